From an optimization exercise on the open Yosys and OpenROAD flow, aimed at small area, a short achievable clock period and few clock cycles; shortcuts taken in it are not production practice. Only simulation tests tie the RTL to the original design; equivalence was not proved. Order is by start time. A run may have started before the one above it ended, and the first run may already hold edits. Not every run is shown, and edits may drop behaviour that the tests do not exercise. Power figures rest on the tool's default switching activity, not on a simulated workload.

--- constraint.sdc ---
create_clock -name core_clock -period 6.0 [get_ports {clk}]
set_input_delay 1.2000 -clock core_clock [delete_from_list [all_inputs] [get_ports {clk}]]
set_output_delay 1.2000 -clock core_clock [all_outputs]
set_load 0.01 [all_outputs]
--- run.sh ---
#!/bin/bash
# synth_recipe.tcl (not shown) runs the flow's synth.tcl, then flattens the netlist and writes it again
# the make line also repeats each setting of config.mk as NAME=value (left out here)
make -C /OpenROAD-flow-scripts/flow DESIGN_CONFIG=/design/flow/config.mk WORK_HOME=/design/flow/orfs CLKGATE_MAP_FILE= SYNTH_SCRIPT=/design/flow/synth_recipe.tcl finish
--- design.v ---
`timescale 1ns/100ps
`default_nettype none
module freq_table (
	input  logic       clk,
	input  logic       rst,
	input  logic       tbl_valid,
	input  logic [8:0] tbl_freq,
	input  logic [7:0] rd_sym,
	output logic [8:0] rd_freq,
	output logic [8:0] rd_start,
	output logic       table_done,
	output logic       table_ok
);
	localparam int PROB_SCALE = 256;
	localparam int NUM_SYMBOLS = 256;
	localparam int SUM_BITS = 17;
	logic [8:0]           freq_mem [0:NUM_SYMBOLS-1];
	logic [8:0]           start_mem [0:NUM_SYMBOLS-1];
	logic [7:0]           load_cnt;
	logic [SUM_BITS-1:0]  sum_q;
	logic [SUM_BITS-1:0]  sum_next;
	logic                 last_entry;
	assign sum_next = sum_q + {8'd0, tbl_freq};
	assign last_entry = (load_cnt == 8'd255);
	always_ff @(posedge clk) begin
		if (rst) begin
			load_cnt <= '0;
			sum_q <= '0;
			table_done <= 1'b0;
			table_ok <= 1'b0;
		end else begin
			table_done <= tbl_valid && last_entry;
			if (tbl_valid) begin
				load_cnt <= load_cnt + 1'b1;
				if (last_entry) begin
					sum_q <= '0;
					table_ok <= (sum_next == SUM_BITS'(PROB_SCALE));
				end else begin
					sum_q <= sum_next;
				end
			end
		end
	end
	always_ff @(posedge clk) begin
		if (tbl_valid) begin
			freq_mem[load_cnt] <= tbl_freq;
			start_mem[load_cnt] <= sum_q[8:0];
		end
	end
	always_ff @(posedge clk) begin
		rd_freq <= freq_mem[rd_sym];
		rd_start <= start_mem[rd_sym];
	end
endmodule
`default_nettype wire
`timescale 1ns/100ps
`default_nettype none
module state_divider (
	input  logic        clk,
	input  logic        rst,
	input  logic        div_start,
	input  logic [31:0] dividend,
	input  logic [8:0]  divisor,
	output logic [31:0] quotient,
	output logic [8:0]  remainder,
	output logic        div_done
);
	localparam int STATE_BITS = 32;
	localparam int CNT_BITS = 5;
	localparam int REM_BITS = 10;
	logic                busy;
	logic [CNT_BITS-1:0] bit_cnt;
	logic [REM_BITS-1:0] part_rem;
	logic [REM_BITS-1:0] shifted;
	logic                fits;
	logic [8:0]          divisor_q;
	logic [31:0]         quo_q;
	assign shifted = {part_rem[REM_BITS-2:0], quo_q[STATE_BITS-1]};
	assign fits = (shifted >= {1'b0, divisor_q});
	always_ff @(posedge clk) begin
		if (rst) begin
			busy <= 1'b0;
			bit_cnt <= '0;
			div_done <= 1'b0;
		end else begin
			div_done <= 1'b0;
			if (!busy) begin
				if (div_start) begin
					busy <= 1'b1;
					bit_cnt <= '0;
				end
			end else begin
				bit_cnt <= bit_cnt + 1'b1;
				if (bit_cnt == 5'd31) begin
					busy <= 1'b0;
					div_done <= 1'b1;
				end
			end
		end
	end
	always_ff @(posedge clk) begin
		if (!busy && div_start) begin
			part_rem <= '0;
			quo_q <= dividend;
			divisor_q <= divisor;
		end else if (busy) begin
			if (fits) begin
				part_rem <= shifted - {1'b0, divisor_q};
			end else begin
				part_rem <= shifted;
			end
			quo_q <= {quo_q[STATE_BITS-2:0], fits};
		end
	end
	assign quotient = quo_q;
	assign remainder = part_rem[REM_BITS-2:0];
endmodule
`default_nettype wire
`timescale 1ns/100ps
`default_nettype none
module rans_step (
	input  logic       clk,
	input  logic       rst,
	input  logic       sym_valid,
	input  logic       sym_last,
	input  logic [7:0] sym_data,
	output logic       sym_ready,
	output logic [7:0] rd_sym,
	input  logic [8:0] rd_freq,
	input  logic [8:0] rd_start,
	output logic       push,
	output logic       push_last,
	output logic [7:0] push_byte,
	input  logic       room,
	output logic       step_done
);
	localparam int RANS_L_SHIFT = 23;
	localparam int SCALE_BITS = 8;
	localparam logic [31:0] X_INIT = 32'd1 << RANS_L_SHIFT;
	localparam int BOUND_SHIFT = RANS_L_SHIFT + 8 - SCALE_BITS;
	localparam logic [2:0] READY  = 3'd0;
	localparam logic [2:0] LOOKUP = 3'd1;
	localparam logic [2:0] RENORM = 3'd2;
	localparam logic [2:0] DIVIDE = 3'd3;
	localparam logic [2:0] FLUSH  = 3'd4;
	logic [2:0]  st;
	logic [31:0] x_q;
	logic [31:0] bound;
	logic [31:0] x_div;
	logic [31:0] quotient;
	logic [8:0]  remainder;
	logic [7:0]  sym_q;
	logic        last_q;
	logic [1:0]  flush_cnt;
	logic        need_renorm;
	logic        renorm_push;
	logic        flush_push;
	logic        div_start;
	logic        div_done;
	assign bound = {23'd0, rd_freq} << BOUND_SHIFT;
	assign need_renorm = (x_q >= bound);
	assign x_div = (quotient << SCALE_BITS) + {23'd0, remainder} + {23'd0, rd_start};
	assign renorm_push = (st == RENORM) && need_renorm && room;
	assign flush_push = (st == FLUSH) && room;
	assign div_start = (st == RENORM) && !need_renorm;
	assign push = renorm_push || flush_push;
	assign push_byte = x_q[7:0];
	assign push_last = flush_push && (flush_cnt == 2'd3);
	assign step_done = push_last;
	assign sym_ready = (st == READY);
	assign rd_sym = sym_q;
	always_ff @(posedge clk) begin
		if (rst) begin
			st <= READY;
			x_q <= X_INIT;
			flush_cnt <= '0;
			last_q <= 1'b0;
		end else begin
			case (st)
				READY: begin
					if (sym_valid) begin
						last_q <= sym_last;
						st <= LOOKUP;
					end
				end
				LOOKUP: st <= RENORM;
				RENORM: begin
					if (renorm_push) begin
						x_q <= x_q >> 8;
					end else if (div_start) begin
						st <= DIVIDE;
					end
				end
				DIVIDE: begin
					if (div_done) begin
						x_q <= x_div;
						flush_cnt <= '0;
						st <= last_q ? FLUSH : READY;
					end
				end
				FLUSH: begin
					if (flush_push) begin
						flush_cnt <= flush_cnt + 1'b1;
						x_q <= x_q >> 8;
						if (flush_cnt == 2'd3) begin
							x_q <= X_INIT;
							st <= READY;
						end
					end
				end
				default: st <= READY;
			endcase
		end
	end
	always_ff @(posedge clk) begin
		if (st == READY && sym_valid) begin
			sym_q <= sym_data;
		end
	end
	state_divider state_divider_i (
		.clk       (clk),
		.rst       (rst),
		.div_start (div_start),
		.dividend  (x_q),
		.divisor   (rd_freq),
		.quotient  (quotient),
		.remainder (remainder),
		.div_done  (div_done)
	);
endmodule
`default_nettype wire
`timescale 1ns/100ps
`default_nettype none
module byte_queue #(
	parameter int FIFO_DEPTH = 16
) (
	input  logic       clk,
	input  logic       rst,
	input  logic       push,
	input  logic       push_last,
	input  logic [7:0] push_byte,
	output logic       room,
	output logic       m_tvalid,
	output logic       m_tlast,
	input  logic       m_tready,
	output logic [7:0] m_tdata
);
	localparam int PTR_BITS = $clog2(FIFO_DEPTH);
	logic [7:0]          data_mem [0:FIFO_DEPTH-1];
	logic                last_mem [0:FIFO_DEPTH-1];
	logic [PTR_BITS-1:0] wr_ptr;
	logic [PTR_BITS-1:0] rd_ptr;
	logic [PTR_BITS:0]   fill;
	logic                do_push;
	logic                do_pop;
	assign room = (fill != FIFO_DEPTH);
	assign m_tvalid = (fill != '0);
	assign do_push = push && room;
	assign do_pop = m_tvalid && m_tready;
	assign m_tdata = data_mem[rd_ptr];
	assign m_tlast = last_mem[rd_ptr];
	always_ff @(posedge clk) begin
		if (rst) begin
			wr_ptr <= '0;
			rd_ptr <= '0;
			fill <= '0;
		end else begin
			if (do_push) begin
				wr_ptr <= wr_ptr + 1'b1;
			end
			if (do_pop) begin
				rd_ptr <= rd_ptr + 1'b1;
			end
			if (do_push && !do_pop) begin
				fill <= fill + 1'b1;
			end else if (do_pop && !do_push) begin
				fill <= fill - 1'b1;
			end
		end
	end
	always_ff @(posedge clk) begin
		if (do_push) begin
			data_mem[wr_ptr] <= push_byte;
			last_mem[wr_ptr] <= push_last;
		end
	end
endmodule
`default_nettype wire
`timescale 1ns/100ps
`default_nettype none
module rans_encoder (
	input  logic  clk,
	input  logic  rst,
	input  logic  start,
	input  logic  tbl_valid,
	input  logic [8:0] tbl_freq,
	input  logic  s_tvalid,
	output logic  s_tready,
	input  logic [7:0] s_tdata,
	input  logic  s_tlast,
	output logic  m_tvalid,
	input  logic  m_tready,
	output logic [7:0] m_tdata,
	output logic  m_tlast,
	output logic  table_bad,
	output logic  done
);
	localparam int FIFO_DEPTH = 16;
	localparam logic [1:0] IDLE       = 2'd0;
	localparam logic [1:0] BUILDTAB   = 2'd1;
	localparam logic [1:0] ENCODE     = 2'd2;
	localparam logic [1:0] FLUSH_WAIT = 2'd3;
	logic [1:0] phase;
	logic   table_done;
	logic   table_ok;
	logic [7:0] rd_sym;
	logic [8:0] rd_freq;
	logic [8:0] rd_start;
	logic   sym_valid;
	logic   sym_ready;
	logic   push;
	logic   push_last;
	logic [7:0] push_byte;
	logic   room;
	logic   step_done;
	logic   out_last_xfer;
	assign sym_valid = s_tvalid && (phase == ENCODE);
	assign s_tready = sym_ready && (phase == ENCODE);
	assign table_bad = (phase == BUILDTAB) && table_done && !table_ok;
	assign out_last_xfer = m_tvalid && m_tready && m_tlast;
	always_ff @(posedge clk) begin
		if (rst) begin
			phase <= IDLE;
			done <= 1'b0;
		end else begin
			done <= (phase == FLUSH_WAIT) && out_last_xfer;
			case (phase)
				IDLE: begin
					if (start) begin
						phase <= BUILDTAB;
					end
				end
				BUILDTAB: begin
					if (table_done) begin
						phase <= table_ok ? ENCODE : IDLE;
					end
				end
				ENCODE: begin
					if (step_done) begin
						phase <= FLUSH_WAIT;
					end
				end
				FLUSH_WAIT: begin
					if (out_last_xfer) begin
						phase <= IDLE;
					end
				end
				default: phase <= IDLE;
			endcase
		end
	end
	freq_table freq_table_i (
		.clk        (clk),
		.rst        (rst),
		.tbl_valid  (tbl_valid),
		.tbl_freq   (tbl_freq),
		.rd_sym     (rd_sym),
		.rd_freq    (rd_freq),
		.rd_start   (rd_start),
		.table_done (table_done),
		.table_ok   (table_ok)
	);
	rans_step rans_step_i (
		.clk       (clk),
		.rst       (rst),
		.sym_valid (sym_valid),
		.sym_last  (s_tlast),
		.sym_data  (s_tdata),
		.sym_ready (sym_ready),
		.rd_sym    (rd_sym),
		.rd_freq   (rd_freq),
		.rd_start  (rd_start),
		.push      (push),
		.push_last (push_last),
		.push_byte (push_byte),
		.room      (room),
		.step_done (step_done)
	);
	byte_queue #(
		.FIFO_DEPTH (FIFO_DEPTH)
	) byte_queue_i (
		.clk       (clk),
		.rst       (rst),
		.push      (push),
		.push_last (push_last),
		.push_byte (push_byte),
		.room      (room),
		.m_tvalid  (m_tvalid),
		.m_tlast   (m_tlast),
		.m_tready  (m_tready),
		.m_tdata   (m_tdata)
	);
endmodule
`default_nettype wire
--- config.mk ---
export PLATFORM = sky130hd
export DESIGN_NAME = rans_encoder
export DESIGN_NICKNAME = rans_encoder
export VERILOG_FILES = /design/flow/design.v
export SDC_FILE = /design/flow/constraint.sdc
export NUM_CORES = 4
export LEC_CHECK = 0
export CAP_MARGIN = 20
export CORE_MARGIN = 2
export CORE_UTILIZATION = 40
export SLEW_MARGIN = 20
==> reports/results.ini, run 1 <==
[routing]
remaining_drc_errors=0
via_per_inst=5.78
vias=90500
firstDrtPassIters=5
avgRoutedWirePerCell_um=31.2
wirelength_um=488000
drtIter0Drc=11700
drtAntennaViolNets=0

[timing]
fin_ws_ns=0.951
rsz0062_at_grt=no
fin_crit_sh_pct=84.1
fmax_mhz=198
drv_slew=0
tns_ns=0
hold_slack_ns=0.433
tightest_slew_ns=1.25
hold_viol_final=0
slew-limit-headroom_pct=16.3
setup_viol=0
skew_ns=0.0923
period_minus_slack_ns=5.05

[hold_path]
hold_path_startpoint=freq_table_i.rd_freq[5]
hold_depth=0
hold_path_class=reg2reg

[status]
status=timing/DRC/antenna clean

[floorplan]
rows=253
fp.coreArea_um2=475000
pin_count=37
die_x_um=694
chipHeight_um=694
start_util_pct=40.2
die_area_um2=482000

[flow_run]
cap_violations=0

[clock_network]
cts_made_buffers=476
max-clock-path-buffers=4
clockRootBuffer=clkbuf_16
cts_resized=0
cts_tree=done
cts.clk_slew.worst_paths_ns=0.07
cts_num_sinks=4920
clkLatencyLatePin_ns=1.03
postCtsSetupRepairBufs=0
htreeDepth=5
postCtsHoldBufs=0

[synthesis]
synthArstFlopShare_pct=0
syn-cell-area_um2=191000
yosys.cell_types.count=63
syn_area_per_cell_um2=22.6
syn-instance-count=8448
yosysWarnings=5
ys_ff_latch=4920
synthFlopType=edfxtp_1
seq_area_frac_synth_pct=76.9
synth_edf_count=4801
synth_nets=8542

[place]
gp_congestion=0.845
hpwl_um=299000
dpl_worst_slack_ns=0.989
port-buffer-count=36

[global_route]
grt_pass1_vias=91200
grt_pass1_wl_um=692000
grt.total_usage_pct=19.9
antenna_found_initial=25
grt_start_max_net_pins=181
gr-total-overflow=0

[power]
intPower_mw=56.0
seqPwrFrac_pct=54.3
leakage_nw=68.3
pwr-share-comb_pct=3.1
power_density_nw_per_um2=325
irDropWorstVdd_v=0.000264
clkPwrFrac_pct=42.6
p_sw_mw=14.7
p_sw_share_pct=20.8

[setup_path]
path_cells=buf_4, mux4_2, mux4_2, clkdlybuf4s50_1
crit_path_end_kind=primary output
max_stage_delay_ns=0.96
critPathSlowestCell=dfxtp_1
critPathTopFamily=flip-flops
r2r_cells=8
cp.required_ns=4.80
cp_max_fo=19
crit_path_start_kind=register
crit_type=reg2out
r2r-start=rans_step_i.sym_q[4]
cp.arrival_ns=3.85
crit_path_frequent_cell=mux4_2
critPathBufInv=2
critical_path_depth=4

[finish]
synthToLayoutAreaGrowth_pct=14.1
final_common_cell=edfxtp_1
post-route-util_pct=45.8
seqCellArea_um2=147000
num-nets-final=9083
num-fill-cells=38600
multi_input_area_um2=42400
final_cell_mix=4,801 x edfxtp_1, 1,308 x mux4_2, 482 x clkbuf_16
drive_gt1_share_pct=29.9

stage by stage:
step	cells	cell area [um^2]	total power, mW
floorplan	8448	191000	40.2
global placement	14800	201000	41.2
detailed placement	14800	201000	41.3
CTS	15600	217000	71.2
global route	15700	217000	72.6
finish	15700	217000	70.7
worst paths after layout:
path                                         endpoint  slack (ns)
min          rans_step_i.state_divider_i.divisor_q[5]        0.43
min reg2reg  rans_step_i.state_divider_i.divisor_q[5]        0.43
max                                        m_tdata[3]        0.95
max reg2reg                   freq_table_i.rd_freq[5]        1.43
routing by layer:
layer	vias to the layer above	share of wire [%]	GRT usage [%]
li1	36900	-	-
met1	49000	41	28.7
met2	3948	48	31.6
met3	615	8.2	3.40
met4	2	2.8	5.35
met5	-	0.0029	0
state kept, by name, summed over array words and instances (netlist names), 5 cells and up, named ones only:
register / count
rans_step_i.state_divider_i.divisor_q: 9
rans_step_i.state_divider_i.quo_q: 32
rans_step_i.x_q: 32
byte_queue_i.fill: 5
freq_table_i.sum_q: 17
freq_table_i.load_cnt: 8
freq_table_i.rd_freq: 9
freq_table_i.start_mem: 2304
rans_step_i.sym_q: 8
byte_queue_i.last_mem: 16
freq_table_i.rd_start: 9
rans_step_i.state_divider_i.bit_cnt: 5
freq_table_i.freq_mem: 2304
rans_step_i.state_divider_i.part_rem: 9
byte_queue_i.data_mem: 128
power groups by stage:
stage	Combinational, mW	Sequential (mW)	Clock, mW
CTS	2.14	38.4	30.6
floorplan	0.893	39.3	0
global placement	2.05	39.1	0
detailed placement	2.14	39.1	0
finish	2.17	38.4	30.1
global route	2.34	38.4	31.9
cells in the mapped netlist, types with 32 or more instances:
master,number,area share (%)
o22ai_1,37,0.12
o211ai_1,32,0.13
buf_1,43,0.085
nand2_1,92,0.18
buf_4,55,0.22
nor2_1,351,0.69
ha_1,65,0.43
mux2i_1,380,2.0
mux4_2,1308,15
nand2b_1,40,0.13
xnor2_1,32,0.15
nand4_1,47,0.15
nor3_1,42,0.11
a22oi_1,162,0.64
a211oi_1,55,0.22
a21oi_1,67,0.18
edfxtp_1,4801,76
inv_1,44,0.087
clkbuf_1,211,0.42
dfxtp_1,119,1.3
mux2_2,35,0.21
buf_2,138,0.36
kinds of logic after synthesis:
logic type      share of synthesized area, %
xor+xnor                               0.248
simple gates                            1.76
flops                                   76.9
fa+ha+maj                              0.479
buf+inv                                 1.21
compound gates                          1.72
mux                                     17.7
layout make-up:
| type | count | area share (%) |
|---|---|---|
| tap | 6247 | 3.60 |
| antenna | 10 | 0.0115 |
| clock buffer | 603 | 5.80 |
| sequential | 4920 | 67.4 |
| multi-input combinational | 3029 | 19.5 |
| timing repair buffer | 518 | 2.11 |
| inverter | 44 | 0.0760 |
| clock inverter | 291 | 1.45 |
Testbench counts, summed over its fixed seeds: cycles 241,798.
## Run 2: large edit since run 1, in outline
design.v: 404 -> 5207 lines; modules unchanged: 0
  freq_table: edited, 52 -> 339 lines, not shown
  state_divider: edited, 60 -> 286 lines
  rans_step: edited, 110 -> 4339 lines, shown in part
  byte_queue: edited, 54 -> 56 lines
  rans_encoder: edited, 113 -> 172 lines
==> module state_divider as of run 2 <==
module state_divider (
	input  logic [7:0]  fz,
	output logic [16:0] one,
	output logic [15:0] two,
	output logic [15:0] neg
);
	logic [31:0] m;
	always_comb begin
		case (fz)
			8'd0: m = 32'h01000000;
			8'd1: m = 32'hffffffff;
			8'd2: m = 32'h80000000;
			8'd3: m = 32'h55555555;
			8'd4: m = 32'h40000000;
			8'd5: m = 32'h33333333;
			8'd6: m = 32'h2aaaaaaa;
			8'd7: m = 32'h24924924;
			8'd8: m = 32'h20000000;
			8'd9: m = 32'h1c71c71c;
			8'd10: m = 32'h19999999;
			8'd11: m = 32'h1745d174;
			8'd12: m = 32'h15555555;
			8'd13: m = 32'h13b13b13;
			8'd14: m = 32'h12492492;
			8'd15: m = 32'h11111111;
			8'd16: m = 32'h10000000;
			8'd17: m = 32'h0f0f0f0f;
			8'd18: m = 32'h0e38e38e;
			8'd19: m = 32'h0d79435e;
			8'd20: m = 32'h0ccccccc;
			8'd21: m = 32'h0c30c30c;
			8'd22: m = 32'h0ba2e8ba;
			8'd23: m = 32'h0b21642c;
			8'd24: m = 32'h0aaaaaaa;
			8'd25: m = 32'h0a3d70a3;
			8'd26: m = 32'h09d89d89;
			8'd27: m = 32'h097b425e;
			8'd28: m = 32'h09249249;
			8'd29: m = 32'h08d3dcb0;
			8'd30: m = 32'h08888888;
			8'd31: m = 32'h08421084;
			8'd32: m = 32'h08000000;
			8'd33: m = 32'h07c1f07c;
			8'd34: m = 32'h07878787;
			8'd35: m = 32'h07507507;
			8'd36: m = 32'h071c71c7;
			8'd37: m = 32'h06eb3e45;
			8'd38: m = 32'h06bca1af;
			8'd39: m = 32'h06906906;
			8'd40: m = 32'h06666666;
			8'd41: m = 32'h063e7063;
			8'd42: m = 32'h06186186;
			8'd43: m = 32'h05f417d0;
			8'd44: m = 32'h05d1745d;
			8'd45: m = 32'h05b05b05;
			8'd46: m = 32'h0590b216;
			8'd47: m = 32'h0572620a;
			8'd48: m = 32'h05555555;
			8'd49: m = 32'h05397829;
			8'd50: m = 32'h051eb851;
			8'd51: m = 32'h05050505;
			8'd52: m = 32'h04ec4ec4;
			8'd53: m = 32'h04d4873e;
			8'd54: m = 32'h04bda12f;
			8'd55: m = 32'h04a7904a;
			8'd56: m = 32'h04924924;
			8'd57: m = 32'h047dc11f;
			8'd58: m = 32'h0469ee58;
			8'd59: m = 32'h0456c797;
			8'd60: m = 32'h04444444;
			8'd61: m = 32'h04325c53;
			8'd62: m = 32'h04210842;
			8'd63: m = 32'h04104104;
			8'd64: m = 32'h04000000;
			8'd65: m = 32'h03f03f03;
			8'd66: m = 32'h03e0f83e;
			8'd67: m = 32'h03d22635;
			8'd68: m = 32'h03c3c3c3;
			8'd69: m = 32'h03b5cc0e;
			8'd70: m = 32'h03a83a83;
			8'd71: m = 32'h039b0ad1;
			8'd72: m = 32'h038e38e3;
			8'd73: m = 32'h0381c0e0;
			8'd74: m = 32'h03759f22;
			8'd75: m = 32'h0369d036;
			8'd76: m = 32'h035e50d7;
			8'd77: m = 32'h03531dec;
			8'd78: m = 32'h03483483;
			8'd79: m = 32'h033d91d2;
			8'd80: m = 32'h03333333;
			8'd81: m = 32'h0329161f;
			8'd82: m = 32'h031f3831;
			8'd83: m = 32'h03159721;
			8'd84: m = 32'h030c30c3;
			8'd85: m = 32'h03030303;
			8'd86: m = 32'h02fa0be8;
			8'd87: m = 32'h02f14990;
			8'd88: m = 32'h02e8ba2e;
			8'd89: m = 32'h02e05c0b;
			8'd90: m = 32'h02d82d82;
			8'd91: m = 32'h02d02d02;
			8'd92: m = 32'h02c8590b;
			8'd93: m = 32'h02c0b02c;
			8'd94: m = 32'h02b93105;
			8'd95: m = 32'h02b1da46;
			8'd96: m = 32'h02aaaaaa;
			8'd97: m = 32'h02a3a0fd;
			8'd98: m = 32'h029cbc14;
			8'd99: m = 32'h0295fad4;
			8'd100: m = 32'h028f5c28;
			8'd101: m = 32'h0288df0c;
			8'd102: m = 32'h02828282;
			8'd103: m = 32'h027c4597;
			8'd104: m = 32'h02762762;
			8'd105: m = 32'h02702702;
			8'd106: m = 32'h026a439f;
			8'd107: m = 32'h02647c69;
			8'd108: m = 32'h025ed097;
			8'd109: m = 32'h02593f69;
			8'd110: m = 32'h0253c825;
			8'd111: m = 32'h024e6a17;
			8'd112: m = 32'h02492492;
			8'd113: m = 32'h0243f6f0;
			8'd114: m = 32'h023ee08f;
			8'd115: m = 32'h0239e0d5;
			8'd116: m = 32'h0234f72c;
			8'd117: m = 32'h02302302;
			8'd118: m = 32'h022b63cb;
			8'd119: m = 32'h0226b902;
			8'd120: m = 32'h02222222;
			8'd121: m = 32'h021d9ead;
			8'd122: m = 32'h02192e29;
			8'd123: m = 32'h0214d021;
			8'd124: m = 32'h02108421;
			8'd125: m = 32'h020c49ba;
			8'd126: m = 32'h02082082;
			8'd127: m = 32'h02040810;
			8'd128: m = 32'h02000000;
			8'd129: m = 32'h01fc07f0;
			8'd130: m = 32'h01f81f81;
			8'd131: m = 32'h01f44659;
			8'd132: m = 32'h01f07c1f;
			8'd133: m = 32'h01ecc07b;
			8'd134: m = 32'h01e9131a;
			8'd135: m = 32'h01e573ac;
			8'd136: m = 32'h01e1e1e1;
			8'd137: m = 32'h01de5d6e;
			8'd138: m = 32'h01dae607;
			8'd139: m = 32'h01d77b65;
			8'd140: m = 32'h01d41d41;
			8'd141: m = 32'h01d0cb58;
			8'd142: m = 32'h01cd8568;
			8'd143: m = 32'h01ca4b30;
			8'd144: m = 32'h01c71c71;
			8'd145: m = 32'h01c3f8f0;
			8'd146: m = 32'h01c0e070;
			8'd147: m = 32'h01bdd2b8;
			8'd148: m = 32'h01bacf91;
			8'd149: m = 32'h01b7d6c3;
			8'd150: m = 32'h01b4e81b;
			8'd151: m = 32'h01b20364;
			8'd152: m = 32'h01af286b;
			8'd153: m = 32'h01ac5701;
			8'd154: m = 32'h01a98ef6;
			8'd155: m = 32'h01a6d01a;
			8'd156: m = 32'h01a41a41;
			8'd157: m = 32'h01a16d3f;
			8'd158: m = 32'h019ec8e9;
			8'd159: m = 32'h019c2d14;
			8'd160: m = 32'h01999999;
			8'd161: m = 32'h01970e4f;
			8'd162: m = 32'h01948b0f;
			8'd163: m = 32'h01920fb4;
			8'd164: m = 32'h018f9c18;
			8'd165: m = 32'h018d3018;
			8'd166: m = 32'h018acb90;
			8'd167: m = 32'h01886e5f;
			8'd168: m = 32'h01861861;
			8'd169: m = 32'h0183c977;
			8'd170: m = 32'h01818181;
			8'd171: m = 32'h017f405f;
			8'd172: m = 32'h017d05f4;
			8'd173: m = 32'h017ad220;
			8'd174: m = 32'h0178a4c8;
			8'd175: m = 32'h01767dce;
			8'd176: m = 32'h01745d17;
			8'd177: m = 32'h01724287;
			8'd178: m = 32'h01702e05;
			8'd179: m = 32'h016e1f76;
			8'd180: m = 32'h016c16c1;
			8'd181: m = 32'h016a13cd;
			8'd182: m = 32'h01681681;
			8'd183: m = 32'h01661ec6;
			8'd184: m = 32'h01642c85;
			8'd185: m = 32'h01623fa7;
			8'd186: m = 32'h01605816;
			8'd187: m = 32'h015e75bb;
			8'd188: m = 32'h015c9882;
			8'd189: m = 32'h015ac056;
			8'd190: m = 32'h0158ed23;
			8'd191: m = 32'h01571ed3;
			8'd192: m = 32'h01555555;
			8'd193: m = 32'h01539094;
			8'd194: m = 32'h0151d07e;
			8'd195: m = 32'h01501501;
			8'd196: m = 32'h014e5e0a;
			8'd197: m = 32'h014cab88;
			8'd198: m = 32'h014afd6a;
			8'd199: m = 32'h0149539e;
			8'd200: m = 32'h0147ae14;
			8'd201: m = 32'h01460cbc;
			8'd202: m = 32'h01446f86;
			8'd203: m = 32'h0142d662;
			8'd204: m = 32'h01414141;
			8'd205: m = 32'h013fb013;
			8'd206: m = 32'h013e22cb;
			8'd207: m = 32'h013c995a;
			8'd208: m = 32'h013b13b1;
			8'd209: m = 32'h013991c2;
			8'd210: m = 32'h01381381;
			8'd211: m = 32'h013698df;
			8'd212: m = 32'h013521cf;
			8'd213: m = 32'h0133ae45;
			8'd214: m = 32'h01323e34;
			8'd215: m = 32'h0130d190;
			8'd216: m = 32'h012f684b;
			8'd217: m = 32'h012e025c;
			8'd218: m = 32'h012c9fb4;
			8'd219: m = 32'h012b404a;
			8'd220: m = 32'h0129e412;
			8'd221: m = 32'h01288b01;
			8'd222: m = 32'h0127350b;
			8'd223: m = 32'h0125e227;
			8'd224: m = 32'h01249249;
			8'd225: m = 32'h01234567;
			8'd226: m = 32'h0121fb78;
			8'd227: m = 32'h0120b470;
			8'd228: m = 32'h011f7047;
			8'd229: m = 32'h011e2ef3;
			8'd230: m = 32'h011cf06a;
			8'd231: m = 32'h011bb4a4;
			8'd232: m = 32'h011a7b96;
			8'd233: m = 32'h01194538;
			8'd234: m = 32'h01181181;
			8'd235: m = 32'h0116e068;
			8'd236: m = 32'h0115b1e5;
			8'd237: m = 32'h011485f0;
			8'd238: m = 32'h01135c81;
			8'd239: m = 32'h0112358e;
			8'd240: m = 32'h01111111;
			8'd241: m = 32'h010fef01;
			8'd242: m = 32'h010ecf56;
			8'd243: m = 32'h010db20a;
			8'd244: m = 32'h010c9714;
			8'd245: m = 32'h010b7e6e;
			8'd246: m = 32'h010a6810;
			8'd247: m = 32'h010953f3;
			8'd248: m = 32'h01084210;
			8'd249: m = 32'h01073260;
			8'd250: m = 32'h010624dd;
			8'd251: m = 32'h0105197f;
			8'd252: m = 32'h01041041;
			8'd253: m = 32'h0103091b;
			8'd254: m = 32'h01020408;
			8'd255: m = 32'h01010101;
			default: m = 32'h0;
		endcase
	end
	genvar j;
	generate
		for (j = 0; j < 16; j = j + 1) begin : g_booth
			logic m1, m0, mm;
			assign m1 = m[2*j+1];
			assign m0 = m[2*j];
			if (j == 0) begin : g_first
				assign mm = 1'b0;
			end else begin : g_rest
				assign mm = m[2*j-1];
			end
			assign one[j] = m0 ^ mm;
			assign two[j] = (m1 & !m0 & !mm) | (!m1 & m0 & mm);
			assign neg[j] = m1 & !(m0 & mm);
		end
	endgenerate
	assign one[16] = m[31];
endmodule
==> module rans_step, changes in run 2, first 58 of 4438 lines <==
@@ -1,110 +1,4339 @@
 module rans_step (
-	input  logic       clk,
-	input  logic       rst,
-	input  logic       sym_valid,
-	input  logic       sym_last,
-	input  logic [7:0] sym_data,
-	output logic       sym_ready,
-	output logic [7:0] rd_sym,
-	input  logic [8:0] rd_freq,
-	input  logic [8:0] rd_start,
-	output logic       push,
-	output logic       push_last,
-	output logic [7:0] push_byte,
-	input  logic       room,
-	output logic       step_done
+	input  logic        clk,
+	input  logic        rst,
+	input  logic        op_valid,
+	input  logic [8:0]  op_f,
+	input  logic [7:0]  op_g,
+	input  logic [7:0]  op_c,
+	input  logic [16:0] op_one,
+	input  logic [15:0] op_two,
+	input  logic [15:0] op_neg,
+	input  logic        op_last,
+	output logic        op_take,
+	input  logic        room,
+	output logic        push,
+	output logic        push_last,
+	output logic [7:0]  push_byte,
+	output logic        flush_done
 );
-	localparam int RANS_L_SHIFT = 23;
-	localparam int SCALE_BITS = 8;
-	localparam logic [31:0] X_INIT = 32'd1 << RANS_L_SHIFT;
-	localparam int BOUND_SHIFT = RANS_L_SHIFT + 8 - SCALE_BITS;
-	localparam logic [2:0] READY  = 3'd0;
-	localparam logic [2:0] LOOKUP = 3'd1;
-	localparam logic [2:0] RENORM = 3'd2;
-	localparam logic [2:0] DIVIDE = 3'd3;
-	localparam logic [2:0] FLUSH  = 3'd4;
-	logic [2:0]  st;
-	logic [31:0] x_q;
-	logic [31:0] bound;
-	logic [31:0] x_div;
-	logic [31:0] quotient;
-	logic [8:0]  remainder;
-	logic [7:0]  sym_q;
-	logic        last_q;
-	logic [1:0]  flush_cnt;
-	logic        need_renorm;
-	logic        renorm_push;
-	logic        flush_push;
-	logic        div_start;
-	logic        div_done;
-	assign bound = {23'd0, rd_freq} << BOUND_SHIFT;
-	assign need_renorm = (x_q >= bound);
==> module byte_queue as of run 2 <==
module byte_queue (
	input  logic       clk,
	input  logic       rst,
	input  logic       push,
	input  logic       push_last,
	input  logic [7:0] push_byte,
	output logic       room,
	output logic       m_tvalid,
	output logic       m_tlast,
	input  logic       m_tready,
	output logic [7:0] m_tdata,
	output logic       last_xfer
);
	logic       full;
	logic [7:0] d1;
	logic       l1;
	logic       pop;
	assign room = !full;
	assign pop = m_tvalid && m_tready;
	assign last_xfer = pop && m_tlast;
	always_ff @(posedge clk) begin
		if (rst) begin
			m_tvalid <= 1'b0;
			full <= 1'b0;
		end else begin
			if (full) begin
				if (pop) begin
					full <= 1'b0;
				end
			end else if (m_tvalid) begin
				if (push && !pop) begin
					full <= 1'b1;
				end else if (!push && pop) begin
					m_tvalid <= 1'b0;
				end
			end else if (push) begin
				m_tvalid <= 1'b1;
			end
		end
	end
	always_ff @(posedge clk) begin
		if (full) begin
			if (pop) begin
				m_tdata <= d1;
				m_tlast <= l1;
			end
		end else if (push && (!m_tvalid || pop)) begin
			m_tdata <= push_byte;
			m_tlast <= push_last;
		end
		if (push && !full && m_tvalid && !pop) begin
			d1 <= push_byte;
			l1 <= push_last;
		end
	end
endmodule
==> module rans_encoder as of run 2 <==
module rans_encoder (
	input  logic  clk,
	input  logic  rst,
	input  logic  start,
	input  logic  tbl_valid,
	input  logic [8:0] tbl_freq,
	input  logic  s_tvalid,
	output logic  s_tready,
	input  logic [7:0] s_tdata,
	input  logic  s_tlast,
	output logic  m_tvalid,
	input  logic  m_tready,
	output logic [7:0] m_tdata,
	output logic  m_tlast,
	output logic  table_bad,
	output logic  done
);
	localparam logic [1:0] IDLE = 2'd0;
	localparam logic [1:0] LOAD = 2'd1;
	localparam logic [1:0] ENC  = 2'd2;
	logic [1:0] phase, phase_next;
	logic       tv_q;
	logic [8:0] tf_q;
	logic       verdict, table_ok;
	logic       got_last, got_last_next;
	logic       take;
	logic [1:0] credit, credit_next;
	logic       lk_valid, lk_last;
	logic [7:0] lk_c;
	logic [8:0] lk_e;
	logic [1:0] qn;
	logic [7:0] q_fz [0:2];
	logic [7:0] q_c [0:2];
	logic       q_last [0:2];
	logic       ov, op_last;
	logic [8:0] op_f;
	logic [7:0] op_g, op_c;
	logic [16:0] op_one, rom_one;
	logic [15:0] op_two, op_neg, rom_two, rom_neg;
	logic       op_take, pop;
	logic       push, push_last, room, flush_done, last_xfer;
	logic [7:0] push_byte;
	always_ff @(posedge clk) begin
		if (rst) begin
			tv_q <= 1'b0;
		end else begin
			tv_q <= tbl_valid;
		end
		tf_q <= tbl_freq;
	end
	always_comb begin
		phase_next = phase;
		case (phase)
			IDLE: if (start) phase_next = LOAD;
			LOAD: if (verdict) phase_next = table_ok ? ENC : IDLE;
			ENC:  if (last_xfer) phase_next = IDLE;
			default: phase_next = IDLE;
		endcase
	end
	assign take = s_tready && s_tvalid;
	assign got_last_next = (phase == IDLE) ? 1'b0 : (got_last || (take && s_tlast));
	always_ff @(posedge clk) begin
		if (rst) begin
			phase <= IDLE;
			table_bad <= 1'b0;
			done <= 1'b0;
			s_tready <= 1'b0;
			got_last <= 1'b0;
			credit <= 2'd0;
		end else begin
			phase <= phase_next;
			table_bad <= (phase == LOAD) && verdict && !table_ok;
			done <= (phase == ENC) && last_xfer;
			got_last <= got_last_next;
			s_tready <= (phase_next == ENC) && !got_last_next && (credit_next != 2'd3);
			credit <= credit_next;
		end
	end
	freq_table freq_table_i (
		.clk       (clk),
		.rst       (rst),
		.clear     ((phase == IDLE) && start),
		.tbl_valid (tv_q && (phase == LOAD)),
		.tbl_freq  (tf_q),
		.verdict   (verdict),
		.table_ok  (table_ok),
		.in_valid  (take),
		.in_sym    (s_tdata),
		.in_last   (s_tlast),
		.out_valid (lk_valid),
		.out_c     (lk_c),
		.out_e     (lk_e),
		.out_last  (lk_last)
	);
	assign pop = (qn != 2'd0) && (!ov || op_take);
	assign credit_next = credit + {1'b0, take} - {1'b0, pop};
	always_ff @(posedge clk) begin
		if (rst) begin
			qn <= 2'd0;
			ov <= 1'b0;
		end else begin
			qn <= qn + {1'b0, lk_valid} - {1'b0, pop};
			ov <= pop || (ov && !op_take);
		end
	end
	always_ff @(posedge clk) begin
		for (int k = 0; k < 3; k++) begin
			if (pop) begin
				if (k < 2) begin
					q_fz[k] <= q_fz[k+1];
					q_c[k] <= q_c[k+1];
					q_last[k] <= q_last[k+1];
				end
				if (lk_valid && (qn == 2'(k + 1))) begin
					q_fz[k] <= lk_e[7:0] - lk_c;
					q_c[k] <= lk_c;
					q_last[k] <= lk_last;
				end
			end else if (lk_valid && (qn == 2'(k))) begin
				q_fz[k] <= lk_e[7:0] - lk_c;
				q_c[k] <= lk_c;
				q_last[k] <= lk_last;
			end
		end
		if (pop) begin
			op_f <= {(q_fz[0] == 8'd0), q_fz[0]};
			op_g <= 8'd0 - q_fz[0];
			op_c <= q_c[0];
			op_one <= rom_one;
			op_two <= rom_two;
			op_neg <= rom_neg;
			op_last <= q_last[0];
		end
	end
	state_divider recip_i (
		.fz  (q_fz[0]),
		.one (rom_one),
		.two (rom_two),
		.neg (rom_neg)
	);
	rans_step rans_step_i (
		.clk        (clk),
		.rst        (rst),
		.op_valid   (ov),
		.op_f       (op_f),
		.op_g       (op_g),
		.op_c       (op_c),
		.op_one     (op_one),
		.op_two     (op_two),
		.op_neg     (op_neg),
		.op_last    (op_last),
		.op_take    (op_take),
		.room       (room),
		.push       (push),
		.push_last  (push_last),
		.push_byte  (push_byte),
		.flush_done (flush_done)
	);
	byte_queue byte_queue_i (
		.clk       (clk),
		.rst       (rst),
		.push      (push),
		.push_last (push_last),
		.push_byte (push_byte),
		.room      (room),
		.m_tvalid  (m_tvalid),
		.m_tlast   (m_tlast),
		.m_tready  (m_tready),
		.m_tdata   (m_tdata),
		.last_xfer (last_xfer)
	);
endmodule
--- a/config.mk
+++ b/config.mk
@@ -5,7 +5,10 @@
 export SDC_FILE = /design/flow/constraint.sdc
 export NUM_CORES = 4
 export LEC_CHECK = 0
+export ABC_CLOCK_PERIOD_IN_PS = 4500
 export CAP_MARGIN = 20
 export CORE_MARGIN = 2
 export CORE_UTILIZATION = 40
+export SETUP_SLACK_MARGIN = 1.5
 export SLEW_MARGIN = 20
+export SYNTH_MEMORY_MAX_BITS = 16384
==> run 2 against run 1 <==
  * Design area is 52% lower
  * Critical path type is now reg2reg
  * Area after synthesis is 52% lower
  * Worst hold slack worse by 0.13 ns
  * Global-route usage is 10 points higher
  * Wire length is 27% lower
==> reports/results.ini, run 2 <==
[floorplan]
chipHeight_um=481  ; -31%
die_area_um2=232000  ; -52%
rows=175  ; -31%
start_util_pct=40.1  ; about the same
pin_count=37  ; unchanged
fp.coreArea_um2=227000  ; -52%
die_x_um=481  ; -31%

[clock_network]
clockRootBuffer=clkbuf_16
cts_tree=done
cts.clk_slew.worst_paths_ns=0.06  ; about the same
htreeDepth=4  ; -1
cts_made_buffers=167  ; -65%
max-clock-path-buffers=3  ; -1
clkLatencyLatePin_ns=0.86  ; -0.17 ns
cts_num_sinks=1503  ; -69%

[synthesis]
synth_common_cells=854 x dfxtp_1, 727 x inv_1, 649 x edfxtp_1
yosys.cell_types.count=101  ; +60%
synthTopCellsByArea=edfxtp_1 21%, dfxtp_1 19%, fa_1 12%
syn-instance-count=8866  ; +4.9%
synth_area_leader_cell=edfxtp_1
synth_top_area_share_pct=21.4  ; -54 points
seq_area_frac_synth_pct=40.1  ; -37 points
yosysWarnings=14  ; +9
syn_area_per_cell_um2=10.3  ; -54%
synthAdderAreaFrac_pct=20.3  ; +20 points
synth_xor_area_share_pct=4.62  ; +4.4 points
synth_nets=10000  ; +17%
post-synth-top-count-cell=dfxtp_1
synthMuxAreaShare_pct=0.743  ; -17 points
syn-cell-area_um2=91100  ; -52%
synthArstFlopShare_pct=0  ; unchanged
ys_ff_latch=1503  ; -69%
synth_compound_area_share_pct=18.8  ; +17 points
synthFlopType=dfxtp_1
synth_comb_area_leader=adder cells
synthSimpleGateAreaFrac_pct=9.90  ; +8.1 points
synth_edf_count=649  ; -86%

[routing]
wirelength_um=358000  ; -27%
via_per_inst=6.19  ; +7.1%
drtIter0Drc=9387  ; -20%
firstDrtPassIters=6  ; +1
drtAntennaViolNets=0  ; unchanged
avgRoutedWirePerCell_um=29.3  ; -6.1%
remaining_drc_errors=0  ; unchanged
vias=75600  ; -16%

[setup_path]
critPathLaunch=rans_step_i.s2_m7_5
max_stage_delay_ns=0.55  ; -0.41 ns
path_cells=fa_1, inv_2, fa_1, fa_1, inv_2, fa_2, ha_4, and4_4, a221o_1, a311o_2, a31o_4, buf_4, xnor2_2, mux2i_1, a222oi_1, nor2_1
endpoint=rans_step_i.x_q[21]
r2r_cells=16  ; +8
critPathTopFamily=adder cells
cp_max_fo=5  ; -14
crit_path_start_kind=register
critical_path_depth=16  ; +12
critPathBufInv=3  ; +1
critPathSlowestCell=fa_1
reg2reg_slack_ns=1.22  ; -0.21 ns
cp.arrival_ns=5.49  ; +1.64 ns
cp.required_ns=6.71  ; +1.91 ns
rr_endpoint=rans_step_i.x_q[21]
crit_path_frequent_cell=fa_1
r2r-start=rans_step_i.s2_m7_5
crit_type=reg2reg
crit_path_end_kind=register

[finish]
synthToLayoutAreaGrowth_pct=15.3
largest_reg_flops=256
final_common_cell=dfxtp_1
top_register=freq_table_i.nz
num-nets-final=10200  ; +13%
num-fill-cells=21000  ; -46%
post-route-util_pct=46.3  ; +0.49 points
final_cell_mix=819 x dfxtp_1, 711 x inv_1, 649 x edfxtp_1
seqCellArea_um2=36600  ; -75%
multi_input_area_um2=50800  ; +20%
top_regs=freq_table_i.nz: 256 flops, freq_table_i.bp: 240 flops, freq_table_i.pb_q: 144 flops
drive_gt1_share_pct=12.9  ; -17 points

[status]
status=timing/DRC/antenna clean

[timing]
fin_ws_ns=1.22  ; +0.265 ns
drv_slew=0  ; unchanged
tns_ns=0  ; unchanged
fmax_mhz=209  ; +5.5%
tightest_slew_ns=1.30  ; +0.0486 ns
fin_crit_sh_pct=79.7  ; -4.4 points
skew_ns=0.0736  ; -0.0188 ns
setup_viol=0  ; unchanged
slew-limit-headroom_pct=12.5  ; -3.8 points
hold_viol_final=0  ; unchanged
rsz0062_at_grt=yes
period_minus_slack_ns=4.78  ; -0.265 ns

[global_route]
grt_pass1_vias=75800  ; -17%
top_usage_layer=met2
gr-total-overflow=0  ; unchanged
antenna_found_initial=20  ; -20%
grt_start_max_net_pins=187  ; +3.3%
use_met1_pct=40.0  ; +11 points
grt_pass1_wl_um=518000  ; -25%
grt_use_met2_pct=45.6  ; +14 points
grt.total_usage_pct=30.2  ; +10 points
grtUsageMet3_pct=7.98  ; +4.6 points

[place]
dpl_worst_slack_ns=0.962  ; -0.0279 ns
hpwl_um=249000  ; -17%
port-buffer-count=36  ; unchanged
gp_congestion=1.06  ; +25%

[flow_run]
cap_violations=0  ; unchanged

[hold_path]
hold_path_class=reg2reg

[run 2: cell families (layout without fill, tap and decap cells)]
group	count (synthesis)	count (layout)
buffers and inverters	1313	1659
other	0	8
AOI/OAI and AO/OA	2465	2465
and+or+nand+nor	1904	1905
muxes	62	62
adders and majority gates	1140	1140
xor gates and xnor gates	479	479
DFF	1503	1503
[run 2: through the flow]
| step | hold slack [ns] | area, um^2 | cells |
|---|---|---|---|
| 2_1_floorplan | 0.310 | 91200 | 8866 |
| 3_3_place_gp | 0.311 | 96700 | 11800 |
| 3_5_place_dp | 0.312 | 96700 | 11800 |
| 4_1_cts | 0.302 | 104000 | 12200 |
| 5_1_grt | 0.308 | 105000 | 12200 |
| 6_report | 0.303 | 105000 | 12200 |
[run 2: final cells by class]
cell class,count,share of cell area [%]
multi-input cells,6051,48.3
flip-flops and latches,1503,34.9
repair buffers,609,4.96
clock buffers,231,4.52
well taps,3009,3.58
inverters,736,2.65
clock inverters,83,1.09
diodes,8,0.0190
[run 2: how the worst min path moves through the flow]
stage / startpoint / endpoint / slack, ns / cells after the start
after CTS: freq_table_i.ga5_q[1] / freq_table_i.out_c[5] / 0.30 / 0
after floorplan: freq_table_i.ga_q[0] / freq_table_i.ga5_q[0] / 0.31 / 0
final: freq_table_i.ga5_q[1] / freq_table_i.out_c[5] / 0.30 / 0
after detailed placement: freq_table_i.l2 / freq_table_i.l3 / 0.31 / 0
after global routing: freq_table_i.ga5_q[2] / freq_table_i.out_c[6] / 0.31 / 0
after global placement: freq_table_i.l2 / freq_table_i.l3 / 0.31 / 0
[run 2: metal layers]
| metal | wire (um) | share of wire (%) |
|---|---|---|
| met1 | 145000 | 40 |
| met2 | 154000 | 43 |
| met3 | 37500 | 10 |
| met4 | 21200 | 5.9 |
| met5 | 69 | 0.019 |
[run 2: repair_timing]
action | CTS | global route
gates cloned | 0 | 4
hold buffers | 0 | 0
pin swaps | 25 | 98
setup endpoints to repair | 81 | 100
setup buffers | 89 | 57
endpoints found under the hold margin | 0 | 0
gates resized for setup | 107 | 148
Testbench counts for the RTL of run 2, summed over its fixed seeds: cycles 27,802.
Power of run 2 is not shown: default switching activity piles up to over one toggle a cycle in this logic, so the estimate is an artifact.
## Run 3: large edit since run 2, in outline
design.v: 5207 -> 5079 lines; modules unchanged: 3
  freq_table: edited, 339 -> 333 lines
  rans_step: edited, 4339 -> 4217 lines, shown in part
==> module freq_table, changes in run 3 <==
@@ -226,18 +226,12 @@
 	logic [16:0] ob_q;
 	logic [3:0]  r3_q, r13_q;
 	logic        v3, l3;
-	always_ff @(posedge clk) begin
-		if (rst) begin
-			v3 <= 1'b0;
-		end else begin
-			v3 <= v2;
-		end
-		l3 <= l2;
-		oa_q <= oa;
-		ob_q <= ob;
-		r3_q <= r_q[3:0];
-		r13_q <= r1_q[3:0];
-	end
+	assign oa_q = oa;
+	assign ob_q = ob;
+	assign r3_q = r_q[3:0];
+	assign r13_q = r1_q[3:0];
+	assign v3 = v2;
+	assign l3 = l2;
 	logic [8:0]  pa_sel, pb_sel;
 	logic [15:0] ka, kb;
 	logic [3:0]  ga;
==> module rans_step, changes in run 3, first 48 of 1881 lines <==
@@ -3079,89 +3079,357 @@
 	logic p2_389;
 	assign p2_389 = (xr[25] & p2_91) | (xr[25] & p2_113) | (p2_91 & p2_113);
 	logic p2_390;
-	assign p2_390 = xr[7] ^ p2_191;
+	assign p2_390 = xr[2] ^ op_c[2];
 	logic p2_391;
-	assign p2_391 = xr[7] & p2_191;
+	assign p2_391 = xr[2] & op_c[2];
 	logic p2_392;
-	assign p2_392 = xr[8] ^ p2_192 ^ p2_201;
+	assign p2_392 = xr[3] ^ op_c[3] ^ p2_3;
 	logic p2_393;
-	assign p2_393 = (xr[8] & p2_192) | (xr[8] & p2_201) | (p2_192 & p2_201);
+	assign p2_393 = (xr[3] & op_c[3]) | (xr[3] & p2_3) | (op_c[3] & p2_3);
 	logic p2_394;
-	assign p2_394 = p2_209 ^ p2_216;
+	assign p2_394 = p2_25 ^ p2_47;
 	logic p2_395;
-	assign p2_395 = p2_209 & p2_216;
+	assign p2_395 = p2_25 & p2_47;
 	logic p2_396;
-	assign p2_396 = xr[9] ^ p2_193 ^ p2_202;
+	assign p2_396 = p2_4 ^ p2_26 ^ p2_48;
 	logic p2_397;
-	assign p2_397 = (xr[9] & p2_193) | (xr[9] & p2_202) | (p2_193 & p2_202);
+	assign p2_397 = (p2_4 & p2_26) | (p2_4 & p2_48) | (p2_26 & p2_48);
 	logic p2_398;
-	assign p2_398 = p2_210 ^ p2_217 ^ p2_223;
+	assign p2_398 = p2_70 ^ p2_92 ^ p2_270;
 	logic p2_399;
-	assign p2_399 = (p2_210 & p2_217) | (p2_210 & p2_223) | (p2_217 & p2_223);
+	assign p2_399 = (p2_70 & p2_92) | (p2_70 & p2_270) | (p2_92 & p2_270);
 	logic p2_400;
-	assign p2_400 = p2_228 ^ p2_232;
+	assign p2_400 = p2_71 ^ p2_93 ^ p2_115;
 	logic p2_401;
-	assign p2_401 = p2_228 & p2_232;
+	assign p2_401 = (p2_71 & p2_93) | (p2_71 & p2_115) | (p2_93 & p2_115);
 	logic p2_402;
-	assign p2_402 = xr[4] ^ p2_188;
+	assign p2_402 = p2_272 ^ p2_274 ^ p2_271;
 	logic p2_403;
-	assign p2_403 = xr[4] & p2_188;
+	assign p2_403 = (p2_272 & p2_274) | (p2_272 & p2_271) | (p2_274 & p2_271);
 	logic p2_404;
-	assign p2_404 = xr[5] ^ p2_189 ^ p2_198;
+	assign p2_404 = p2_138 ^ p2_276 ^ p2_278;
==> run 3 against run 2 <==
  * Register-to-register slack better by 0.25 ns
  * Sequential share of layout area down 0.77 points
  * Critical path type unchanged
  * Cell count down 2.8%
  * Wire length down 4.5%
  * Worst hold slack better by 0.022 ns
  * Critical path depth down 2
  * Critical endpoint is now recip_i.m[1]
  * Die area down 2.7%
  * Worst setup slack better by 0.25 ns
  * Highest routed layer unchanged
  * Global-route usage down 0.53 points
  * Still clean on timing, DRC and antenna
==> reports/results.ini, run 3 <==
[status]
status=timing/DRC/antenna clean

[synthesis]
yosys.cell_types.count=93  ; -7.9%
synthArstFlopShare_pct=0  ; unchanged
synthTopCellsByArea=edfxtp_1 22%, dfxtp_1 17%, fa_1 13%
syn-instance-count=8673  ; -2.2%
synth_top_area_share_pct=22.0  ; +0.64 points
synthFlopType=dfxtp_1
synth_common_cells=750 x dfxtp_1, 650 x edfxtp_1, 609 x a21oi_1
synth_nets=9836  ; -1.9%
post-synth-top-count-cell=dfxtp_1
synth_edf_count=650  ; +0.15%
yosysWarnings=14  ; unchanged
syn-cell-area_um2=88600  ; -2.8%
seq_area_frac_synth_pct=39.0  ; -1.2 points
ys_ff_latch=1400  ; -6.9%
syn_area_per_cell_um2=10.2  ; -0.61%
synth_area_leader_cell=edfxtp_1

[floorplan]
die_x_um=475  ; -1.4%
die_area_um2=225000  ; -2.7%
rows=172  ; -1.7%
chipHeight_um=475  ; -1.4%
start_util_pct=40.3  ; +0.15 points
pin_count=37  ; unchanged
fp.coreArea_um2=220000  ; -3.1%

[finish]
num-nets-final=9956  ; -2.7%
drive_gt1_share_pct=12.5  ; -0.48 points
synthToLayoutAreaGrowth_pct=14.6
final_cell_mix=715 x dfxtp_1, 650 x edfxtp_1, 590 x a21oi_1
final_common_cell=dfxtp_1
top_regs=freq_table_i.nz: 256 flops, freq_table_i.bp: 240 flops, freq_table_i.pb_q: 144 flops
top_register=freq_table_i.nz
largest_reg_flops=256  ; unchanged

[clock_network]
cts_num_sinks=1400  ; -6.9%
htreeDepth=4  ; unchanged
clkLatencyLatePin_ns=0.84  ; -0.02 ns
clockRootBuffer=clkbuf_16
cts_made_buffers=157  ; -6.0%
max-clock-path-buffers=3  ; unchanged
cts_tree=done
cts.clk_slew.worst_paths_ns=0.06  ; about the same

[place]
hpwl_um=237000  ; -4.7%
gp_congestion=1.07  ; +1.2%
port-buffer-count=36  ; unchanged

[setup_path]
critPathTopFamily=compound AO/OA/AOI/OAI gates
cp_max_fo=10  ; +5
reg2reg_slack_ns=1.47  ; +0.25 ns
r2r-start=freq_table_i.out_c[0]
crit_type=reg2reg
r2r_cells=14  ; -2
critPathLaunch=freq_table_i.out_c[0]
cp.required_ns=6.75  ; +0.04 ns
endpoint=recip_i.m[1]
critical_path_depth=14  ; -2
cp.arrival_ns=5.28  ; -0.21 ns
crit_path_start_kind=register
rr_endpoint=recip_i.m[1]
path_cells=ha_1, inv_1, fa_1, a21o_1, a21oi_1, xnor2_1, o211a_2, or2_4, nand2_1, buf_4, o311ai_0, a211oi_1, nor3_1, buf_4
crit_path_end_kind=register
max_stage_delay_ns=0.59  ; +0.04 ns
crit_path_frequent_cell=buf_4
critPathSlowestCell=o311ai_0
critPathBufInv=3  ; unchanged

[routing]
avgRoutedWirePerCell_um=28.7  ; -1.8%
via_per_inst=6.21  ; +0.37%
firstDrtPassIters=10  ; +4
drtAntennaViolNets=0  ; unchanged
remaining_drc_errors=0  ; unchanged
wirelength_um=342000  ; -4.5%
drtIter0Drc=9837  ; +4.8%
vias=73800  ; -2.4%

[timing]
setup_viol=0  ; unchanged
period_minus_slack_ns=4.53  ; -0.250 ns
rsz0062_at_grt=yes
tightest_slew_ns=1.41  ; +0.107 ns
tns_ns=0  ; unchanged
skew_ns=0.0501  ; -0.0235 ns
hold_viol_final=0  ; unchanged
drv_slew=0  ; unchanged
fmax_mhz=221  ; +5.5%
slew-limit-headroom_pct=6.29  ; -6.2 points
fin_crit_sh_pct=75.6  ; -4.2 points

[global_route]
antenna_found_initial=14  ; -30%
grt_start_max_net_pins=242  ; +29%
grt_pass1_vias=73000  ; -3.8%
grt_pass1_wl_um=497000  ; -4.0%
grt.total_usage_pct=29.6  ; -0.53 points
gr-total-overflow=0  ; unchanged

[hold_path]
hold_path_class=reg2reg
hold_depth=0  ; unchanged

[flow_run]
cap_violations=0  ; unchanged

-- run 3: cell type report --
type / instances / area [um^2]
Antenna cell: 9 / 22.5
Clock buffer: 206 / 4340
Clock inverter: 85 / 991
Fill cell: 20600 / 118000
Inverter: 591 / 2270
Multi-Input combinational cell: 6103 / 51000
Sequential cell: 1400 / 34600
Tap cell: 2958 / 3700
Timing Repair Buffer: 540 / 4610
-- run 3: per-layer routing --
layer,share of wire (%),global-route usage (%),wire length [um]
met1,40,39.4,137000
met2,44,45.0,149000
met3,10,6.82,34600
met4,6.1,15.3,20700
met5,0.023,0,80
-- run 3: cells by family after synthesis --
logic type               Yosys count  synth area share [%]
AND/OR/NAND/NOR                 2001                  10.8
adder cells (fa/ha/maj)         1139                  20.8
AO/OA/AOI/OAI                   2402                  18.6
flip-flops                      1400                  39.0
multiplexers                      65                 0.799
buffers and inverters           1174                  5.09
XOR/XNOR                         492                  4.90
-- run 3: what timing repair did --
item | in CTS | in global routing
gates cloned | 3 | 1
hold buffers | 0 | 0
pin swaps | 21 | 68
gates resized for setup | 95 | 197
setup buffers | 59 | 93
setup endpoints to repair | 166 | 136
-- run 3: worst min path at each step --
| stage | start | to |
|---|---|---|
| finish | freq_table_i.ga5_q[0] | freq_table_i.out_c[4] |
| detailed placement | freq_table_i.l5 | freq_table_i.out_last |
| global placement | freq_table_i.na_q[7] | freq_table_i.out_c[3] |
| floorplan | freq_table_i.ga_q[0] | freq_table_i.ga5_q[0] |
| global route | freq_table_i.ga_q[0] | freq_table_i.ga5_q[0] |
| CTS | freq_table_i.ga_q[0] | freq_table_i.ga5_q[0] |
-- run 3: per-stage QoR --
step	cell area [um^2]	hold WS, ns	util [%]	worst slack (ns)	instances
after floorplan	88700	0.310	-	0.800	8673
after global placement	93600	0.312	42.5	0.897	11400
after detailed placement	93600	0.314	42.6	0.925	11400
after CTS	99800	0.328	45.4	1.46	11800
after global routing	102000	0.330	46.2	1.34	11900
final	102000	0.325	46.2	1.47	11900
-- run 3: worst reg2reg max path, cell delays in order, from the launching register on --
cell      delay (ns)
dfxtp_1         0.38
ha_1            0.20
inv_1           0.06
fa_1            0.47
a21o_1          0.18
a21oi_1         0.22
xnor2_1         0.27
o211a_2         0.47
or2_4           0.38
nand2_1         0.35
buf_4           0.31
o311ai_0        0.59
a211oi_1        0.24
nor3_1          0.20
buf_4           0.14
Testbench counts for the RTL of run 3, summed over its fixed seeds: cycles 27,770.
Power of run 3 is left out for the same reason.
==> run 4: changes to the inputs <==
==> config.mk (replaced) <==
export PLATFORM = sky130hd
export DESIGN_NAME = rans_encoder
export DESIGN_NICKNAME = rans_encoder
export VERILOG_FILES = /design/flow/design.v
export SDC_FILE = /design/flow/constraint.sdc
export NUM_CORES = 4
export LEC_CHECK = 0
export ABC_CLOCK_PERIOD_IN_PS = 4000
export CAP_MARGIN = 20
export CORE_MARGIN = 2
export CORE_UTILIZATION = 55
export SETUP_SLACK_MARGIN = 2.0
export SLEW_MARGIN = 20
export SYNTH_MEMORY_MAX_BITS = 16384
==> run 4 against run 3 <==
  * Still clean on timing, DRC and antenna
  * Register-to-register slack better by 0.05 ns
  * Synthesized cell count unchanged
  * Worst setup slack better by 0.047 ns
  * Cell count down 4.7%
  * Area after synthesis unchanged
  * Via count up 4.1%
  * Non-clock buffer count up 251
  * Maximum frequency up 1.0%
  * Critical path type unchanged
==> reports/results.ini, run 4 <==
[routing]
via_per_inst=6.78  ; +9.3%
topRoutingLayerUsed=met5
wl_met3_um=44600  ; +29%
drtIter0Drc=11300  ; +15%
firstDrtPassIters=15  ; +5
wirelength_um=348000  ; +2.0%
remaining_drc_errors=0  ; unchanged
wl_met1_um=131000  ; -4.9%
avgRoutedWirePerCell_um=30.7  ; +7.0%
wl_met2_um=148000  ; -0.33%
drtAntennaViolNets=0  ; unchanged
vias=76900  ; +4.1%

[hold_path]
hold_path_class=reg2reg
min_to=freq_table_i.out_c[2]
hold_depth=0  ; unchanged
hold_path_startpoint=freq_table_i.na_q[6]

[setup_path]
cp.required_ns=6.74  ; about the same
cp.arrival_ns=5.22  ; -0.06 ns
crit_type=reg2reg
reg2reg_slack_ns=1.51  ; +0.05 ns
crit_path_start_kind=register
rr_endpoint=rans_step_i.s2_m18_0
r2r_cells=20  ; +6
cp_max_fo=4  ; -6
crit_path_end_kind=register
r2r-start=rans_step_i.s1_c28_0

[synthesis]
synth_area_leader_cell=edfxtp_1
yosys.cell_types.count=93  ; unchanged
synthTopCellsByArea=edfxtp_1 22%, dfxtp_1 17%, fa_1 13%
synth_top_area_share_pct=22.0  ; unchanged
yosysWarnings=14  ; unchanged
synth_edf_count=650  ; unchanged
seq_area_frac_synth_pct=39.0  ; unchanged
synth_nets=9836  ; unchanged
synth_common_cells=750 x dfxtp_1, 650 x edfxtp_1, 609 x a21oi_1
syn-cell-area_um2=88600  ; unchanged
syn-instance-count=8673  ; unchanged
synthArstFlopShare_pct=0  ; unchanged
ys_ff_latch=1400  ; unchanged
synthFlopType=dfxtp_1
syn_area_per_cell_um2=10.2  ; unchanged
post-synth-top-count-cell=dfxtp_1

[finish]
drive_gt1_share_pct=22.1  ; +9.6 points
final_common_cell=dfxtp_1
synthToLayoutAreaGrowth_pct=20.7
top_regs=freq_table_i.nz: 256 flops, freq_table_i.bp: 240 flops, freq_table_i.pb_q: 144 flops
seqCellArea_um2=34700  ; +0.16%
top_register=freq_table_i.nz
num-fill-cells=12200  ; -41%
multi_input_area_um2=54000  ; +6.0%
final_cell_mix=690 x dfxtp_1, 650 x edfxtp_1, 550 x a21oi_1
num-nets-final=10200  ; +2.4%
largest_reg_flops=256  ; unchanged

[floorplan]
pin_count=37  ; unchanged
rows=147  ; -15%
start_util_pct=55.3  ; +15 points
fp.coreArea_um2=160000  ; -27%
chipHeight_um=405  ; -15%
die_x_um=405  ; -15%
die_area_um2=164000  ; -27%

[timing]
fmax_mhz=223  ; +1.0%
hold_viol_final=0  ; unchanged
tightest_slew_ns=1.14  ; -0.263 ns
period_minus_slack_ns=4.49  ; -0.0471 ns
rsz0062_at_grt=yes
fin_crit_sh_pct=74.8  ; -0.78 points
hold_slack_ns=0.298  ; -0.0268 ns
drv_slew=0  ; unchanged
setup_viol=0  ; unchanged
skew_ns=0.0585  ; +0.00840 ns
fin_ws_ns=1.51  ; +0.0471 ns
slew-limit-headroom_pct=23.8  ; +18 points
tns_ns=0  ; unchanged

[global_route]
gr-total-overflow=0  ; unchanged
grt_pass1_vias=75700  ; +3.8%
antenna_found_initial=20  ; +6
grt_start_max_net_pins=203  ; -16%
grt.total_usage_pct=41.3  ; +12 points
grt_pass1_wl_um=501000  ; +0.81%

[clock_network]
clockRootBuffer=clkbuf_16
cts.clk_slew.worst_paths_ns=0.06  ; about the same
cts_num_sinks=1400  ; unchanged
clkLatencyLatePin_ns=0.83  ; about the same
max-clock-path-buffers=3  ; unchanged
htreeDepth=4  ; unchanged
cts_tree=done
postCtsHoldBufs=0  ; unchanged
cts_made_buffers=152  ; -3.2%

[place]
hpwl_um=230000  ; -3.0%
gp_congestion=1.11  ; +4.4%
dpl_worst_slack_ns=1.03  ; +0.106 ns
port-buffer-count=36  ; unchanged

[status]
status=timing/DRC/antenna clean

[flow_run]
cap_violations=0  ; unchanged

run 4: changes by cell type in the layout (fill, tap and decap cells not counted), moves of 36 or more:
cell,previous run,this run
inv_2,14,95
a21oi_1,590,550
inv_1,560,468
o21ai_0,282,237
buf_6,13,112
buf_12,31,83
a22oi_1,449,377
ha_1,556,520
buf_4,453,521
fa_2,6,156
fa_1,552,402
a22oi_2,1,73
ha_4,9,48
run 4: through the flow:
stage / area (um^2) / std cells / utilization, %
floorplan: 89600 / 8673 / -
global placement: 92700 / 10600 / 57.8
CTS: 104000 / 11200 / 64.9
global route: 107000 / 11300 / 66.8
finish: 107000 / 11300 / 66.8
detailed placement: 92700 / 10600 / 57.9
run 4: final cells by class:
type / count / area share, %
clock buffers: 199 / 3.96
multi-input cells: 6100 / 50.5
clock inverters: 78 / 0.898
flip-flops and latches: 1400 / 32.4
diodes: 10 / 0.0234
repair buffers: 791 / 7.52
well taps: 2160 / 2.53
inverters: 591 / 2.18
run 4: logic make-up after synthesis:
family          count (synthesis)  synth area share [%]
buf+inv                      1174                  5.09
xor+xnor                      492                  4.90
compound gates               2402                  18.6
flops                        1400                  39.0
simple gates                 2001                  10.8
mux                            65                 0.799
fa+ha+maj                    1139                  20.8
run 4: worst max path at each step:
stage                          from                     to  slack [ns]  depth (start not counted)
5_1_grt        rans_step_i.s1_c36_1   rans_step_i.s2_m25_1        1.43                         18
3_5_place_dp   rans_step_i.s1_c28_0    rans_step_i.s2_m9_0        1.03                         17
3_3_place_gp   rans_step_i.s1_c28_1   rans_step_i.s2_m16_0        0.99                         16
2_1_floorplan              phase[0]  freq_table_i.pn[0][1]        0.80                          4
6_report       rans_step_i.s1_c28_0   rans_step_i.s2_m18_0        1.51                         20
4_1_cts        rans_step_i.s1_c29_0   rans_step_i.s2_m20_0        1.61                         19
run 4: worst max-delay path: stages (launching register included):
cell and delay, ns:
dfxtp_2 0.33, ha_4 0.27, nand3_4 0.06, a211oi_4 0.20, buf_6 0.15, a41oi_4 0.17
o41a_1 0.44, o21ai_4 0.24, buf_6 0.14, a221oi_4 0.07, a21oi_4 0.26, buf_4 0.15
buf_6 0.08, nor2_2 0.03, a22o_2 0.25, and2_4 0.17, ha_4 0.26, inv_2 0.04
fa_2 0.54, inv_2 0.04, fa_2 0.53
run 4: what timing repair did:
item / CTS / global route
endpoints found under the setup margin: 331 / 355
resized for setup: 720 / 509
pin swaps: 277 / 324
cloned: 13 / 6
setup buffers: 314 / 97
run 4: layer usage:
layer / GRT usage [%] / vias up
met5: 0.506 / -
met4: 23.7 / 26
li1: - / 32200
met1: 53.4 / 37700
met3: 13.7 / 1569
met2: 60.5 / 5411
Power of run 4 is left out for the same reason.
==> run 5: too many edits to list; what changed since run 4 <==
design.v: 5079 -> 5158 lines; modules unchanged: 3
  freq_table: edited, 333 -> 344 lines
  rans_step: edited, 4217 -> 4285 lines, shown in part
==> module freq_table, changes in run 5 <==
@@ -75,14 +75,25 @@
 			pn[15] <= nzc[7:0];
 		end
 	end
+	logic [7:0] pb8 [1:15];
+	logic [8:0] pb16;
 	always_ff @(posedge clk) begin
-		for (int g = 1; g <= 16; g++) begin
+		for (int g = 1; g <= 15; g++) begin
 			if (tbl_valid && (sum_q < 9'(16 * g)) && (sum_hi >= 10'(16 * g))) begin
-				pb_q[g] <= nzc + 9'd1;
+				pb8[g] <= nzc[7:0] + 8'd1;
 			end
 		end
+		if (tbl_valid && (sum_q < 9'd256) && (sum_hi >= 10'd256)) begin
+			pb16 <= nzc + 9'd1;
+		end
 	end
 	assign pb_q[0] = 9'd0;
+	generate
+		for (gu = 1; gu <= 15; gu = gu + 1) begin : g_pb8
+			assign pb_q[gu] = {1'b0, pb8[gu]};
+		end
+	endgenerate
+	assign pb_q[16] = pb16;
 	logic [7:0]  s0;
 	logic        v0, l0;
 	always_ff @(posedge clk) begin
@@ -214,7 +225,7 @@
 	always_comb begin
 		for (int g = 0; g <= 16; g++) begin
 			ta[g] = (pb_q[g] <= {1'b0, r_q});
-			tb[g] = (pb_q[g] <= r1_q);
+			tb[g] = ta[g] || (pb_q[g] == r1_q);
 		end
 		for (int g = 0; g < 16; g++) begin
 			oa[g] = ta[g] && !ta[g+1];
==> module rans_step, changes in run 5, first 49 of 2596 lines <==
@@ -2002,1435 +2002,1503 @@
 	assign p1_981 = p1_331 ^ p1_362;
 	logic p1_982;
 	assign p1_982 = p1_331 & p1_362;
-	logic p1_983;
-	assign p1_983 = p1_617 ^ p1_781;
-	logic p1_984;
-	assign p1_984 = p1_617 & p1_781;
-	logic p1_985;
-	assign p1_985 = p1_782 ^ p1_913 ^ p1_912;
-	logic p1_986;
-	assign p1_986 = (p1_782 & p1_913) | (p1_782 & p1_912) | (p1_913 & p1_912);
-	logic p1_987;
-	assign p1_987 = p1_786 ^ p1_915 ^ p1_914;
-	logic p1_988;
-	assign p1_988 = (p1_786 & p1_915) | (p1_786 & p1_914) | (p1_915 & p1_914);
-	logic p1_989;
-	assign p1_989 = p1_790 ^ p1_917 ^ p1_916;
-	logic p1_990;
-	assign p1_990 = (p1_790 & p1_917) | (p1_790 & p1_916) | (p1_917 & p1_916);
-	logic p1_991;
-	assign p1_991 = p1_794 ^ p1_919 ^ p1_918;
-	logic p1_992;
-	assign p1_992 = (p1_794 & p1_919) | (p1_794 & p1_918) | (p1_919 & p1_918);
-	logic p1_993;
-	assign p1_993 = p1_798 ^ p1_921 ^ p1_920;
-	logic p1_994;
-	assign p1_994 = (p1_798 & p1_921) | (p1_798 & p1_920) | (p1_921 & p1_920);
-	logic p1_995;
-	assign p1_995 = p1_802 ^ p1_923 ^ p1_922;
-	logic p1_996;
-	assign p1_996 = (p1_802 & p1_923) | (p1_802 & p1_922) | (p1_923 & p1_922);
-	logic p1_997;
-	assign p1_997 = p1_806 ^ p1_925 ^ p1_924;
-	logic p1_998;
-	assign p1_998 = (p1_806 & p1_925) | (p1_806 & p1_924) | (p1_925 & p1_924);
-	logic p1_999;
-	assign p1_999 = p1_810 ^ p1_927 ^ p1_926;
-	logic p1_1000;
-	assign p1_1000 = (p1_810 & p1_927) | (p1_810 & p1_926) | (p1_927 & p1_926);
-	logic p1_1001;
-	assign p1_1001 = p1_814 ^ p1_929 ^ p1_928;
-	logic p1_1002;
-	assign p1_1002 = (p1_814 & p1_929) | (p1_814 & p1_928) | (p1_929 & p1_928);
-	logic p1_1003;
-	assign p1_1003 = p1_818 ^ p1_931 ^ p1_930;
-	logic p1_1004;
-	assign p1_1004 = (p1_818 & p1_931) | (p1_818 & p1_930) | (p1_931 & p1_930);
-	logic p1_1005;
==> config.mk (replaced) <==
export PLATFORM = sky130hd
export DESIGN_NAME = rans_encoder
export DESIGN_NICKNAME = rans_encoder
export VERILOG_FILES = /design/flow/design.v
export SDC_FILE = /design/flow/constraint.sdc
export NUM_CORES = 4
export LEC_CHECK = 0
export ABC_AREA = 1
export CAP_MARGIN = 20
export CORE_MARGIN = 2
export CORE_UTILIZATION = 40
export SETUP_SLACK_MARGIN = 1.5
export SLEW_MARGIN = 20
export SYNTH_MEMORY_MAX_BITS = 16384
==> run 5 against run 4 <==
  * Worst setup slack worse by 0.0091 ns
  * Sequential share of layout area is 1.8 points higher
  * Synthesized cell count grew 23%
  * Wire length up 5.0%
  * First-iteration DRC count is 13% lower
  * Count of clock-buffer cells in the layout grew 13
  * Utilization decreased by 22 points
  * Critical path depth shrank 9
  * Design area decreased by 5.1%
  * Sequential cell count is 18 higher
  * Die area increased by 40%
  * Largest cell class unchanged
  * Register-to-register slack barely moved
==> reports/results.ini, run 5 <==
[synthesis]
yosysWarnings=14  ; unchanged
yosys.cell_types.count=69  ; -26%
syn_area_per_cell_um2=8.51  ; -17%
synth_edf_count=633  ; -2.6%
synth_common_cells=2,330 x nand2_1, 1,403 x inv_1, 785 x dfxtp_1
synthTopCellsByArea=edfxtp_1 21%, dfxtp_1 17%, fa_1 12%
seq_area_frac_synth_pct=38.3  ; -0.64 points
syn-instance-count=10600  ; +23%
synth_area_leader_cell=edfxtp_1
synthFlopType=dfxtp_1
post-synth-top-count-cell=nand2_1
synth_nets=11700  ; +19%
syn-cell-area_um2=90600  ; +2.2%
synth_top_area_share_pct=21.0  ; -1.0 points
synthArstFlopShare_pct=0  ; unchanged
ys_ff_latch=1418  ; +1.3%

[routing]
avgRoutedWirePerCell_um=26.5  ; -14%
via_per_inst=5.78  ; -15%
drtAntennaViolNets=0  ; unchanged
wirelength_um=366000  ; +5.0%
drtIter0Drc=9778  ; -13%
remaining_drc_errors=0  ; unchanged
vias=79800  ; +3.8%
firstDrtPassIters=9  ; -6

[finish]
num-fill-cells=21900  ; +79%
synthToLayoutAreaGrowth_pct=12.1
top_register=freq_table_i.nz
num-nets-final=11700  ; +15%
final_cell_mix=2,298 x nand2_1, 1,386 x inv_1, 780 x dfxtp_1
final_common_cell=nand2_1
seqCellArea_um2=34700  ; +0.21%
largest_reg_flops=256  ; unchanged
top_regs=freq_table_i.nz: 256 flops, freq_table_i.bp: 240 flops, freq_table_i.pn: 122 flops
final_cells=13800  ; +22%
multi_input_area_um2=49300  ; -8.8%
drive_gt1_share_pct=7.93  ; -14 points

[place]
gp_congestion=1.07  ; -4.2%
post-place-cells=13400  ; +27%
dpl_worst_slack_ns=1.08  ; +0.0510 ns
hpwl_um=264000  ; +15%
port-buffer-count=36  ; unchanged

[floorplan]
die_area_um2=230000  ; +40%
fp.coreArea_um2=225000  ; +40%
rows=174  ; +18%
chipHeight_um=480  ; +18%
pin_count=37  ; unchanged
start_util_pct=40.3  ; -15 points
die_x_um=480  ; +18%

[global_route]
grt.total_usage_pct=31.1  ; -10 points
grt_pass1_wl_um=530000  ; +5.8%
grt_start_max_net_pins=198  ; -2.5%
grt_pass1_vias=78700  ; +3.9%
top_usage_layer=met2
antenna_found_initial=18  ; -10%
use_met1_pct=39.9  ; -13 points
grt_use_met2_pct=48.8  ; -12 points
gr-total-overflow=0  ; unchanged
grtUsageMet3_pct=6.61  ; -7.1 points

[clock_network]
clockRootBuffer=clkbuf_16
htreeDepth=4  ; unchanged
cts_tree=done
clkLatencyLatePin_ns=0.86  ; +0.03 ns
cts_made_buffers=157  ; +3.3%
cts.clk_slew.worst_paths_ns=0.06  ; about the same
postCtsHoldBufs=0  ; unchanged
cts_num_sinks=1418  ; +1.3%
max-clock-path-buffers=3  ; unchanged

[setup_path]
cp.required_ns=6.67  ; -0.07 ns
crit_type=reg2reg
cp.arrival_ns=5.16  ; -0.06 ns
crit_path_end_kind=register
path_cells=clkinv_1, buf_4, o22ai_1, xor2_1, ha_1, fa_1, inv_1, fa_1, inv_1, fa_1, fa_1
critPathLaunch=rans_step_i.x_q[20]
crit_path_start_kind=register
max_stage_delay_ns=0.57  ; +0.03 ns
r2r-start=rans_step_i.x_q[20]
cp_max_fo=16  ; +12
critPathSlowestCell=dfxtp_1
crit_path_frequent_cell=fa_1

[flow_run]
cap_violations=0  ; unchanged

[timing]
setup_viol=0  ; unchanged
fin_ws_ns=1.50  ; -0.00913 ns
tightest_slew_ns=1.17  ; +0.0246 ns
rsz0062_at_grt=yes
hold_viol_final=0  ; unchanged
skew_ns=0.0824  ; +0.0239 ns
drv_slew=0  ; unchanged
fin_crit_sh_pct=74.9  ; +0.15 points
tns_ns=0  ; unchanged
period_minus_slack_ns=4.50  ; +0.00913 ns
slew-limit-headroom_pct=22.1  ; -1.7 points
fmax_mhz=222  ; -0.20%

[status]
status=timing/DRC/antenna clean

[hold_path]
hold_path_startpoint=freq_table_i.l4
hold_path_class=reg2reg

[run 5: area by class of cell]
type / count / area share (%)
repair buffers: 353 / 2.87
inverters: 1460 / 5.47
clock inverters: 80 / 0.904
diodes: 13 / 0.0320
flip-flops and latches: 1418 / 34.2
clock buffers: 212 / 4.34
well taps: 2992 / 3.68
multi-input cells: 7286 / 48.5
[run 5: cells by family (layout without fill, tap and decap cells)]
family | count (synthesis) | after routing | share of synthesized area, %
xor+xnor | 467 | 467 | 4.51
fa+ha+maj | 995 | 995 | 18.4
buf+inv | 1938 | 2105 | 8.29
mux | 16 | 16 | 0.177
simple gates | 4087 | 4088 | 18.9
other cells | 0 | 13 | 0
compound gates | 1720 | 1720 | 11.4
flops | 1418 | 1418 | 38.3
[run 5: layer usage]
layer / part of all wire (%) / wire length, um
met1: 39 / 143000
met2: 45 / 163000
met3: 9.7 / 35300
met4: 6.6 / 24200
met5: 0.011 / 41
[run 5: what timing repair did]
action	4_1_cts	5_1_grt
resized for setup	39	145
setup endpoints to repair	52	129
setup buffers	9	57
gates cloned	0	1
hold endpoints to repair	0	0
pin swaps	7	20
[run 5: critical path, delay by kind of cell (launching register included)]
family                   cells  cell delay [ns]
XOR/XNOR                     1             0.10
buffers and inverters        4             1.05
AO/OA/AOI/OAI                1             0.20
flip-flops                   1             0.57
adder cells (fa/ha/maj)      5             2.40
[run 5: path summary, 6_finish.rpt]
path                               end  slack [ns]  cells after the start
setup / recovery  rans_step_i.s1_c38_1        1.50                     11
hold / removal         freq_table_i.l5        0.33                      0
setup reg to reg  rans_step_i.s1_c38_1        1.50                     11
hold reg to reg        freq_table_i.l5        0.33                      0
[run 5: per-stage QoR]
| step | cell area (um^2) | hold WS, ns | util [%] |
|---|---|---|---|
| 6_report | 102000 | 0.326 | 45.2 |
| 3_5_place_dp | 94900 | 0.313 | 42.2 |
| 2_1_floorplan | 90600 | 0.310 | - |
| 5_1_grt | 102000 | 0.335 | 45.2 |
| 3_3_place_gp | 94900 | 0.312 | 42.2 |
| 4_1_cts | 100000 | 0.327 | 44.6 |
Testbench counts for the RTL of run 5, summed over its fixed seeds: cycles 27,770.
Power of run 5 is left out for the same reason.
## Run 6: large edit since run 5, in outline
design.v: 5158 -> 4822 lines; modules unchanged: 3
  rans_step: edited, 4285 -> 3928 lines, shown in part
  rans_encoder: edited, 172 -> 193 lines
==> module rans_step, changes in run 6, first 45 of 2626 lines <==
@@ -4,6 +4,9 @@
 	input  logic        op_valid,
 	input  logic [8:0]  op_f,
 	input  logic [7:0]  op_g,
+	input  logic [4:0]  op_gone,
+	input  logic [3:0]  op_gtwo,
+	input  logic [3:0]  op_gneg,
 	input  logic [7:0]  op_c,
 	input  logic [16:0] op_one,
 	input  logic [15:0] op_two,
@@ -2367,1137 +2370,935 @@
 	logic p2_71;
 	assign p2_71 = (1'b1 & s1_c62_1) | (1'b1 & s1_c62_2) | (s1_c62_1 & s1_c62_2);
 	logic p2_72;
-	assign p2_72 = q_est[0] & op_g[0];
+	assign p2_72 = (op_gone[0] & q_est[0]) ^ op_gneg[0];
 	logic p2_73;
-	assign p2_73 = q_est[1] & op_g[0];
+	assign p2_73 = ((op_gone[0] & q_est[1]) | (op_gtwo[0] & q_est[0])) ^ op_gneg[0];
 	logic p2_74;
-	assign p2_74 = q_est[2] & op_g[0];
+	assign p2_74 = ((op_gone[0] & q_est[2]) | (op_gtwo[0] & q_est[1])) ^ op_gneg[0];
 	logic p2_75;
-	assign p2_75 = q_est[3] & op_g[0];
+	assign p2_75 = ((op_gone[0] & q_est[3]) | (op_gtwo[0] & q_est[2])) ^ op_gneg[0];
 	logic p2_76;
-	assign p2_76 = q_est[4] & op_g[0];
+	assign p2_76 = ((op_gone[0] & q_est[4]) | (op_gtwo[0] & q_est[3])) ^ op_gneg[0];
 	logic p2_77;
-	assign p2_77 = q_est[5] & op_g[0];
+	assign p2_77 = ((op_gone[0] & q_est[5]) | (op_gtwo[0] & q_est[4])) ^ op_gneg[0];
 	logic p2_78;
-	assign p2_78 = q_est[6] & op_g[0];
+	assign p2_78 = ((op_gone[0] & q_est[6]) | (op_gtwo[0] & q_est[5])) ^ op_gneg[0];
 	logic p2_79;
-	assign p2_79 = q_est[7] & op_g[0];
+	assign p2_79 = ((op_gone[0] & q_est[7]) | (op_gtwo[0] & q_est[6])) ^ op_gneg[0];
 	logic p2_80;
-	assign p2_80 = q_est[8] & op_g[0];
+	assign p2_80 = ((op_gone[0] & q_est[8]) | (op_gtwo[0] & q_est[7])) ^ op_gneg[0];
 	logic p2_81;
-	assign p2_81 = q_est[9] & op_g[0];
+	assign p2_81 = ((op_gone[0] & q_est[9]) | (op_gtwo[0] & q_est[8])) ^ op_gneg[0];
 	logic p2_82;
-	assign p2_82 = q_est[10] & op_g[0];
==> module rans_encoder, changes in run 6 <==
@@ -34,7 +34,9 @@
 	logic       q_last [0:2];
 	logic       ov, op_last;
 	logic [8:0] op_f;
-	logic [7:0] op_g, op_c;
+	logic [7:0] op_g, op_c, q_g;
+	logic [4:0] op_gone, g_one;
+	logic [3:0] op_gtwo, op_gneg, g_two, g_neg;
 	logic [16:0] op_one, rom_one;
 	logic [15:0] op_two, op_neg, rom_two, rom_neg;
 	logic       op_take, pop;
@@ -124,13 +126,29 @@
 		end
 		if (pop) begin
 			op_f <= {(q_fz[0] == 8'd0), q_fz[0]};
-			op_g <= 8'd0 - q_fz[0];
+			op_g <= q_g;
+			op_gone <= g_one;
+			op_gtwo <= g_two;
+			op_gneg <= g_neg;
 			op_c <= q_c[0];
 			op_one <= rom_one;
 			op_two <= rom_two;
 			op_neg <= rom_neg;
 			op_last <= q_last[0];
 		end
+	end
+	assign q_g = 8'd0 - q_fz[0];
+	always_comb begin
+		for (int j = 0; j < 4; j++) begin
+			logic m1, m0, mm;
+			m1 = q_g[2*j+1];
+			m0 = q_g[2*j];
+			mm = (j == 0) ? 1'b0 : q_g[2*j-1];
+			g_one[j] = m0 ^ mm;
+			g_two[j] = (m1 & !m0 & !mm) | (!m1 & m0 & mm);
+			g_neg[j] = m1 & !(m0 & mm);
+		end
+		g_one[4] = q_g[7];
 	end
 	state_divider recip_i (
 		.fz  (q_fz[0]),
@@ -144,6 +162,9 @@
 		.op_valid   (ov),
 		.op_f       (op_f),
 		.op_g       (op_g),
+		.op_gone    (op_gone),
+		.op_gtwo    (op_gtwo),
+		.op_gneg    (op_gneg),
 		.op_c       (op_c),
 		.op_one     (op_one),
 		.op_two     (op_two),
--- a/config.mk
+++ b/config.mk
@@ -9,6 +9,6 @@
 export CAP_MARGIN = 20
 export CORE_MARGIN = 2
 export CORE_UTILIZATION = 40
-export SETUP_SLACK_MARGIN = 1.5
+export SETUP_SLACK_MARGIN = 2.0
 export SLEW_MARGIN = 20
 export SYNTH_MEMORY_MAX_BITS = 16384
==> run 6 against run 5 <==
  * Sequential cell count decreased by 12
  * Worst setup slack improved by 0.27 ns
  * Critical path type unchanged
  * Global-route usage increased by 2.5 points
  * First-iteration DRC count increased by 9.8%
  * Count of clock-buffer cells in the layout increased by 4
  * Die area decreased by 0.20%
  * Sequential share of layout area decreased by 1.8 points
  * Clock skew decreased by 0.0096 ns
  * Design area increased by 5.5%
  * Register-to-register slack improved by 0.27 ns
  * Area after synthesis decreased by 0.20%
  * Critical path depth increased by 12
==> reports/results.ini, run 6 <==
[synthesis]
seq_area_frac_synth_pct=38.3  ; -0.067 points
syn_area_per_cell_um2=8.52  ; about the same
yosys.cell_types.count=72  ; +4.3%
synthFlopType=dfxtp_1
yosysWarnings=14  ; unchanged
synth_top_area_share_pct=21.4  ; +0.41 points
synthArstFlopShare_pct=0  ; unchanged
ys_ff_latch=1406  ; -0.85%
syn-instance-count=10600  ; -0.24%
syn-cell-area_um2=90400  ; -0.20%
synthTopCellsByArea=edfxtp_1 21%, dfxtp_1 17%, fa_1 11%
synth_area_leader_cell=edfxtp_1
synth_nets=11600  ; -0.65%
synth_edf_count=644  ; +1.7%
post-synth-top-count-cell=nand2_1
synth_common_cells=2,257 x nand2_1, 1,337 x inv_1, 847 x nand3_1

[global_route]
grt.total_usage_pct=33.6  ; +2.5 points
use_met1_pct=43.2  ; +3.3 points
grtUsageMet3_pct=7.44  ; +0.83 points
grt_pass1_vias=80500  ; +2.3%
grt_start_max_net_pins=200  ; +1.0%
antenna_found_initial=16  ; -2
top_usage_layer=met2
grt_pass1_wl_um=566000  ; +6.7%
grt_use_met2_pct=52.1  ; +3.3 points
gr-total-overflow=0  ; unchanged

[finish]
top_register=freq_table_i.nz
largest_reg_flops=256  ; unchanged
synthToLayoutAreaGrowth_pct=18.5
post-route-util_pct=47.7  ; +2.5 points
final_cell_mix=2,081 x nand2_1, 1,233 x inv_1, 777 x nand3_1
top_regs=freq_table_i.nz: 256 flops, freq_table_i.bp: 240 flops, freq_table_i.pn: 123 flops
drive_gt1_share_pct=15.6  ; +7.6 points
postLayoutCellArea_um2=107000  ; +5.5%
num-nets-final=11900  ; +1.4%
final_common_cell=nand2_1

[clock_network]
postCtsHoldBufs=0  ; unchanged
clkLatencyLatePin_ns=0.82  ; -0.04 ns
clockRootBuffer=clkbuf_16
htreeDepth=4  ; unchanged
cts_made_buffers=157  ; unchanged
cts_num_sinks=1406  ; -0.85%
max-clock-path-buffers=3  ; unchanged
cts.clk_slew.worst_paths_ns=0.07  ; about the same
cts_tree=done

[setup_path]
cp.arrival_ns=4.92  ; -0.24 ns
crit_type=reg2reg
critPathLaunch=rans_step_i.s1_c35_2
crit_path_start_kind=register
cp_max_fo=5  ; -11
cp.required_ns=6.69  ; +0.02 ns
crit_path_end_kind=register
r2r-start=rans_step_i.s1_c35_2

[flow_run]
cap_violations=0  ; unchanged

[routing]
avgRoutedWirePerCell_um=28.3  ; +6.8%
remaining_drc_errors=0  ; unchanged
firstDrtPassIters=9  ; unchanged
vias=82400  ; +3.3%
drtIter0Drc=10700  ; +9.8%
wirelength_um=396000  ; +8.4%
drtAntennaViolNets=0  ; unchanged
via_per_inst=5.88  ; +1.8%

[floorplan]
start_util_pct=40.2  ; -0.042 points
fp.coreArea_um2=225000  ; about the same
chipHeight_um=479  ; about the same
die_area_um2=230000  ; -0.20%
pin_count=37  ; unchanged
die_x_um=479  ; about the same
rows=174  ; unchanged

[hold_path]
hold_path_class=reg2reg
hold_path_startpoint=freq_table_i.na_q[7]

[status]
status=timing/DRC/antenna clean

[timing]
tns_ns=0  ; unchanged
fin_crit_sh_pct=70.5  ; -4.4 points
period_minus_slack_ns=4.23  ; -0.267 ns
hold_viol_final=0  ; unchanged
slew-limit-headroom_pct=20.8  ; -1.2 points
tightest_slew_ns=1.18  ; +0.0154 ns
rsz0062_at_grt=yes
fmax_mhz=236  ; +6.3%
setup_viol=0  ; unchanged
skew_ns=0.0728  ; -0.00956 ns
drv_slew=0  ; unchanged

[place]
hpwl_um=283000  ; +7.2%
gp_congestion=1.04  ; -2.4%
port-buffer-count=36  ; unchanged
dpl-instance-area_um2=94800  ; about the same

run 6: cell count changes in the layout (fill, tap and decap cells not counted), sizes merged, moves of 21 or more:
cell / change
a21oi: -26
buf: +240
clkinv: -21
clkinvlp: +42
dfxtp: -23
fa: -59
inv: -90
nand2: -60
nand3: +69
nor2: -101
nor4: +23
o2111ai: -42
o22ai: +125
xor2: +80
run 6: area by class of cell:
class                           count  area (um^2)
Clock inverter                     75         1060
Fill cell                       21500       118000
Inverter                         1400         5530
Sequential cell                  1406        34700
Timing Repair Buffer              595         5380
Timing Repair inverter              3         20.0
Clock buffer                      216         4480
Tap cell                         2992         3740
Multi-Input combinational cell   7324        52200
Antenna cell                        9         22.5
run 6: cell families (layout without fill, tap and decap cells):
logic type	after synthesis	count (layout)	share of synthesized area, %
DFF	1406	1406	38.3
muxes	17	17	0.188
buffers and inverters	1891	2289	8.13
and+or+nand+nor	3988	3994	18.7
adders and majority gates	945	945	17.2
AOI/OAI and AO/OA	1822	1822	12.2
other	0	9	0
xor gates and xnor gates	546	546	5.30
run 6: worst max-delay path, stage by stage, from the launching register on:
cell     delay [ns]
dfxtp_2        0.33
fa_1           0.59
ha_4           0.24
buf_12         0.13
nand2_8        0.08
inv_4          0.03
nand2_2        0.05
nand2_2        0.07
nand2_2        0.06
nand2_2        0.05
nand2_2        0.07
nand3_2        0.10
nand2_2        0.11
nand2_4        0.09
a21oi_4        0.19
or2_4          0.16
nand3_4        0.17
nand3_2        0.15
nand2_1        0.06
nand2_1        0.05
nand2_1        0.07
ha_1           0.28
fa_1           0.52
fa_2           0.43
run 6: routing by layer:
| layer | share of wire (%) | routed length [um] |
|---|---|---|
| met5 | 0.0086 | 34 |
| met3 | 9.7 | 38300 |
| met2 | 44 | 175000 |
| met1 | 39 | 155000 |
| met4 | 7.0 | 27900 |
run 6: path summary, 6_finish.rpt:
check | to | slack [ns] | cells after the start
setup reg to reg | rans_step_i.s2_m21_1 | 1.77 | 23
hold reg to reg | freq_table_i.out_c[3] | 0.31 | 0
hold / removal | freq_table_i.out_c[3] | 0.31 | 0
setup / recovery | rans_step_i.s2_m21_1 | 1.77 | 23
run 6: what timing repair did:
action	in CTS	in global routing
endpoints found under the setup margin	221	213
setup buffers	200	94
cloned	7	4
resized for setup	634	421
pin swaps	217	179
run 6: per-stage QoR:
step	worst slack [ns]	hold slack, ns	std cells
global placement	0.908	0.313	13400
floorplan	1.94	0.310	10600
detailed placement	0.972	0.312	13400
CTS	1.77	0.305	13900
global route	1.62	0.304	14000
finish	1.77	0.307	14000
Testbench counts for the RTL of run 6, summed over its fixed seeds: cycles 27,770.
Power of run 6 is left out for the same reason.
==> run 7: changes to the inputs <==
--- a/design.v
+++ b/design.v
@@ -333,16 +333,10 @@
 		ga5_q <= ga_q;
 		gb5_q <= gb_q;
 	end
-	always_ff @(posedge clk) begin
-		if (rst) begin
-			out_valid <= 1'b0;
-		end else begin
-			out_valid <= v5;
-		end
-		out_last <= l5;
-		out_c <= {ga5_q, na_q[7:6], sel_pos(na_q[3:0], na_q[5:4])};
-		out_e <= gb5_q[4] ? 9'd256 : {1'b0, gb5_q[3:0], nb_q[7:6], sel_pos(nb_q[3:0], nb_q[5:4])};
-	end
+	assign out_valid = v5;
+	assign out_last = l5;
+	assign out_c = {ga5_q, na_q[7:6], sel_pos(na_q[3:0], na_q[5:4])};
+	assign out_e = gb5_q[4] ? 9'd256 : {1'b0, gb5_q[3:0], nb_q[7:6], sel_pos(nb_q[3:0], nb_q[5:4])};
 endmodule
 `default_nettype wire
 `timescale 1ns/100ps
@@ -353,268 +347,154 @@
 	output logic [15:0] two,
 	output logic [15:0] neg
 );
+	logic [3:0]  len;
+	logic [7:0]  fn;
+	logic [32:0] r;
 	logic [31:0] m;
 	always_comb begin
-		case (fz)
-			8'd0: m = 32'h01000000;
-			8'd1: m = 32'hffffffff;
-			8'd2: m = 32'h80000000;
-			8'd3: m = 32'h55555555;
-			8'd4: m = 32'h40000000;
-			8'd5: m = 32'h33333333;
-			8'd6: m = 32'h2aaaaaaa;
-			8'd7: m = 32'h24924924;
-			8'd8: m = 32'h20000000;
-			8'd9: m = 32'h1c71c71c;
-			8'd10: m = 32'h19999999;
-			8'd11: m = 32'h1745d174;
-			8'd12: m = 32'h15555555;
-			8'd13: m = 32'h13b13b13;
-			8'd14: m = 32'h12492492;
-			8'd15: m = 32'h11111111;
-			8'd16: m = 32'h10000000;
-			8'd17: m = 32'h0f0f0f0f;
-			8'd18: m = 32'h0e38e38e;
-			8'd19: m = 32'h0d79435e;
-			8'd20: m = 32'h0ccccccc;
-			8'd21: m = 32'h0c30c30c;
-			8'd22: m = 32'h0ba2e8ba;
-			8'd23: m = 32'h0b21642c;
-			8'd24: m = 32'h0aaaaaaa;
-			8'd25: m = 32'h0a3d70a3;
-			8'd26: m = 32'h09d89d89;
-			8'd27: m = 32'h097b425e;
-			8'd28: m = 32'h09249249;
-			8'd29: m = 32'h08d3dcb0;
-			8'd30: m = 32'h08888888;
-			8'd31: m = 32'h08421084;
-			8'd32: m = 32'h08000000;
-			8'd33: m = 32'h07c1f07c;
-			8'd34: m = 32'h07878787;
-			8'd35: m = 32'h07507507;
-			8'd36: m = 32'h071c71c7;
-			8'd37: m = 32'h06eb3e45;
-			8'd38: m = 32'h06bca1af;
-			8'd39: m = 32'h06906906;
-			8'd40: m = 32'h06666666;
-			8'd41: m = 32'h063e7063;
-			8'd42: m = 32'h06186186;
-			8'd43: m = 32'h05f417d0;
-			8'd44: m = 32'h05d1745d;
-			8'd45: m = 32'h05b05b05;
-			8'd46: m = 32'h0590b216;
-			8'd47: m = 32'h0572620a;
-			8'd48: m = 32'h05555555;
-			8'd49: m = 32'h05397829;
-			8'd50: m = 32'h051eb851;
-			8'd51: m = 32'h05050505;
-			8'd52: m = 32'h04ec4ec4;
-			8'd53: m = 32'h04d4873e;
-			8'd54: m = 32'h04bda12f;
-			8'd55: m = 32'h04a7904a;
-			8'd56: m = 32'h04924924;
-			8'd57: m = 32'h047dc11f;
-			8'd58: m = 32'h0469ee58;
-			8'd59: m = 32'h0456c797;
-			8'd60: m = 32'h04444444;
-			8'd61: m = 32'h04325c53;
-			8'd62: m = 32'h04210842;
-			8'd63: m = 32'h04104104;
-			8'd64: m = 32'h04000000;
-			8'd65: m = 32'h03f03f03;
-			8'd66: m = 32'h03e0f83e;
-			8'd67: m = 32'h03d22635;
-			8'd68: m = 32'h03c3c3c3;
-			8'd69: m = 32'h03b5cc0e;
-			8'd70: m = 32'h03a83a83;
-			8'd71: m = 32'h039b0ad1;
-			8'd72: m = 32'h038e38e3;
-			8'd73: m = 32'h0381c0e0;
-			8'd74: m = 32'h03759f22;
-			8'd75: m = 32'h0369d036;
-			8'd76: m = 32'h035e50d7;
-			8'd77: m = 32'h03531dec;
-			8'd78: m = 32'h03483483;
-			8'd79: m = 32'h033d91d2;
-			8'd80: m = 32'h03333333;
-			8'd81: m = 32'h0329161f;
-			8'd82: m = 32'h031f3831;
-			8'd83: m = 32'h03159721;
-			8'd84: m = 32'h030c30c3;
-			8'd85: m = 32'h03030303;
-			8'd86: m = 32'h02fa0be8;
-			8'd87: m = 32'h02f14990;
-			8'd88: m = 32'h02e8ba2e;
-			8'd89: m = 32'h02e05c0b;
-			8'd90: m = 32'h02d82d82;
-			8'd91: m = 32'h02d02d02;
-			8'd92: m = 32'h02c8590b;
-			8'd93: m = 32'h02c0b02c;
-			8'd94: m = 32'h02b93105;
-			8'd95: m = 32'h02b1da46;
-			8'd96: m = 32'h02aaaaaa;
-			8'd97: m = 32'h02a3a0fd;
-			8'd98: m = 32'h029cbc14;
-			8'd99: m = 32'h0295fad4;
-			8'd100: m = 32'h028f5c28;
-			8'd101: m = 32'h0288df0c;
-			8'd102: m = 32'h02828282;
-			8'd103: m = 32'h027c4597;
-			8'd104: m = 32'h02762762;
-			8'd105: m = 32'h02702702;
-			8'd106: m = 32'h026a439f;
-			8'd107: m = 32'h02647c69;
-			8'd108: m = 32'h025ed097;
-			8'd109: m = 32'h02593f69;
-			8'd110: m = 32'h0253c825;
-			8'd111: m = 32'h024e6a17;
-			8'd112: m = 32'h02492492;
-			8'd113: m = 32'h0243f6f0;
-			8'd114: m = 32'h023ee08f;
-			8'd115: m = 32'h0239e0d5;
-			8'd116: m = 32'h0234f72c;
-			8'd117: m = 32'h02302302;
-			8'd118: m = 32'h022b63cb;
-			8'd119: m = 32'h0226b902;
-			8'd120: m = 32'h02222222;
-			8'd121: m = 32'h021d9ead;
-			8'd122: m = 32'h02192e29;
-			8'd123: m = 32'h0214d021;
-			8'd124: m = 32'h02108421;
-			8'd125: m = 32'h020c49ba;
-			8'd126: m = 32'h02082082;
-			8'd127: m = 32'h02040810;
-			8'd128: m = 32'h02000000;
-			8'd129: m = 32'h01fc07f0;
-			8'd130: m = 32'h01f81f81;
-			8'd131: m = 32'h01f44659;
-			8'd132: m = 32'h01f07c1f;
-			8'd133: m = 32'h01ecc07b;
-			8'd134: m = 32'h01e9131a;
-			8'd135: m = 32'h01e573ac;
-			8'd136: m = 32'h01e1e1e1;
-			8'd137: m = 32'h01de5d6e;
-			8'd138: m = 32'h01dae607;
-			8'd139: m = 32'h01d77b65;
-			8'd140: m = 32'h01d41d41;
-			8'd141: m = 32'h01d0cb58;
-			8'd142: m = 32'h01cd8568;
-			8'd143: m = 32'h01ca4b30;
-			8'd144: m = 32'h01c71c71;
-			8'd145: m = 32'h01c3f8f0;
-			8'd146: m = 32'h01c0e070;
-			8'd147: m = 32'h01bdd2b8;
-			8'd148: m = 32'h01bacf91;
-			8'd149: m = 32'h01b7d6c3;
-			8'd150: m = 32'h01b4e81b;
-			8'd151: m = 32'h01b20364;
-			8'd152: m = 32'h01af286b;
-			8'd153: m = 32'h01ac5701;
-			8'd154: m = 32'h01a98ef6;
-			8'd155: m = 32'h01a6d01a;
-			8'd156: m = 32'h01a41a41;
-			8'd157: m = 32'h01a16d3f;
-			8'd158: m = 32'h019ec8e9;
-			8'd159: m = 32'h019c2d14;
-			8'd160: m = 32'h01999999;
-			8'd161: m = 32'h01970e4f;
-			8'd162: m = 32'h01948b0f;
-			8'd163: m = 32'h01920fb4;
-			8'd164: m = 32'h018f9c18;
-			8'd165: m = 32'h018d3018;
-			8'd166: m = 32'h018acb90;
-			8'd167: m = 32'h01886e5f;
-			8'd168: m = 32'h01861861;
-			8'd169: m = 32'h0183c977;
-			8'd170: m = 32'h01818181;
-			8'd171: m = 32'h017f405f;
-			8'd172: m = 32'h017d05f4;
-			8'd173: m = 32'h017ad220;
-			8'd174: m = 32'h0178a4c8;
-			8'd175: m = 32'h01767dce;
-			8'd176: m = 32'h01745d17;
-			8'd177: m = 32'h01724287;
-			8'd178: m = 32'h01702e05;
-			8'd179: m = 32'h016e1f76;
-			8'd180: m = 32'h016c16c1;
-			8'd181: m = 32'h016a13cd;
-			8'd182: m = 32'h01681681;
-			8'd183: m = 32'h01661ec6;
-			8'd184: m = 32'h01642c85;
-			8'd185: m = 32'h01623fa7;
-			8'd186: m = 32'h01605816;
-			8'd187: m = 32'h015e75bb;
-			8'd188: m = 32'h015c9882;
-			8'd189: m = 32'h015ac056;
-			8'd190: m = 32'h0158ed23;
-			8'd191: m = 32'h01571ed3;
-			8'd192: m = 32'h01555555;
-			8'd193: m = 32'h01539094;
-			8'd194: m = 32'h0151d07e;
-			8'd195: m = 32'h01501501;
-			8'd196: m = 32'h014e5e0a;
-			8'd197: m = 32'h014cab88;
-			8'd198: m = 32'h014afd6a;
-			8'd199: m = 32'h0149539e;
-			8'd200: m = 32'h0147ae14;
-			8'd201: m = 32'h01460cbc;
-			8'd202: m = 32'h01446f86;
-			8'd203: m = 32'h0142d662;
-			8'd204: m = 32'h01414141;
-			8'd205: m = 32'h013fb013;
-			8'd206: m = 32'h013e22cb;
-			8'd207: m = 32'h013c995a;
-			8'd208: m = 32'h013b13b1;
-			8'd209: m = 32'h013991c2;
-			8'd210: m = 32'h01381381;
-			8'd211: m = 32'h013698df;
-			8'd212: m = 32'h013521cf;
-			8'd213: m = 32'h0133ae45;
-			8'd214: m = 32'h01323e34;
-			8'd215: m = 32'h0130d190;
-			8'd216: m = 32'h012f684b;
-			8'd217: m = 32'h012e025c;
-			8'd218: m = 32'h012c9fb4;
-			8'd219: m = 32'h012b404a;
-			8'd220: m = 32'h0129e412;
-			8'd221: m = 32'h01288b01;
-			8'd222: m = 32'h0127350b;
-			8'd223: m = 32'h0125e227;
-			8'd224: m = 32'h01249249;
-			8'd225: m = 32'h01234567;
-			8'd226: m = 32'h0121fb78;
-			8'd227: m = 32'h0120b470;
-			8'd228: m = 32'h011f7047;
-			8'd229: m = 32'h011e2ef3;
-			8'd230: m = 32'h011cf06a;
-			8'd231: m = 32'h011bb4a4;
-			8'd232: m = 32'h011a7b96;
-			8'd233: m = 32'h01194538;
-			8'd234: m = 32'h01181181;
-			8'd235: m = 32'h0116e068;
-			8'd236: m = 32'h0115b1e5;
-			8'd237: m = 32'h011485f0;
-			8'd238: m = 32'h01135c81;
-			8'd239: m = 32'h0112358e;
-			8'd240: m = 32'h01111111;
-			8'd241: m = 32'h010fef01;
-			8'd242: m = 32'h010ecf56;
-			8'd243: m = 32'h010db20a;
-			8'd244: m = 32'h010c9714;
-			8'd245: m = 32'h010b7e6e;
-			8'd246: m = 32'h010a6810;
-			8'd247: m = 32'h010953f3;
-			8'd248: m = 32'h01084210;
-			8'd249: m = 32'h01073260;
-			8'd250: m = 32'h010624dd;
-			8'd251: m = 32'h0105197f;
-			8'd252: m = 32'h01041041;
-			8'd253: m = 32'h0103091b;
-			8'd254: m = 32'h01020408;
-			8'd255: m = 32'h01010101;
-			default: m = 32'h0;
+		len = 4'd9;
+		fn = 8'd128;
+		for (int k = 0; k < 8; k++) begin
+			if (fz[k]) begin
+				len = 4'(k + 1);
+				fn = fz << (7 - k);
+			end
+		end
+	end
+	always_comb begin
+		case (fn[6:0])
+			7'd0: r = 33'h1ffffffff;
+			7'd1: r = 33'h1fc07f01f;
+			7'd2: r = 33'h1f81f81f8;
+			7'd3: r = 33'h1f44659e4;
+			7'd4: r = 33'h1f07c1f07;
+			7'd5: r = 33'h1ecc07b30;
+			7'd6: r = 33'h1e9131abf;
+			7'd7: r = 33'h1e573ac90;
+			7'd8: r = 33'h1e1e1e1e1;
+			7'd9: r = 33'h1de5d6e3f;
+			7'd10: r = 33'h1dae6076b;
+			7'd11: r = 33'h1d77b654b;
+			7'd12: r = 33'h1d41d41d4;
+			7'd13: r = 33'h1d0cb58f6;
+			7'd14: r = 33'h1cd856890;
+			7'd15: r = 33'h1ca4b3055;
+			7'd16: r = 33'h1c71c71c7;
+			7'd17: r = 33'h1c3f8f01c;
+			7'd18: r = 33'h1c0e07038;
+			7'd19: r = 33'h1bdd2b899;
+			7'd20: r = 33'h1bacf914c;
+			7'd21: r = 33'h1b7d6c3dd;
+			7'd22: r = 33'h1b4e81b4e;
+			7'd23: r = 33'h1b2036406;
+			7'd24: r = 33'h1af286bca;
+			7'd25: r = 33'h1ac5701ac;
+			7'd26: r = 33'h1a98ef606;
+			7'd27: r = 33'h1a6d01a6d;
+			7'd28: r = 33'h1a41a41a4;
+			7'd29: r = 33'h1a16d3f97;
+			7'd30: r = 33'h19ec8e951;
+			7'd31: r = 33'h19c2d14ee;
+			7'd32: r = 33'h199999999;
+			7'd33: r = 33'h1970e4f80;
+			7'd34: r = 33'h1948b0fcd;
+			7'd35: r = 33'h1920fb49d;
+			7'd36: r = 33'h18f9c18f9;
+			7'd37: r = 33'h18d3018d3;
+			7'd38: r = 33'h18acb90f6;
+			7'd39: r = 33'h1886e5f0a;
+			7'd40: r = 33'h186186186;
+			7'd41: r = 33'h183c977ab;
+			7'd42: r = 33'h181818181;
+			7'd43: r = 33'h17f405fd0;
+			7'd44: r = 33'h17d05f417;
+			7'd45: r = 33'h17ad2208e;
+			7'd46: r = 33'h178a4c817;
+			7'd47: r = 33'h1767dce43;
+			7'd48: r = 33'h1745d1745;
+			7'd49: r = 33'h1724287f4;
+			7'd50: r = 33'h1702e05c0;
+			7'd51: r = 33'h16e1f76b4;
+			7'd52: r = 33'h16c16c16c;
+			7'd53: r = 33'h16a13cd15;
+			7'd54: r = 33'h168168168;
+			7'd55: r = 33'h1661ec6a5;
+			7'd56: r = 33'h1642c8590;
+			7'd57: r = 33'h1623fa770;
+			7'd58: r = 33'h160581605;
+			7'd59: r = 33'h15e75bb8d;
+			7'd60: r = 33'h15c9882b9;
+			7'd61: r = 33'h15ac056b0;
+			7'd62: r = 33'h158ed2308;
+			7'd63: r = 33'h1571ed3c5;
+			7'd64: r = 33'h155555555;
+			7'd65: r = 33'h15390948f;
+			7'd66: r = 33'h151d07eae;
+			7'd67: r = 33'h150150150;
+			7'd68: r = 33'h14e5e0a72;
+			7'd69: r = 33'h14cab8872;
+			7'd70: r = 33'h14afd6a05;
+			7'd71: r = 33'h149539e3b;
+			7'd72: r = 33'h147ae147a;
+			7'd73: r = 33'h1460cbc7f;
+			7'd74: r = 33'h1446f8656;
+			7'd75: r = 33'h142d6625d;
+			7'd76: r = 33'h141414141;
+			7'd77: r = 33'h13fb013fb;
+			7'd78: r = 33'h13e22cbce;
+			7'd79: r = 33'h13c995a47;
+			7'd80: r = 33'h13b13b13b;
+			7'd81: r = 33'h13991c2c1;
+			7'd82: r = 33'h138138138;
+			7'd83: r = 33'h13698df3d;
+			7'd84: r = 33'h13521cfb2;
+			7'd85: r = 33'h133ae45b5;
+			7'd86: r = 33'h1323e34a2;
+			7'd87: r = 33'h130d19013;
+			7'd88: r = 33'h12f684bda;
+			7'd89: r = 33'h12e025c04;
+			7'd90: r = 33'h12c9fb4d8;
+			7'd91: r = 33'h12b404ad0;
+			7'd92: r = 33'h129e4129e;
+			7'd93: r = 33'h1288b0128;
+			7'd94: r = 33'h127350b88;
+			7'd95: r = 33'h125e22708;
+			7'd96: r = 33'h124924924;
+			7'd97: r = 33'h123456789;
+			7'd98: r = 33'h121fb7812;
+			7'd99: r = 33'h120b470c6;
+			7'd100: r = 33'h11f7047dc;
+			7'd101: r = 33'h11e2ef3b3;
+			7'd102: r = 33'h11cf06ada;
+			7'd103: r = 33'h11bb4a404;
+			7'd104: r = 33'h11a7b9611;
+			7'd105: r = 33'h119453808;
+			7'd106: r = 33'h118118118;
+			7'd107: r = 33'h116e06894;
+			7'd108: r = 33'h115b1e5f7;
+			7'd109: r = 33'h11485f0e0;
+			7'd110: r = 33'h1135c8113;
+			7'd111: r = 33'h112358e75;
+			7'd112: r = 33'h111111111;
+			7'd113: r = 33'h10fef010f;
+			7'd114: r = 33'h10ecf56be;
+			7'd115: r = 33'h10db20a88;
+			7'd116: r = 33'h10c9714fb;
+			7'd117: r = 33'h10b7e6ec2;
+			7'd118: r = 33'h10a6810a6;
+			7'd119: r = 33'h10953f390;
+			7'd120: r = 33'h108421084;
+			7'd121: r = 33'h1073260a4;
+			7'd122: r = 33'h10624dd2f;
+			7'd123: r = 33'h105197f7d;
+			7'd124: r = 33'h104104104;
+			7'd125: r = 33'h103091b51;
+			7'd126: r = 33'h102040810;
+			7'd127: r = 33'h101010101;
+			default: r = 33'h0;
 		endcase
 	end
+	assign m = 32'(r >> len);
 	genvar j;
 	generate
 		for (j = 0; j < 16; j = j + 1) begin : g_booth
@@ -4405,132 +4285,10 @@
 	assign p3_98 = s2_r9_3 ^ p3_78 ^ p3_77;
 	logic p3_99;
 	assign p3_99 = (s2_r9_3 & p3_78) | (s2_r9_3 & p3_77) | (p3_78 & p3_77);
-	logic p3_100;
-	assign p3_100 = s2_m0_2 ^ p3_0;
-	logic p3_101;
-	assign p3_101 = s2_m0_2 & p3_0;
-	logic p3_102;
-	assign p3_102 = p3_2 ^ p3_1 ^ op_g[1];
-	logic p3_103;
-	assign p3_103 = (p3_2 & p3_1) | (p3_2 & op_g[1]) | (p3_1 & op_g[1]);
-	logic p3_104;
-	assign p3_104 = p3_4 ^ p3_3 ^ op_g[2];
-	logic p3_105;
-	assign p3_105 = (p3_4 & p3_3) | (p3_4 & op_g[2]) | (p3_3 & op_g[2]);
-	logic p3_106;
-	assign p3_106 = p3_6 ^ p3_5 ^ op_g[3];
-	logic p3_107;
-	assign p3_107 = (p3_6 & p3_5) | (p3_6 & op_g[3]) | (p3_5 & op_g[3]);
-	logic p3_108;
-	assign p3_108 = p3_8 ^ p3_7 ^ op_g[4];
-	logic p3_109;
-	assign p3_109 = (p3_8 & p3_7) | (p3_8 & op_g[4]) | (p3_7 & op_g[4]);
-	logic p3_110;
-	assign p3_110 = p3_10 ^ p3_9 ^ op_g[5];
-	logic p3_111;
-	assign p3_111 = (p3_10 & p3_9) | (p3_10 & op_g[5]) | (p3_9 & op_g[5]);
-	logic p3_112;
-	assign p3_112 = p3_12 ^ p3_11 ^ op_g[6];
-	logic p3_113;
-	assign p3_113 = (p3_12 & p3_11) | (p3_12 & op_g[6]) | (p3_11 & op_g[6]);
-	logic p3_114;
-	assign p3_114 = p3_14 ^ p3_13 ^ op_g[7];
-	logic p3_115;
-	assign p3_115 = (p3_14 & p3_13) | (p3_14 & op_g[7]) | (p3_13 & op_g[7]);
-	logic p3_116;
-	assign p3_116 = p3_16 ^ p3_15;
-	logic p3_117;
-	assign p3_117 = p3_16 & p3_15;
-	logic p3_118;
-	assign p3_118 = p3_18 ^ p3_17;
-	logic p3_119;
-	assign p3_119 = p3_18 & p3_17;
-	logic p3_120;
-	assign p3_120 = p3_20 ^ p3_19;
-	logic p3_121;
-	assign p3_121 = p3_20 & p3_19;
-	logic p3_122;
-	assign p3_122 = p3_22 ^ p3_21;
-	logic p3_123;
-	assign p3_123 = p3_22 & p3_21;
-	logic p3_124;
-	assign p3_124 = p3_24 ^ p3_23;
-	logic p3_125;
-	assign p3_125 = p3_24 & p3_23;
-	logic p3_126;
-	assign p3_126 = p3_26 ^ p3_25;
-	logic p3_127;
-	assign p3_127 = p3_26 & p3_25;
-	logic p3_128;
-	assign p3_128 = p3_28 ^ p3_27;
-	logic p3_129;
-	assign p3_129 = p3_28 & p3_27;
-	logic p3_130;
-	assign p3_130 = p3_30 ^ p3_29;
-	logic p3_131;
-	assign p3_131 = p3_30 & p3_29;
-	logic p3_132;
-	assign p3_132 = p3_32 ^ p3_31;
-	logic p3_133;
-	assign p3_133 = p3_32 & p3_31;
-	logic p3_134;
-	assign p3_134 = p3_34 ^ p3_33;
-	logic p3_135;
-	assign p3_135 = p3_34 & p3_33;
-	logic p3_136;
-	assign p3_136 = p3_36 ^ p3_35;
-	logic p3_137;
-	assign p3_137 = p3_36 & p3_35;
-	logic p3_138;
-	assign p3_138 = p3_38 ^ p3_37;
-	logic p3_139;
-	assign p3_139 = p3_38 & p3_37;
-	logic p3_140;
-	assign p3_140 = p3_40 ^ p3_39;
-	logic p3_141;
-	assign p3_141 = p3_40 & p3_39;
-	logic p3_142;
-	assign p3_142 = p3_42 ^ p3_41;
-	logic p3_143;
-	assign p3_143 = p3_42 & p3_41;
-	logic p3_144;
-	assign p3_144 = p3_44 ^ p3_43;
-	logic p3_145;
-	assign p3_145 = p3_44 & p3_43;
-	logic p3_146;
-	assign p3_146 = p3_46 ^ p3_45;
-	logic p3_147;
-	assign p3_147 = p3_46 & p3_45;
-	logic p3_148;
-	assign p3_148 = p3_48 ^ p3_47;
-	logic p3_149;
-	assign p3_149 = p3_48 & p3_47;
-	logic p3_150;
-	assign p3_150 = p3_50 ^ p3_49;
-	logic p3_151;
-	assign p3_151 = p3_50 & p3_49;
-	logic p3_152;
-	assign p3_152 = p3_52 ^ p3_51;
-	logic p3_153;
-	assign p3_153 = p3_52 & p3_51;
-	logic p3_154;
-	assign p3_154 = p3_54 ^ p3_53;
-	logic p3_155;
-	assign p3_155 = p3_54 & p3_53;
-	logic p3_156;
-	assign p3_156 = p3_56 ^ p3_55;
-	logic p3_157;
-	assign p3_157 = p3_56 & p3_55;
-	logic p3_158;
-	assign p3_158 = p3_58 ^ p3_57;
-	logic p3_159;
-	assign p3_159 = p3_58 & p3_57;
-	logic p3_160;
-	assign p3_160 = p3_60 ^ p3_59;
-	logic p3_161;
-	assign p3_161 = p3_60 & p3_59;
 	assign x_est = {p3_60, p3_58, p3_56, p3_54, p3_52, p3_50, p3_48, p3_46, p3_44, p3_42, p3_40, p3_38, p3_36, p3_34, p3_32, p3_30, p3_28, p3_26, p3_24, p3_22, p3_20, p3_18, p3_16, p3_14, p3_12, p3_10, p3_8, p3_6, p3_4, p3_2, s2_m0_2} + {p3_59, p3_57, p3_55, p3_53, p3_51, p3_49, p3_47, p3_45, p3_43, p3_41, p3_39, p3_37, p3_35, p3_33, p3_31, p3_29, p3_27, p3_25, p3_23, p3_21, p3_19, p3_17, p3_15, p3_13, p3_11, p3_9, p3_7, p3_5, p3_3, p3_1, p3_0};
-	assign x_alt = {p3_160, p3_158, p3_156, p3_154, p3_152, p3_150, p3_148, p3_146, p3_144, p3_142, p3_140, p3_138, p3_136, p3_134, p3_132, p3_130, p3_128, p3_126, p3_124, p3_122, p3_120, p3_118, p3_116, p3_114, p3_112, p3_110, p3_108, p3_106, p3_104, p3_102, op_g[0]} + {p3_159, p3_157, p3_155, p3_153, p3_151, p3_149, p3_147, p3_145, p3_143, p3_141, p3_139, p3_137, p3_135, p3_133, p3_131, p3_129, p3_127, p3_125, p3_123, p3_121, p3_119, p3_117, p3_115, p3_113, p3_111, p3_109, p3_107, p3_105, p3_103, p3_101, p3_100};
+	logic [8:0] x_lo;
+	assign x_lo = {1'b0, x_est[7:0]} + {1'b0, op_g};
+	assign x_alt = {x_est[30:8] + {22'd0, x_lo[8]}, x_lo[7:0]};
 	assign d_sum = {p3_98, p3_96, p3_94, p3_92, p3_90, p3_88, p3_86, p3_84, p3_82, s2_r0_2} + {p3_97, p3_95, p3_93, p3_91, p3_89, p3_87, p3_85, p3_83, p3_81, p3_80};
 	assign corr = !d_sum[9];
 	assign x_new = corr ? x_alt : x_est;
==> run 7 against run 6 <==
  * First-iteration DRC count shrank 14%
  * Maximum frequency shrank 3.6%
  * Clock skew grew 0.012 ns
  * Sequential cell count shrank 50
  * Non-clock buffer count shrank 3
  * Via count shrank 3.1%
  * Worst hold slack gained 0.012 ns
  * Utilization grew 0.18 points
  * Synthesized cell count shrank 1.3%
  * Design area shrank 1.9%
  * Global-route usage shrank 3.9 points
  * Critical path type unchanged
==> reports/results.ini, run 7 <==
[hold_path]
hold_path_class=reg2reg
hold_path_startpoint=freq_table_i.gb_q[4]

[routing]
wirelength_um=346000  ; -13%
via_per_inst=5.81  ; -1.3%
remaining_drc_errors=0  ; unchanged
drtAntennaViolNets=0  ; unchanged
vias=79900  ; -3.1%
avgRoutedWirePerCell_um=25.1  ; -11%
firstDrtPassIters=8  ; -1
drtIter0Drc=9266  ; -14%

[finish]
synthToLayoutAreaGrowth_pct=19.1
top_register=freq_table_i.nz
top_regs=freq_table_i.nz: 256 flops, freq_table_i.bp: 240 flops, freq_table_i.pn: 123 flops
num-nets-final=11700  ; -1.4%
final_common_cell=nand2_1
largest_reg_flops=256  ; unchanged
num-fill-cells=20900  ; -2.7%
final_cell_mix=2,079 x nand2_1, 1,318 x inv_1, 780 x nand3_1
postLayoutCellArea_um2=105000  ; -1.9%
drive_gt1_share_pct=15.9  ; +0.34 points

[floorplan]
die_x_um=474  ; -1.2%
rows=172  ; -1.1%
chipHeight_um=474  ; -1.2%
pin_count=37  ; unchanged
fp.coreArea_um2=220000  ; -2.3%
start_util_pct=40.2  ; -0.056 points
die_area_um2=224000  ; -2.4%

[clock_network]
cts_num_sinks=1356  ; -3.6%
clockRootBuffer=clkbuf_16
cts_tree=done
max-clock-path-buffers=3  ; unchanged
cts.clk_slew.worst_paths_ns=0.06  ; about the same
htreeDepth=4  ; unchanged
postCtsHoldBufs=0  ; unchanged
clkLatencyLatePin_ns=0.85  ; +0.03 ns
cts_made_buffers=154  ; -1.9%

[setup_path]
cp.required_ns=6.68  ; about the same
crit_path_start_kind=register
r2r-start=rans_step_i.s2_m2_2
cp_max_fo=3  ; -2
crit_type=reg2reg
crit_path_end_kind=register
cp.arrival_ns=5.06  ; +0.14 ns
critPathLaunch=rans_step_i.s2_m2_2

[synthesis]
synth_comb_area_leader=simple AND/OR/NAND/NOR gates
synthArstFlopShare_pct=0  ; unchanged
synth_compound_area_share_pct=11.7  ; -0.47 points
synth_area_leader_cell=edfxtp_1
syn-cell-area_um2=88200  ; -2.4%
ys_ff_latch=1356  ; -3.6%
syn_area_per_cell_um2=8.42  ; -1.1%
synth_xor_area_share_pct=5.18  ; -0.11 points
synthAdderAreaFrac_pct=17.0  ; -0.25 points
synth_edf_count=644  ; unchanged
yosys.cell_types.count=69  ; -4.2%
post-synth-top-count-cell=nand2_1
yosysWarnings=14  ; unchanged
synthSimpleGateAreaFrac_pct=19.2  ; +0.48 points
synthTopCellsByArea=edfxtp_1 22%, dfxtp_1 16%, fa_1 11%
seq_area_frac_synth_pct=38.1  ; -0.18 points
synthFlopType=dfxtp_1
synth_nets=11400  ; -1.5%
syn-instance-count=10500  ; -1.3%
synth_common_cells=2,229 x nand2_1, 1,420 x inv_1, 903 x nand3_1
synthMuxAreaShare_pct=0.261  ; +0.073 points
synth_top_area_share_pct=21.9  ; +0.53 points

[timing]
slew-limit-headroom_pct=23.2  ; +2.3 points
rsz0062_at_grt=yes
hold_viol_final=0  ; unchanged
fin_crit_sh_pct=73.1  ; +2.6 points
tns_ns=0  ; unchanged
tightest_slew_ns=1.15  ; -0.0348 ns
fmax_mhz=228  ; -3.6%
drv_slew=0  ; unchanged
period_minus_slack_ns=4.39  ; +0.158 ns
setup_viol=0  ; unchanged
skew_ns=0.0845  ; +0.0116 ns

[place]
port-buffer-count=36  ; unchanged
hpwl_um=246000  ; -13%
gp_congestion=1.03  ; -1.5%
dpl-instance-area_um2=92300  ; -2.7%

[global_route]
gr-total-overflow=0  ; unchanged
grt.total_usage_pct=29.7  ; -3.9 points
antenna_found_initial=15  ; -1
grt_pass1_wl_um=501000  ; -12%
grt_start_max_net_pins=186  ; -7.0%
grt_pass1_vias=77500  ; -3.7%

[status]
status=timing/DRC/antenna clean

[flow_run]
cap_violations=0  ; unchanged

-- run 7: cell types whose count changed after synthesis, moves of 25 or more --
cell      change
a21oi_1      +26
buf_2        -32
fa_1         -25
nor3_1       +32
clkbuf_1     +26
nand2_1      -28
dfxtp_1      -50
o21ai_0      -42
o22ai_1      -60
inv_1        +83
nand3_1      +56
-- run 7: layout make-up --
cell class	count	area (um^2)	area share [%]
flip-flops and latches	1356	33700	32.0
clock buffers	210	4380	4.17
well taps	2871	3590	3.42
inverters	1480	5870	5.58
clock inverters	77	921	0.876
repair inverters	3	22.5	0.0214
multi-input cells	7169	51300	48.8
repair buffers	592	5350	5.09
diodes	6	15.0	0.0143
-- run 7: repair_timing --
item	4_1_cts	5_1_grt
resized for setup	543	555
gates cloned	9	5
endpoints found under the setup margin	360	243
pin swaps	172	280
setup buffers	171	153
-- run 7: kinds of logic (layout without fill, tap and decap cells) --
group	Yosys count	in the layout
flops	1356	1356
buf+inv	1960	2362
other cells	0	6
xor+xnor	522	522
compound gates	1713	1713
simple gates	3989	3999
mux	23	23
fa+ha+maj	912	912
-- run 7: worst paths after layout --
check	endpoint	slack (ns)	cells past startpoint
min	freq_table_i.gb5_q[4]	0.32	0
max	rans_step_i.x_q[30]	1.61	24
max reg2reg	rans_step_i.x_q[30]	1.61	24
min reg2reg	freq_table_i.gb5_q[4]	0.32	0
-- run 7: routing by layer --
metal	wire [um]	share of wire (%)	GRT usage [%]
met5	92	0.027	0
met4	21700	6.3	15.3
met3	34900	10	7.00
met2	152000	44	46.1
met1	137000	40	38.6
-- run 7: worst max-delay path, cell delays in order, from the launching register on --
cell      delay (ns)
dfxtp_2         0.32
fa_1            0.59
ha_4            0.22
or2_4           0.23
and2_4          0.16
xor2_4          0.16
ha_4            0.28
nand3_2         0.06
nand3_2         0.10
a21oi_2         0.06
o21ai_2         0.17
a21oi_2         0.07
o21bai_1        0.14
ha_2            0.23
ha_4            0.15
nand3_4         0.08
nor2_4          0.11
nand3_2         0.09
nor2_4          0.11
nand4_1         0.17
nor2_2          0.17
nand2_1         0.09
nand2_1         0.09
nand3_2         0.14
a21oi_4         0.28
-- run 7: through the flow --
step                      util (%)  instances  setup WS [ns]  hold slack (ns)
after floorplan                  -      10500          0.852            0.310
after global placement        42.0      13100           1.02            0.311
after detailed placement      42.0      13100          0.904            0.312
after CTS                     46.2      13600           1.67            0.305
after global routing          47.9      13800           1.50            0.310
final                         47.9      13800           1.61            0.319
Testbench counts for the RTL of run 7, summed over its fixed seeds: cycles 27,738.
Power of run 7 is left out for the same reason.
==> run 8: changes to the inputs <==
--- a/config.mk
+++ b/config.mk
@@ -9,6 +9,8 @@
 export CAP_MARGIN = 20
 export CORE_MARGIN = 2
 export CORE_UTILIZATION = 40
+export CTS_CLUSTER_DIAMETER = 70
+export CTS_CLUSTER_SIZE = 24
 export SETUP_SLACK_MARGIN = 2.0
 export SLEW_MARGIN = 20
 export SYNTH_MEMORY_MAX_BITS = 16384
==> run 8 against run 7 <==
  * Via count is 1.0% lower
  * Clock skew is 0.016 ns lower
  * Global-route usage is 0.20 points lower
  * First-iteration DRC count is 2.4% higher
  * Wire length is 0.83% lower
  * Critical endpoint is now rans_step_i.s2_m12_1
  * Largest cell class unchanged
==> reports/results.ini, run 8 <==
[setup_path]
rr_endpoint=rans_step_i.s2_m12_1
crit_path_start_kind=register
cp.arrival_ns=5.02  ; -0.04 ns
crit_path_end_kind=register
r2r_cells=17  ; -29%
cp_max_fo=9  ; +6
r2r-start=rans_step_i.s1_c33_0
reg2reg_slack_ns=1.59  ; -0.03 ns
crit_type=reg2reg
cp.required_ns=6.61  ; -0.07 ns

[floorplan]
die_x_um=474  ; unchanged
die_area_um2=224000  ; unchanged
pin_count=37  ; unchanged
chipHeight_um=474  ; unchanged
start_util_pct=40.2  ; unchanged
fp.coreArea_um2=220000  ; unchanged
rows=172  ; unchanged

[place]
hpwl_um=246000  ; unchanged
gp_congestion=1.03  ; unchanged
post-place-cells=13100  ; unchanged
dpl_worst_slack_ns=0.904  ; unchanged
port-buffer-count=36  ; unchanged

[global_route]
antenna_found_initial=14  ; -1
grt_pass1_wl_um=498000  ; -0.59%
grt_start_max_net_pins=186  ; unchanged
grt_pass1_vias=76800  ; -0.92%
grt.total_usage_pct=29.5  ; -0.20 points
gr-total-overflow=0  ; unchanged

[routing]
firstDrtPassIters=7  ; -1
remaining_drc_errors=0  ; unchanged
wirelength_um=343000  ; -0.83%
vias=79100  ; -1.0%
drtIter0Drc=9492  ; +2.4%
drtAntennaViolNets=0  ; unchanged
avgRoutedWirePerCell_um=25.1  ; +0.11%
via_per_inst=5.80  ; about the same

[clock_network]
cts_num_sinks=1356  ; unchanged
clockRootBuffer=clkbuf_16
htreeDepth=3  ; -1
postCtsHoldBufs=0  ; unchanged
clkLatencyLatePin_ns=0.78  ; -0.07 ns
cts_tree=done
cts.clk_slew.worst_paths_ns=0.09  ; +0.03 ns
max-clock-path-buffers=3  ; unchanged
cts_made_buffers=98  ; -36%

[timing]
skew_ns=0.0681  ; -0.0164 ns
fin_crit_sh_pct=73.6  ; +0.47 points
fin_ws_ns=1.59  ; -0.0280 ns
tightest_slew_ns=1.17  ; +0.0259 ns
hold_viol_final=0  ; unchanged
slew-limit-headroom_pct=21.3  ; -1.9 points
period_minus_slack_ns=4.41  ; +0.0280 ns
rsz0062_at_grt=yes
setup_viol=0  ; unchanged
drv_slew=0  ; unchanged
fmax_mhz=227  ; -0.63%
tns_ns=0  ; unchanged

[synthesis]
synthTopCellsByArea=edfxtp_1 22%, dfxtp_1 16%, fa_1 11%
synthArstFlopShare_pct=0  ; unchanged
syn-instance-count=10500  ; unchanged
yosysWarnings=14  ; unchanged
ys_ff_latch=1356  ; unchanged
synthFlopType=dfxtp_1
synth_top_area_share_pct=21.9  ; unchanged
synth_nets=11400  ; unchanged
syn_area_per_cell_um2=8.42  ; unchanged
syn-cell-area_um2=88200  ; unchanged
post-synth-top-count-cell=nand2_1
yosys.cell_types.count=69  ; unchanged
synth_edf_count=644  ; unchanged
synth_area_leader_cell=edfxtp_1
synth_common_cells=2,229 x nand2_1, 1,420 x inv_1, 903 x nand3_1
seq_area_frac_synth_pct=38.1  ; unchanged

[hold_path]
hold_path_startpoint=freq_table_i.ga_q[3]
hold_depth=0  ; unchanged
min_to=freq_table_i.ga5_q[3]
hold_path_class=reg2reg

[finish]
num-nets-final=11600  ; -0.69%
largest_reg_flops=256  ; unchanged
top_register=freq_table_i.nz
drive_gt1_share_pct=15.2  ; -0.73 points
top_regs=freq_table_i.nz: 256 flops, freq_table_i.bp: 240 flops, freq_table_i.pn: 123 flops
final_cell_mix=2,080 x nand2_1, 1,323 x inv_1, 760 x nand3_1
synthToLayoutAreaGrowth_pct=16.6
final_common_cell=nand2_1
final_cells=13600  ; -0.93%

[flow_run]
cap_violations=0  ; unchanged

[status]
status=timing/DRC/antenna clean

[run 8: cell counts after synthesis]
No cell type changed its count.
[run 8: layout make-up]
cell class	instances	area (um^2)
repair inverters	4	30.0
repair buffers	567	5120
well taps	2871	3590
diodes	4	10.0
inverters	1480	5850
clock buffers	115	2600
flip-flops and latches	1356	33700
fillers	21100	117000
clock inverters	71	1000
multi-input cells	7168	51000
[run 8: stage by stage]
step           hold slack, ns  instance area, um^2  utilization, %
3_5_place_dp            0.312                92300            42.0
4_1_cts                 0.334                99700            45.4
6_report                0.333               103000            46.9
5_1_grt                 0.341               103000            46.9
3_3_place_gp            0.311                92200            42.0
2_1_floorplan           0.310                88400               -
[run 8: cells by family (layout without fill, tap and decap cells)]
kind of cell	Yosys count	in the layout	synth area share [%]
compound gates	1713	1713	11.7
xor+xnor	522	522	5.18
fa+ha+maj	912	912	17.0
buf+inv	1960	2237	8.60
flops	1356	1356	38.1
mux	23	23	0.261
other cells	0	4	0
simple gates	3989	3998	19.2
[run 8: what timing repair did]
action,in CTS,in global routing
resized for setup,574,473
setup buffers,173,125
endpoints found under the setup margin,361,243
gates cloned,8,7
pin swaps,168,159
[run 8: critical path: stages (launching register included)]
cell	delay, ns
dfxtp_2	0.33
fa_2	0.59
ha_4	0.24
buf_4	0.15
a21oi_4	0.17
o21ai_2	0.09
a21oi_2	0.18
buf_4	0.13
nand2_2	0.08
a21o_1	0.17
nand2_2	0.09
nand3_2	0.28
nand3_2	0.20
o21ai_2	0.07
xor2_1	0.17
ha_1	0.33
fa_1	0.52
fa_2	0.43
[run 8: how the worst max path moves through the flow]
| stage | startpoint | end | slack, ns | cells past startpoint |
|---|---|---|---|---|
| after detailed placement | rans_step_i.s2_m1_2 | rans_step_i.x_q[30] | 0.90 | 24 |
| after floorplan | phase[0] | freq_table_i.pn[0][0] | 0.85 | 5 |
| after global placement | rans_step_i.s2_m1_2 | rans_step_i.x_q[30] | 1.02 | 24 |
| final | rans_step_i.s1_c33_0 | rans_step_i.s2_m12_1 | 1.59 | 17 |
| after global routing | rans_step_i.s1_c29_0 | rans_step_i.s2_m12_1 | 1.46 | 18 |
| after CTS | rans_step_i.s1_c35_0 | rans_step_i.s2_m11_1 | 1.67 | 18 |
[run 8: routing by layer]
metal	share of wire, %	GRT usage, %	wire, um	vias to the layer above
met2	44	46.0	152000	4465
met3	10	6.42	35200	1145
met1	39	38.6	135000	38200
met4	6.2	14.7	21400	12
met5	0.024	0	81	-
li1	-	-	-	35300
Power of run 8 is left out for the same reason.
==> run 9: changes to the inputs <==
--- a/config.mk
+++ b/config.mk
@@ -11,6 +11,6 @@
 export CORE_UTILIZATION = 40
 export CTS_CLUSTER_DIAMETER = 70
 export CTS_CLUSTER_SIZE = 24
-export SETUP_SLACK_MARGIN = 2.0
+export SETUP_SLACK_MARGIN = 2.3
 export SLEW_MARGIN = 20
 export SYNTH_MEMORY_MAX_BITS = 16384
==> run 9 against run 8 <==
  * Still clean
  * Worst setup slack better by 0.12 ns
  * Via count grew 2.5%
  * First-iteration DRC count is 2.1% lower
  * Synthesized cell count did not move
  * Utilization grew 3.1 points
  * Critical path depth rose by 1
  * Die area did not move
==> reports/results.ini, run 9 <==
[synthesis]
synthMuxAreaShare_pct=0.261  ; unchanged
syn-cell-area_um2=88200  ; unchanged
synthSimpleGateAreaFrac_pct=19.2  ; unchanged
yosys.cell_types.count=69  ; unchanged
synth_nets=11400  ; unchanged
synth_xor_area_share_pct=5.18  ; unchanged
synthTopCellsByArea=edfxtp_1 22%, dfxtp_1 16%, fa_1 11%
ys_ff_latch=1356  ; unchanged
synth_compound_area_share_pct=11.7  ; unchanged
synth_comb_area_leader=simple AND/OR/NAND/NOR gates
synthAdderAreaFrac_pct=17.0  ; unchanged
synth_edf_count=644  ; unchanged
synth_common_cells=2,229 x nand2_1, 1,420 x inv_1, 903 x nand3_1
synthFlopType=dfxtp_1
seq_area_frac_synth_pct=38.1  ; unchanged
yosysWarnings=14  ; unchanged
synthArstFlopShare_pct=0  ; unchanged
synth_top_area_share_pct=21.9  ; unchanged
post-synth-top-count-cell=nand2_1
syn-instance-count=10500  ; unchanged
synth_area_leader_cell=edfxtp_1
syn_area_per_cell_um2=8.42  ; unchanged

[finish]
drive_gt1_share_pct=23.1  ; +8.0 points
top_register=freq_table_i.nz
top_regs=freq_table_i.nz: 256 flops, freq_table_i.bp: 240 flops, freq_table_i.pn: 123 flops
final_cell_mix=1,964 x nand2_1, 1,254 x inv_1, 655 x dfxtp_1
synthToLayoutAreaGrowth_pct=24.3
num-nets-final=11900  ; +2.8%
largest_reg_flops=256  ; unchanged
final_common_cell=nand2_1

[timing]
hold_viol_final=0  ; unchanged
setup_viol=0  ; unchanged
tightest_slew_ns=1.11  ; -0.0658 ns
fin_crit_sh_pct=71.6  ; -2.0 points
drv_slew=0  ; unchanged
tns_ns=0  ; unchanged
fmax_mhz=233  ; +2.7%
rsz0062_at_grt=yes
period_minus_slack_ns=4.30  ; -0.118 ns
skew_ns=0.0696  ; +0.00151 ns
slew-limit-headroom_pct=25.7  ; +4.4 points

[routing]
wirelength_um=353000  ; +3.0%
via_per_inst=5.81  ; +0.16%
drtIter0Drc=9293  ; -2.1%
drtAntennaViolNets=0  ; unchanged
firstDrtPassIters=9  ; +2
avgRoutedWirePerCell_um=25.3  ; +0.64%
remaining_drc_errors=0  ; unchanged
vias=81100  ; +2.5%

[floorplan]
die_area_um2=224000  ; unchanged
die_x_um=474  ; unchanged
rows=172  ; unchanged
fp.coreArea_um2=220000  ; unchanged
chipHeight_um=474  ; unchanged
start_util_pct=40.2  ; unchanged
pin_count=37  ; unchanged

[place]
gp_congestion=1.01  ; -1.0%
port-buffer-count=36  ; unchanged
hpwl_um=244000  ; -0.59%

[global_route]
grt_start_max_net_pins=115  ; -38%
grt.total_usage_pct=30.0  ; +0.45 points
antenna_found_initial=17  ; +3
gr-total-overflow=0  ; unchanged
grt_pass1_vias=77500  ; +0.91%
grt_pass1_wl_um=506000  ; +1.6%

[clock_network]
postCtsHoldBufs=0  ; unchanged
max-clock-path-buffers=3  ; unchanged
cts_tree=done
clockRootBuffer=clkbuf_16
htreeDepth=3  ; unchanged
clkLatencyLatePin_ns=0.80  ; +0.02 ns
cts_num_sinks=1356  ; unchanged
cts_made_buffers=96  ; -2.0%
cts.clk_slew.worst_paths_ns=0.09  ; about the same

[setup_path]
critPathSlowestCell=fa_1
r2r-start=rans_step_i.s1_c48_1
crit_path_start_kind=register
critPathTopFamily=adder cells
max_stage_delay_ns=0.61  ; +0.02 ns
crit_path_end_kind=register
critPathLaunch=rans_step_i.s1_c48_1
cp.required_ns=6.66  ; +0.05 ns
crit_type=reg2reg
path_cells=fa_1, ha_4, a21oi_2, o21ai_1, a21oi_1, nand3_4, nand2_4, nand2_2, a21o_1, and2_4, o21ai_4, nand3_2, nand2_1, nand2_1, nand2_2, ha_4, fa_2, fa_2
cp.arrival_ns=4.96  ; -0.06 ns
cp_max_fo=6  ; -3
critPathBufInv=0  ; -2
reg2reg_slack_ns=1.70  ; +0.12 ns

[hold_path]
hold_path_startpoint=freq_table_i.gb_q[4]
hold_path_class=reg2reg

[flow_run]
cap_violations=0  ; unchanged

[status]
status=timing/DRC/antenna clean

run 9: cell counts after synthesis:
No cell type changed its count.
run 9: kinds of logic after synthesis:
kind of cell    Yosys count
buf+inv                1960
simple gates           3989
xor+xnor                522
fa+ha+maj               912
flops                  1356
compound gates         1713
mux                      23
run 9: metrics by stage:
| stage | area, um^2 | std cells | worst slack (ns) | util (%) | hold slack, ns |
|---|---|---|---|---|---|
| floorplan | 89100 | 10500 | 0.852 | - | 0.310 |
| global placement | 92800 | 13100 | 1.41 | 42.3 | 0.311 |
| detailed placement | 92800 | 13100 | 1.31 | 42.3 | 0.313 |
| CTS | 103000 | 13700 | 1.79 | 46.7 | 0.284 |
| global route | 110000 | 14000 | 1.59 | 50.0 | 0.307 |
| finish | 110000 | 14000 | 1.70 | 50.0 | 0.287 |
run 9: metal layers:
metal	wire, um	vias to the layer above	GRT usage, %
met5	102	-	0
met4	24800	14	16.3
met3	34000	1335	5.72
met2	157000	4661	47.2
met1	137000	39200	38.8
li1	-	35900	-
run 9: timing repair:
action,CTS,global route
gates cloned,22,7
gates resized for setup,819,1072
setup endpoints to repair,391,371
setup buffers,329,293
pin swaps,272,473
run 9: worst paths after layout:
check                          endpoint  cells after the start
setup / recovery   rans_step_i.s2_m18_1                     18
hold / removal    freq_table_i.gb5_q[4]                      0
setup reg to reg   rans_step_i.s2_m18_1                     18
hold reg to reg   freq_table_i.gb5_q[4]                      0
run 9: layout make-up:
cell class | instances | area (um^2)
timing repair buffer | 887 | 8360
multi-input combinational | 7170 | 54500
antenna | 2 | 5.00
clock buffer | 117 | 2540
inverter | 1480 | 5980
timing repair inverter | 10 | 70.1
clock inverter | 65 | 927
tap | 2871 | 3590
sequential | 1356 | 33700
fill | 20300 | 110000
Power of run 9 is left out for the same reason.

## afterwards: timing with drivers on the ports
How much do the figures lean on ideal ports? The routed layouts below were timed once more, with nothing changed but the port constraints.
Step 1, drivers: a clkbuf_16 drives clk and a buf_2 each remaining input, both assumed.
Step 2 moves the port delays by t, midway between the first and last clock arrival at a register: inputs arrive t later, outputs are due t later. That takes back most of the time a late clock gives input paths.
a / b / c = ideal ports / drivers / drivers and shift; a / b = the first two.
run	t, ns	setup WS [ns]	slew at the worst register clock pin (ns)	worst data-port slew with drivers (ns)	pins driven straight from the clock port
run 1	1.118	0.951 / 0.832 / 0.992	0.07 / 0.07	0.17	1
run 2	0.900	1.217 / 1.217 / 1.217	0.08 / 0.08	0.15	1
run 3	0.894	1.467 / 1.467 / 1.467	0.08 / 0.08	0.17	1
run 4	0.883	1.514 / 1.514 / 1.514	0.08 / 0.08	0.10	1
run 5	0.909	1.505 / 1.505 / 1.505	0.08 / 0.08	0.21	1
run 6	0.892	1.771 / 1.771 / 1.771	0.09 / 0.09	0.05	1
run 7	0.900	1.613 / 1.613 / 1.613	0.08 / 0.08	0.16	1
run 8	0.858	1.585 / 1.585 / 1.585	0.10 / 0.10	0.16	1
run 9	0.861	1.703 / 1.703 / 1.703	0.10 / 0.10	0.15	1
After both steps setup and hold are still met in every run listed.
